This design comes from an exercise in tuning for small area on the open sky130 flow, not from production work. In this exercise RTL edits were held to simulation tests only and were not proved equivalent to the original. The runs stand in the order in which they began. Some may have run side by side, so a run need not build on the results above it, and the first need not be the original design. Not every run is shown, and edits may drop behaviour that the tests do not exercise.

<file path="design/flow/design.v">
module goertzel_bin_scheduler #(
  parameter int X_WIDTH      = 16,
  parameter int W_WIDTH      = 16,
  parameter int CHANELS      = 2,
  parameter int FRAME_LENGTH = 64,
  parameter int N_BINS       = 4,
  localparam int BW = (N_BINS > 1) ? $clog2(N_BINS) : 1,
  localparam int XW = CHANELS * X_WIDTH
) (
  input  logic                      clk,
  input  logic                      rstn,
  input  logic                      s_valid,
  output logic                      s_ready,
  input  logic [XW-1:0]             s_x,
  input  logic                      cfg_we,
  input  logic [BW-1:0]             cfg_bin,
  input  logic signed [W_WIDTH-1:0] cfg_w_re,
  input  logic signed [W_WIDTH-1:0] cfg_w_im,
  output logic                      eng_valid,
  output logic [XW-1:0]             eng_x,
  output logic signed [W_WIDTH-1:0] eng_w_re,
  output logic signed [W_WIDTH-1:0] eng_w_im,
  input  logic                      eng_valid_o,
  output logic                      res_valid,
  output logic [BW-1:0]             res_bin,
  output logic                      res_last,
  output logic                      busy,
  output logic                      seq_err
);
  localparam int AW = $clog2(FRAME_LENGTH);
  localparam logic [1:0] FILL  = 2'd0;
  localparam logic [1:0] RUN   = 2'd1;
  localparam logic [1:0] DRAIN = 2'd2;
  localparam logic [AW-1:0] LAST_IDX = AW'(FRAME_LENGTH - 1);
  localparam logic [BW-1:0] LAST_BIN = BW'(N_BINS - 1);
  localparam logic [BW:0]   NUM_BIN  = (BW + 1)'(N_BINS);
  logic [1:0]                state;
  logic [AW-1:0]             wr_cnt;
  logic [AW-1:0]             rd_cnt;
  logic [BW-1:0]             bin;
  logic [BW-1:0]             nxt_bin;
  logic [XW-1:0]             buf_mem [FRAME_LENGTH];
  logic signed [W_WIDTH-1:0] tbl_re  [N_BINS];
  logic signed [W_WIDTH-1:0] tbl_im  [N_BINS];
  logic signed [W_WIDTH-1:0] act_re;
  logic signed [W_WIDTH-1:0] act_im;
  logic                      seq_err_r;
  logic                      fill_hs;
  logic                      cfg_hit;
  assign fill_hs = (state == FILL) && s_valid;
  assign cfg_hit = cfg_we && ({1'b0, cfg_bin} < NUM_BIN);
  assign nxt_bin = bin + BW'(1);
  always_ff @(posedge clk) begin
    if (fill_hs) begin
      buf_mem[wr_cnt] <= s_x;
    end
  end
  always_ff @(posedge clk) begin
    if (!rstn) begin
      for (int i = 0; i < N_BINS; i++) begin
        tbl_re[i] <= '0;
        tbl_im[i] <= '0;
      end
    end else if (cfg_hit) begin
      tbl_re[cfg_bin] <= cfg_w_re;
      tbl_im[cfg_bin] <= cfg_w_im;
    end
  end
  always_ff @(posedge clk) begin
    if (!rstn) begin
      state     <= FILL;
      wr_cnt    <= '0;
      rd_cnt    <= '0;
      bin       <= '0;
      act_re    <= '0;
      act_im    <= '0;
      seq_err_r <= 1'b0;
    end else begin
      if (eng_valid_o && (state != DRAIN)) begin
        seq_err_r <= 1'b1;
      end
      case (state)
        FILL: begin
          if (s_valid) begin
            if (wr_cnt == LAST_IDX) begin
              wr_cnt <= '0;
              bin    <= '0;
              act_re <= tbl_re[0];
              act_im <= tbl_im[0];
              state  <= RUN;
            end else begin
              wr_cnt <= wr_cnt + AW'(1);
            end
          end
        end
        RUN: begin
          if (rd_cnt == LAST_IDX) begin
            rd_cnt <= '0;
            state  <= DRAIN;
          end else begin
            rd_cnt <= rd_cnt + AW'(1);
          end
        end
        DRAIN: begin
          if (bin == LAST_BIN) begin
            state <= FILL;
          end else begin
            bin    <= nxt_bin;
            act_re <= tbl_re[nxt_bin];
            act_im <= tbl_im[nxt_bin];
            state  <= RUN;
          end
        end
        default: state <= FILL;
      endcase
    end
  end
  assign s_ready = (state == FILL);
  assign eng_valid    = (state == RUN);
  assign eng_x        = buf_mem[rd_cnt];
  assign eng_w_re     = act_re;
  assign eng_w_im     = act_im;
  assign res_valid    = (state == DRAIN) && eng_valid_o;
  assign res_bin      = bin;
  assign res_last     = res_valid && (bin == LAST_BIN);
  assign busy         = (state != FILL);
  assign seq_err      = seq_err_r;
endmodule
</file>
<file path="design/flow/run.sh">
#!/bin/bash
# synth_recipe.tcl (not shown) runs the flow's synth.tcl, then flattens the netlist and writes it again
# the make line also repeats each setting of config.mk as NAME=value (left out here)
make -C /OpenROAD-flow-scripts/flow DESIGN_CONFIG=/design/flow/config.mk WORK_HOME=/design/flow/orfs CLKGATE_MAP_FILE= SYNTH_SCRIPT=/design/flow/synth_recipe.tcl finish
</file>
<file path="design/flow/config.mk">
export PLATFORM = sky130hd
export DESIGN_NAME = goertzel_bin_scheduler
export DESIGN_NICKNAME = goertzel_bin_scheduler
export VERILOG_FILES = /design/flow/design.v
export SDC_FILE = /design/flow/constraint.sdc
export NUM_CORES = 4
export LEC_CHECK = 0
export CAP_MARGIN = 20
export CORE_MARGIN = 2
export CORE_UTILIZATION = 40
export SLEW_MARGIN = 20
</file>
<file path="design/flow/constraint.sdc">
create_clock -name core_clock -period 6.5 [get_ports {clk}]
set_input_delay 1.3000 -clock core_clock [delete_from_list [all_inputs] [get_ports {clk}]]
set_output_delay 1.3000 -clock core_clock [all_outputs]
set_load 0.01 [all_outputs]
</file>
==> results by group, run 1 <==
Clock tree
  – Post-CTS Hold Fix Bufs: 0
  – CTS tree: built
  – TritonCTS Buffers: 218
  – Clk root buf: clkbuf_16
  – Clk Latency, worst-skew pair: 0.87 ns
  – Setup Fix Bufs, Post-CTS: 0
  – Worst-path clk slew: 0.06 ns
  – Post-cts resize count: 0
  – H-tree Lvls: 4
  – Num Clock Sinks: 2231
  – Max clock buf depth: 3

Logic synthesis
  – Synth Flop Type: edfxtp_1
  – Post-synth top area share: 0.760
  – Most frequent cell after synthesis: edfxtp_1
  – Synth Warn #: 1
  – Synth unique cells: 50
  – Post-synth EDFFs: 2176
  – Syn avg cell area: 22.5 um^2
  – Yosys reg bits: 2231
  – Asr flop ratio synth: 0
  – Area contributors post-synth: edfxtp_1, mux4_2, dfxtp_1
  – Top cells by count, synth: edfxtp_1, mux4_2, and2_1
  – Syn Nets: 3896
  – Cell taking the most area after synthesis: edfxtp_1
  – Syn Inst Count: 3822
  – Post-Syn Area: 86000 um^2
  – Post-synthesis sequential area ratio: 0.773

STA
  – Fin. max-slew vios: 0
  – Period minus WS final: 5.88 ns
  – Final setup margin: 0.615 ns
  – Worst-Margin Slew: 1.11 ns
  – Fmax: 170 MHz
  – RSZ-0062 raised after global routing: false
  – Slew HR: 0.261
  – Worst clock skew: 0.0457 ns
  – Final setup fails: 0
  – Final worst-path cycle share: 0.905
  – Hold Vio Cnt, Final: 0
  – Sum Neg Setup Slack: 0 ns

Placement
  – HPWL Detailed: 117000 um
  – I/O Buffers: 142
  – Post-place setup slack: 1.39 ns
  – Placed insts: 6737
  – Routability Congestion: 0.777

Routing
  – Post-route DRC violation count: 0
  – Post-DR vias/cell: 5.65
  – Routed wire per std cell: 29.2 um
  – Pre-antenna DRT Iters: 7
  – DRT iter0 DRCs: 4339
  – Final WL: 208000 um
  – Antenna Nets Post-Route: 0
  – Via count: 40335

Global route
  – Number of global-route vias before repair: 40825
  – Tot GR Track Use: 0.190
  – Initial antenna violation count: 15
  – First-pass GRT wire length: 299000 um
  – Remaining Overflow, GRT: 0
  – Largest net degree at the start of global routing: 86

Cells and area
  – # fillers: 17533
  – Syn-to-layout area delta: 14.9%
  – Fraction of layout instances using a drive strength above 1: 0.279
  – Final nets: 4195
  – Finished Layout Cells: 7143

Die
  – Core Box Area: 214000 um^2
  – Initial core utilization: 0.401
  – Io pins: 143
  – DIE WIDTH: 468 um
  – Die area: 219000 um^2
  – FP Rows: 170
  – Die Ht: 468 um

Outcome
  – Status: timing/DRC/antenna clean

Critical path
  – Kind of critical path: reg -> out
  – WP data arrival: 4.58 ns
  – Crit Path Max Fanout: 63
  – Worst path required time: 5.20 ns
  – Startpoint Class: flip-flop
  – CP endpoint kind: output pin

Hold path
  – Hold crit path type: reg -> reg

Flow run
  – Maximum capacitance violations: 0
flip-flops by register name (all words and copies together), names as in the netlist, 2 cells and up, named ones only:
register	flops
tbl_im	64
wr_cnt	6
act_im	16
tbl_re	64
buf_mem	2048
act_re	16
state	2
bin	2
rd_cnt	6
kinds of logic after synthesis:
group / Yosys count / synth area share
buf+inv: 230 / 0.0134
mux: 722 / 0.169
flops: 2231 / 0.773
xor+xnor: 5 / 0.000509
simple gates: 388 / 0.0230
compound gates: 243 / 0.0208
fa+ha+maj: 3 / 0.000437
stage by stage:
| stage | hold slack, ns | util | area (um^2) |
|---|---|---|---|
| 6_report | 0.463 | 0.461 | 98800 |
| 5_1_grt | 0.478 | 0.461 | 98800 |
| 4_1_cts | 0.463 | 0.461 | 98700 |
| 3_5_place_dp | 0.451 | 0.428 | 91600 |
| 3_3_place_gp | 0.438 | 0.428 | 91600 |
| 2_1_floorplan | 0.447 | - | 86000 |
layout by cell type (no fill, tap or decap), drive strengths merged, types with 7 or more instances in the layout:
cell type and count:
o21ai 17, o221ai 46, and3 36, mux4 581, a21oi 31, a221o 7
nand2 75, o22ai 25, a21boi 34, clkinv 94, nand2b 15, clkdlybuf4s50 109
a22o 8, clkbuf 278, edfxtp 2176, inv 15, and2 104, o211ai 8
dfxtp 55, a31oi 14, a211oi 11, nand3 22, mux2i 96, nor2 98
bufinv 21, buf 192, o22a 30, nor2b 18, mux2 45
layout make-up:
| type | count | area, um^2 | area share |
|---|---|---|---|
| Timing Repair Buffer | 301 | 2760 | 0.0279 |
| Clock buffer | 278 | 5790 | 0.0586 |
| Inverter | 8 | 35.0 | 0.000354 |
| Antenna cell | 1 | 2.50 | 0.0000253 |
| Sequential cell | 2231 | 66500 | 0.672 |
| Clock inverter | 125 | 1320 | 0.0134 |
| Multi-Input combinational cell | 1361 | 18900 | 0.191 |
| Tap cell | 2838 | 3550 | 0.0359 |
final timing paths:
path              depth (start not counted)  startpoint              end  slack, ns
setup reg to reg                          5    state[1]  buf_mem[47][30]       2.33
hold reg to reg                           2   act_im[8]        act_im[8]       0.46
setup / recovery                          8   flip-flop        eng_x[24]       0.62
hold / removal                            2   act_im[8]        act_im[8]       0.46
worst max-delay path: stages (launching register included):
cell,delay (ns)
dfxtp_4,0.73
buf_12,0.41
buf_4,0.37
mux4_2,0.53
a31oi_1,0.18
o211ai_1,0.28
a21oi_1,0.33
nor2_1,0.15
clkdlybuf4s50_1,0.51
routing by layer:
layer,part of all wire,global-route usage,vias to the layer above
met5,0.00066,0,-
met4,0.023,0.0504,22
met3,0.074,0.0370,311
met2,0.48,0.304,1470
met1,0.42,0.269,21735
li1,-,-,16797
Power of run 1 is not shown: the default activity estimate is doubtful for this run.
==> inputs of run 2 (changes only) <==
==> design/flow/design.v (replaced) <==
module goertzel_bin_scheduler #(
  parameter int X_WIDTH      = 16,
  parameter int W_WIDTH      = 16,
  parameter int CHANELS      = 2,
  parameter int FRAME_LENGTH = 64,
  parameter int N_BINS       = 4,
  localparam int BW = (N_BINS > 1) ? $clog2(N_BINS) : 1,
  localparam int XW = CHANELS * X_WIDTH
) (
  input  logic                      clk,
  input  logic                      rstn,
  input  logic                      s_valid,
  output logic                      s_ready,
  input  logic [XW-1:0]             s_x,
  input  logic                      cfg_we,
  input  logic [BW-1:0]             cfg_bin,
  input  logic signed [W_WIDTH-1:0] cfg_w_re,
  input  logic signed [W_WIDTH-1:0] cfg_w_im,
  output logic                      eng_valid,
  output logic [XW-1:0]             eng_x,
  output logic signed [W_WIDTH-1:0] eng_w_re,
  output logic signed [W_WIDTH-1:0] eng_w_im,
  input  logic                      eng_valid_o,
  output logic                      res_valid,
  output logic [BW-1:0]             res_bin,
  output logic                      res_last,
  output logic                      busy,
  output logic                      seq_err
);
  localparam int AW = $clog2(FRAME_LENGTH);
  localparam logic [AW-1:0] LAST_IDX = AW'(FRAME_LENGTH - 1);
  localparam logic [BW-1:0] LAST_BIN = BW'(N_BINS - 1);
  logic                      run;       
  logic                      drain;     
  logic                      fill;
  logic [AW-1:0]             cnt;       
  logic [BW-1:0]             bin;
  logic [XW-1:0]             sr [FRAME_LENGTH];
  logic signed [W_WIDTH-1:0] tbl_re [N_BINS];
  logic signed [W_WIDTH-1:0] tbl_im [N_BINS];
  logic [N_BINS-1:0]         tbl_vld;   
  logic signed [W_WIDTH-1:0] act_re;
  logic signed [W_WIDTH-1:0] act_im;
  logic [BW-1:0]             ld_bin;
  logic                      seq_err_r;
  logic                      step;
  logic                      last;
  assign fill = !run && !drain;
  assign step = (fill && s_valid) || run;
  assign last = step && (cnt == LAST_IDX);
  always_ff @(posedge clk) begin
    if (step) begin
      sr[0] <= fill ? s_x : sr[FRAME_LENGTH-1];
      for (int i = 1; i < FRAME_LENGTH; i++) begin
        sr[i] <= sr[i-1];
      end
    end
  end
  always_ff @(posedge clk) begin
    if (cfg_we) begin
      tbl_re[cfg_bin] <= cfg_w_re;
      tbl_im[cfg_bin] <= cfg_w_im;
    end
  end
  always_ff @(posedge clk) begin
    if (!rstn) begin
      tbl_vld <= '0;
    end else if (cfg_we) begin
      tbl_vld[cfg_bin] <= 1'b1;
    end
  end
  assign ld_bin = drain ? bin + BW'(1) : '0;
  always_ff @(posedge clk) begin
    if (!run) begin
      act_re <= tbl_vld[ld_bin] ? tbl_re[ld_bin] : '0;
      act_im <= tbl_vld[ld_bin] ? tbl_im[ld_bin] : '0;
    end
  end
  always_ff @(posedge clk) begin
    if (!rstn) begin
      run       <= 1'b0;
      drain     <= 1'b0;
      cnt       <= '0;
      bin       <= '0;
      seq_err_r <= 1'b0;
    end else begin
      if (eng_valid_o && !drain) begin
        seq_err_r <= 1'b1;
      end
      if (step) begin
        cnt <= cnt + AW'(1);
      end
      if (last) begin
        run   <= fill;
        drain <= run;
        if (fill) begin
          bin <= '0;
        end
      end else if (drain) begin
        drain <= 1'b0;
        if (bin != LAST_BIN) begin
          bin <= bin + BW'(1);
          run <= 1'b1;
        end
      end
    end
  end
  assign s_ready   = fill;
  assign eng_valid = run;
  assign eng_x     = sr[FRAME_LENGTH-1];
  assign eng_w_re  = act_re;
  assign eng_w_im  = act_im;
  assign res_valid = drain && eng_valid_o;
  assign res_bin   = bin;
  assign res_last  = res_valid && (bin == LAST_BIN);
  assign busy      = !fill;
  assign seq_err   = seq_err_r;
endmodule
==> run 2 against run 1 <==
Effect of this change:
- hold slack worse by 0.082 ns
- global-route usage fell by 8.9 points
- cell count decreased by 27%
- first-iteration DRC count is 49% lower
- clock skew is 0.013 ns higher
- maximum frequency rose by 43%
- setup slack improved by 1.8 ns
- still clean
- count of clock-buffer cells in the layout fell by 29
- critical path depth is 2 lower
- highest routed layer is now met4
- register-to-register slack better by 0.54 ns
- die area decreased by 20%
- area after synthesis decreased by 20%
==> results by group, run 2 <==
Critical path
  – CP endpoint kind: flip-flop
  – Crit Path Max Fanout: 168
  – Startpoint Class: input port
  – WP data arrival: 4.56 ns
  – Kind of critical path: in -> reg
  – Worst path required time: 6.94 ns

Logic synthesis
  – Cell taking the most area after synthesis: edfxtp_1
  – Most frequent cell after synthesis: edfxtp_1
  – Area contributors post-synth: edfxtp_1, mux2_2, mux2i_1
  – Synth Flop Type: edfxtp_1
  – Syn avg cell area: 27.6 um^2
  – Yosys reg bits: 2223
  – Post-synth EDFFs: 2208
  – Post-Syn Area: 68400 um^2
  – Post-synth top area share: 0.969
  – Synth unique cells: 36
  – Post-synthesis sequential area ratio: 0.973
  – Syn Nets: 2548
  – Syn Inst Count: 2475
  – Asr flop ratio synth: 0
  – Synth Warn #: 2
  – Top cells by count, synth: edfxtp_1, mux2i_1, or3_1

Clock tree
  – CTS tree: built
  – Clk root buf: clkbuf_16
  – Post-cts resize count: 0
  – Num Clock Sinks: 2223
  – Setup Fix Bufs, Post-CTS: 0
  – Max clock buf depth: 3
  – TritonCTS Buffers: 204
  – Post-CTS Hold Fix Bufs: 0
  – Clk Latency, worst-skew pair: 0.83 ns
  – H-tree Lvls: 4
  – Worst-path clk slew: 0.06 ns

Die
  – Io pins: 143
  – Core Box Area: 170000 um^2
  – Die Ht: 418 um
  – Initial core utilization: 0.403
  – DIE WIDTH: 418 um
  – Die area: 174000 um^2
  – FP Rows: 151

Global route
  – Number of global-route vias before repair: 24002
  – Largest net degree at the start of global routing: 172
  – Initial antenna violation count: 0
  – First-pass GRT wire length: 140000 um
  – Tot GR Track Use: 0.101
  – Remaining Overflow, GRT: 0

STA
  – Worst clock skew: 0.0588 ns
  – Sum Neg Setup Slack: 0 ns
  – Final setup fails: 0
  – Fmax: 243 MHz
  – Fin. max-slew vios: 0
  – Worst-Margin Slew: 1.02 ns
  – Hold Worst Slack: 0.380 ns
  – RSZ-0062 raised after global routing: false
  – Slew HR: 0.322
  – Final worst-path cycle share: 0.634
  – Period minus WS final: 4.12 ns
  – Hold Vio Cnt, Final: 0

Routing
  – Via count: 23752
  – Pre-antenna DRT Iters: 5
  – DRT iter0 DRCs: 2212
  – Antenna Nets Post-Route: 0
  – Post-route DRC violation count: 0
  – Post-DR vias/cell: 4.55
  – Routed wire per std cell: 17.3 um
  – Final WL: 90400 um

Placement
  – I/O Buffers: 142
  – HPWL Detailed: 41600 um
  – Routability Congestion: 0.733

Cells and area
  – Most frequent cells in the layout: edfxtp_1, clkbuf_16, clkdlybuf4s50_1, clkbuf_1, clkinv_2
  – Fraction of layout instances using a drive strength above 1: 0.128
  – Diode count: 0
  – # fillers: 13402
  – Top reg by flops: sr
  – Most common cell after layout, fill and taps aside: edfxtp_1
  – Largest regs: sr x2048, tbl_im x64, tbl_re x64
  – Final Util: 0.470
  – Syn-to-layout area delta: 16.6%
  – Final nets: 2912
  – Max FFs per register: 2048

Flow run
  – Maximum capacitance violations: 0

Outcome
  – Status: timing/DRC/antenna clean

Hold path
  – Hold crit path type: reg -> reg
==> run 2: kinds of logic (layout without fill, tap and decap cells) <==
family / count (synthesis) / after routing / synth area share
buffers and inverters: 33 / 563 / 0.00254
adders and majority gates: 2 / 2 / 0.000366
and+or+nand+nor: 67 / 67 / 0.00559
xor gates and xnor gates: 5 / 5 / 0.000640
muxes: 66 / 66 / 0.0103
AOI/OAI and AO/OA: 79 / 79 / 0.00730
DFF: 2223 / 2223 / 0.973
==> run 2: path summary, 6_finish.rpt <==
| check | endpoint | from | slack [ns] | cells past startpoint |
|---|---|---|---|---|
| worst max-delay path | sr[7][10] | s_valid | 2.38 | 6 |
| worst min-delay path | sr[6][23] | sr[5][23] | 0.38 | 0 |
| worst max register to register | sr[7][10] | drain | 2.87 | 5 |
| worst min register to register | sr[6][23] | sr[5][23] | 0.38 | 0 |
==> run 2: per-stage QoR <==
step	std cells	worst slack [ns]	instance area, um^2
3_5_place_dp	4849	1.57	73000
6_report	5223	2.38	79800
5_1_grt	5223	2.27	79800
4_1_cts	5221	2.49	79800
3_3_place_gp	4849	1.65	73000
2_1_floorplan	2475	-26.40	68400
==> run 2: final cells by class <==
cell class / instances / area (um^2) / share of cell area
clock inverters: 123 / 1480 / 0.0185
flip-flops and latches: 2223 / 66600 / 0.834
multi-input cells: 219 / 1690 / 0.0212
repair buffers: 186 / 1950 / 0.0244
clock buffers: 249 / 5300 / 0.0663
well taps: 2218 / 2780 / 0.0348
inverters: 5 / 22.5 / 0.000282
==> run 2: layer usage <==
| layer | global-route usage | up-vias | part of all wire | wire [um] |
|---|---|---|---|---|
| met4 | 0.0472 | 0 | 0.033 | 2990 |
| met2 | 0.146 | 386 | 0.45 | 40300 |
| li1 | - | 10797 | - | - |
| met3 | 0.0260 | 200 | 0.040 | 3620 |
| met1 | 0.146 | 12369 | 0.48 | 43600 |
| met5 | 0 | - | 0 | 0 |
==> run 2: worst max-delay path, stage by stage <==
cell             delay (ns)
clkdlybuf4s50_1        0.47
nor2b_1                0.49
nor2_4                 0.09
clkinvlp_4             0.68
buf_12                 0.60
buf_4                  0.67
Power of run 2 is not shown: the default activity estimate is doubtful for this run.
==> inputs of run 3 (changes only) <==
--- a/design/flow/config.mk
+++ b/design/flow/config.mk
@@ -9,3 +9,4 @@
 export CORE_MARGIN = 2
-export CORE_UTILIZATION = 40
+export CORE_UTILIZATION = 70
+export CTS_BUF_LIST = sky130_fd_sc_hd__clkbuf_4
 export SLEW_MARGIN = 20
==> run 3 against run 2 <==
Effect of this change:
- still clean
- critical path depth decreased by 4
- critical path type is now reg -> out
- highest routed layer is now met5
- sequential share of layout area grew 1.6 points
- synthesized cell count stayed put
- area after synthesis unchanged
- largest cell class unchanged
==> results by group, run 3 <==
Routing
  – Post-DR vias/cell: 5.38
  – DRT iter0 DRCs: 2393
  – Pre-antenna DRT Iters: 5
  – Final WL: 91700 um
  – Antenna Nets Post-Route: 0
  – Via count: 25727
  – Post-route DRC violation count: 0
  – Routed wire per std cell: 19.2 um

Critical path
  – CP endpoint kind: output pin
  – CP max-delay cell: nor2_4
  – Kind of critical path: reg -> out
  – R2R cell count: 5
  – Sequence of cells on the critical path: nor2_4 -> clkdlybuf4s50_1
  – WP data arrival: 3.01 ns
  – Worst path required time: 5.20 ns
  – Slowest stage delay, CP: 0.71 ns
  – Startpoint Class: flip-flop
  – Crit Path Max Fanout: 15

Die
  – Initial core utilization: 0.707
  – Die area: 100000 um^2
  – Die Ht: 317 um
  – Core Box Area: 96900 um^2
  – FP Rows: 114
  – DIE WIDTH: 317 um
  – Io pins: 143

STA
  – Final worst-path cycle share: 0.663
  – Sum Neg Setup Slack: 0 ns
  – Worst-Margin Slew: 1.11 ns
  – Worst clock skew: 0.0582 ns
  – Final setup fails: 0
  – Fmax: 232 MHz
  – Fin. max-slew vios: 0
  – Hold Vio Cnt, Final: 0
  – RSZ-0062 raised after global routing: false
  – Slew HR: 0.242
  – Period minus WS final: 4.31 ns

Clock tree
  – Post-CTS Hold Fix Bufs: 0
  – CTS tree: built
  – Max clock buf depth: 4
  – Post-cts resize count: 0
  – TritonCTS Buffers: 537
  – Setup Fix Bufs, Post-CTS: 0
  – H-tree Lvls: 6
  – Worst-path clk slew: 0.07 ns
  – Clk root buf: clkbuf_4
  – Num Clock Sinks: 2223
  – Clk Latency, worst-skew pair: 1.14 ns

Cells and area
  – Largest regs: sr x2048, tbl_im x64, tbl_re x64
  – Max FFs per register: 2048
  – Syn-to-layout area delta: 14.4%
  – Fraction of layout instances using a drive strength above 1: 0.247
  – Most frequent cells in the layout: edfxtp_1, clkbuf_4, clkdlybuf4s50_1, clkinv_1, buf_4
  – # fillers: 4571
  – Most common cell after layout, fill and taps aside: edfxtp_1
  – Final nets: 3250
  – Final Util: 0.808
  – Top reg by flops: sr

Logic synthesis
  – Synth Flop Type: edfxtp_1
  – Syn Inst Count: 2475
  – Syn avg cell area: 27.6 um^2
  – Area contributors post-synth: edfxtp_1, mux2_2, mux2i_1
  – Synth Warn #: 2
  – Post-Syn Area: 68400 um^2
  – Post-synthesis sequential area ratio: 0.973
  – Yosys reg bits: 2223
  – Post-synth top area share: 0.969
  – Synth unique cells: 36
  – Most frequent cell after synthesis: edfxtp_1
  – Top cells by count, synth: edfxtp_1, mux2i_1, or3_1
  – Cell taking the most area after synthesis: edfxtp_1
  – Asr flop ratio synth: 0
  – Syn Nets: 2548
  – Post-synth EDFFs: 2208

Placement
  – HPWL Detailed: 40100 um
  – I/O Buffers: 142
  – Routability Congestion: 0.746

Hold path
  – Hold Path Depth: 0
  – Hold crit path type: reg -> reg

Global route
  – Number of global-route vias before repair: 26392
  – Largest net degree at the start of global routing: 179
  – Tot GR Track Use: 0.184
  – First-pass GRT wire length: 140000 um
  – Remaining Overflow, GRT: 0
  – Initial antenna violation count: 3

Flow run
  – Maximum capacitance violations: 0

Outcome
  – Status: timing/DRC/antenna clean
-- run 3: cell counts after synthesis --
No cell type changed its count.
-- run 3: worst paths after layout --
check | end | slack [ns] | startpoint
min reg2reg | sr[14][23] | 0.39 | sr[13][23]
max reg2reg | sr[43][0] | 3.50 | drain
max | s_ready | 2.19 | run
min | sr[14][23] | 0.39 | sr[13][23]
-- run 3: routing by layer --
layer	vias up	GRT usage	routed length [um]
li1	11784	-	-
met1	13061	0.297	45700
met2	729	0.235	39000
met3	151	0.0576	5320
met4	2	0.0882	1620
met5	-	0	13
-- run 3: final cells by class --
type / instances / area, um^2 / area share
inverters: 5 / 22.5 / 0.000288
clock inverters: 133 / 875 / 0.0112
well taps: 1276 / 1600 / 0.0204
clock buffers: 733 / 5500 / 0.0703
flip-flops and latches: 2223 / 66600 / 0.851
multi-input cells: 219 / 1690 / 0.0216
repair buffers: 191 / 1980 / 0.0253
diodes: 6 / 15.0 / 0.000192
-- run 3: stage by stage --
step	hold slack (ns)	instance area, um^2	instances	worst slack (ns)
floorplan	0.400	68400	2475	-26.40
global placement	0.401	71900	3913	1.85
detailed placement	0.405	71900	3913	1.77
CTS	0.378	78300	4779	1.97
global route	0.389	78300	4786	1.96
finish	0.387	78300	4786	2.19
-- run 3: cells by family (layout without fill, tap and decap cells) --
group / Yosys count / after routing / share of synthesized area
XOR/XNOR: 5 / 5 / 0.000640
flip-flops: 2223 / 2223 / 0.973
AND/OR/NAND/NOR: 67 / 67 / 0.00559
AO/OA/AOI/OAI: 79 / 79 / 0.00730
multiplexers: 66 / 66 / 0.0103
buffers and inverters: 33 / 1062 / 0.00254
other: 0 / 6 / 0
adder cells (fa/ha/maj): 2 / 2 / 0.000366
-- run 3: critical path, delay by kind of cell, from the launching register on --
kind	cells	cell delay, ns
simple gates	1	0.71
flops	1	0.47
buf+inv	1	0.69
Power of run 3 is not shown: the default activity estimate is doubtful for this run.
==> inputs of run 4 (changes only) <==
--- a/design/flow/config.mk
+++ b/design/flow/config.mk
@@ -10,3 +10,4 @@
 export CORE_UTILIZATION = 70
-export CTS_BUF_LIST = sky130_fd_sc_hd__clkbuf_4
+export CTS_BUF_LIST = sky130_fd_sc_hd__clkbuf_8
+export CTS_CLUSTER_SIZE = 20
 export SLEW_MARGIN = 20
==> run 4 against run 3 <==
Effect of this change:
- synthesized cell count unchanged
- sequential share of layout area up 0.66 points
- critical path type unchanged
- still clean on timing, DRC and antenna
- non-clock buffer count stayed put
- count of clock-buffer cells in the layout shrank 397
- highest routed layer unchanged
- core utilization is 0.62 points lower
==> results by group, run 4 <==
Logic synthesis
  – Yosys reg bits: 2223
  – Asr flop ratio synth: 0
  – Cell taking the most area after synthesis: edfxtp_1
  – Most frequent cell after synthesis: edfxtp_1
  – Top cells by count, synth: edfxtp_1, mux2i_1, or3_1
  – Area contributors post-synth: edfxtp_1, mux2_2, mux2i_1
  – Post-Syn Area: 68400 um^2
  – Syn Inst Count: 2475
  – Syn avg cell area: 27.6 um^2
  – Synth Warn #: 2
  – Synth Flop Type: edfxtp_1
  – Syn Nets: 2548
  – Post-synthesis sequential area ratio: 0.973
  – Post-synth top area share: 0.969
  – Synth unique cells: 36
  – Post-synth EDFFs: 2208

Critical path
  – CP max-delay cell: nor2_4
  – CP endpoint kind: output pin
  – R2R cell count: 5
  – Slowest stage delay, CP: 0.72 ns
  – Origin of the critical flop-to-flop path: drain
  – Worst path required time: 5.20 ns
  – Kind of critical path: reg -> out
  – R2r setup slk: 3.52 ns
  – RR Endpoint: sr[13][2]
  – Crit Path Max Fanout: 15
  – Sequence of cells on the critical path: nor2_4 -> clkdlybuf4s50_1
  – WP data arrival: 2.79 ns
  – Startpoint Class: flip-flop

Hold path
  – Hold crit path type: reg -> reg
  – Hold Path Depth: 0
  – Hold Path End: sr[35][23]
  – Hold Path Origin: sr[34][23]

Routing
  – Pre-antenna DRT Iters: 8
  – DRT iter0 DRCs: 2175
  – Post-DR vias/cell: 5.47
  – Antenna Nets Post-Route: 0
  – Post-route DRC violation count: 0
  – Via count: 24465
  – Final WL: 88400 um
  – Routed wire per std cell: 19.8 um

Die
  – DIE WIDTH: 317 um
  – FP Rows: 114
  – Io pins: 143
  – Initial core utilization: 0.707
  – Core Box Area: 96900 um^2
  – Die Ht: 317 um
  – Die area: 100000 um^2

STA
  – Final worst-path cycle share: 0.629
  – Period minus WS final: 4.09 ns
  – Fmax: 245 MHz
  – Slew HR: 0.255
  – RSZ-0062 raised after global routing: false
  – Fin. max-slew vios: 0
  – Sum Neg Setup Slack: 0 ns
  – Final setup fails: 0
  – Worst clock skew: 0.0410 ns
  – Hold Vio Cnt, Final: 0
  – Worst-Margin Slew: 1.09 ns

Clock tree
  – Num Clock Sinks: 2223
  – Clk root buf: clkbuf_8
  – Post-CTS Hold Fix Bufs: 0
  – Max clock buf depth: 4
  – Post-cts resize count: 0
  – Clk Latency, worst-skew pair: 0.91 ns
  – TritonCTS Buffers: 331
  – Setup Fix Bufs, Post-CTS: 0
  – H-tree Lvls: 5
  – CTS tree: built
  – Worst-path clk slew: 0.06 ns

Cells and area
  – Fraction of layout instances using a drive strength above 1: 0.151
  – Syn-to-layout area delta: 13.5%
  – Largest regs: sr x2048, tbl_im x64, tbl_re x64
  – Fin area: 77700 um^2
  – Final Util: 0.802
  – Max FFs per register: 2048
  – # fillers: 4385
  – Final nets: 3044
  – Top reg by flops: sr
  – Most common cell after layout, fill and taps aside: edfxtp_1
  – Most frequent cells in the layout: edfxtp_1, clkbuf_8, clkdlybuf4s50_1, inv_1, clkinv_1

Global route
  – Number of global-route vias before repair: 24548
  – Tot GR Track Use: 0.177
  – First-pass GRT wire length: 134000 um
  – Initial antenna violation count: 2
  – Largest net degree at the start of global routing: 179
  – Remaining Overflow, GRT: 0

Placement
  – Routability Congestion: 0.746
  – I/O Buffers: 142
  – Area after DPL: 71900 um^2
  – HPWL Detailed: 40100 um

Outcome
  – Status: timing/DRC/antenna clean

Flow run
  – Maximum capacitance violations: 0
[run 4: cell counts after synthesis]
No cell type changed its count.
[run 4: worst max-delay path by stage]
stage | cells past startpoint | slack [ns] | end | start
global placement | 6 | 1.85 | sr[1][1] | s_valid
detailed placement | 6 | 1.77 | sr[0][1] | s_valid
CTS | 2 | 2.27 | s_ready | run
global route | 2 | 2.27 | s_ready | run
finish | 2 | 2.41 | s_ready | run
floorplan | 4 | -26.40 | sr[0][0] | s_valid
[run 4: area by class of cell]
| class | count | area [um^2] | share of cell area |
|---|---|---|---|
| clock inverter | 221 | 1170 | 0.0150 |
| inverter | 5 | 22.5 | 0.000290 |
| multi-input combinational | 219 | 1690 | 0.0218 |
| sequential | 2223 | 66600 | 0.857 |
| timing repair buffer | 191 | 1980 | 0.0254 |
| clock buffer | 336 | 4620 | 0.0595 |
| tap | 1276 | 1600 | 0.0206 |
| antenna | 1 | 2.50 | 0.0000322 |
[run 4: worst max-delay path: cells and delay by family, from the launching register on]
family                 cells  cell delay [ns]
buffers and inverters      1             0.69
flip-flops                 1             0.47
AND/OR/NAND/NOR            1             0.72
[run 4: through the flow]
| step | cells | setup slack [ns] | hold slack [ns] |
|---|---|---|---|
| floorplan | 2475 | -26.40 | 0.400 |
| global placement | 3913 | 1.85 | 0.401 |
| detailed placement | 3913 | 1.77 | 0.405 |
| CTS | 4470 | 2.27 | 0.389 |
| global route | 4472 | 2.27 | 0.396 |
| finish | 4472 | 2.41 | 0.390 |
[run 4: cell families after synthesis]
logic type               share of synthesized area
AND/OR/NAND/NOR                            0.00559
adder cells (fa/ha/maj)                   0.000366
AO/OA/AOI/OAI                              0.00730
XOR/XNOR                                  0.000640
multiplexers                                0.0103
buffers and inverters                      0.00254
flip-flops                                   0.973
[run 4: layer usage]
layer	share of wire	up-vias	GRT usage
met5	0.00015	-	0
met4	0.021	2	0.0750
met3	0.055	169	0.0471
met2	0.42	644	0.229
met1	0.50	12541	0.293
li1	-	11109	-
Power of run 4 is not shown: the default activity estimate is doubtful for this run.
==> inputs of run 5 (changes only) <==
--- a/design/flow/design.v
+++ b/design/flow/design.v
@@ -37,3 +37,12 @@
   logic [BW-1:0]             bin;
-  logic [XW-1:0]             sr [FRAME_LENGTH];
+  localparam int NP = FRAME_LENGTH / 2;
+  logic [XW-1:0]             ra [NP];
+  logic [XW-1:0]             rb [NP];
+  logic [XW-1:0]             rx;        
+  logic                      pend;      
+  logic                      odd;       
+  logic                      late;      
+  logic                      arr;
+  logic                      wr_now;    
+  logic                      shift;
   logic signed [W_WIDTH-1:0] tbl_re [N_BINS];
@@ -50,8 +59,30 @@
   assign last = step && (cnt == LAST_IDX);
+  assign arr    = fill && s_valid;
+  assign wr_now = arr && !pend && (odd || (cnt == '0));
+  assign shift  = !fill || pend || wr_now;
   always_ff @(posedge clk) begin
-    if (step) begin
-      sr[0] <= fill ? s_x : sr[FRAME_LENGTH-1];
-      for (int i = 1; i < FRAME_LENGTH; i++) begin
-        sr[i] <= sr[i-1];
+    rx <= fill ? s_x : rb[NP-1];
+    if (shift) begin
+      ra[0] <= wr_now ? s_x : rx;
+      for (int j = 1; j < NP; j++) begin
+        ra[j] <= rb[j-1];
       end
+    end else begin
+      for (int j = 0; j < NP; j++) begin
+        ra[j] <= rb[j];
+      end
+    end
+    for (int j = 0; j < NP; j++) begin
+      rb[j] <= ra[j];
+    end
+  end
+  always_ff @(posedge clk) begin
+    odd <= shift ? 1'b1 : !odd;
+    if (!rstn) begin
+      pend <= 1'b0;
+    end else begin
+      pend <= arr && !wr_now;
+    end
+    if (last && fill) begin
+      late <= !wr_now;
     end
@@ -109,3 +140,3 @@
   assign eng_valid = run;
-  assign eng_x     = sr[FRAME_LENGTH-1];
+  assign eng_x     = late ? ra[NP-1] : rb[NP-1];
   assign eng_w_re  = act_re;
--- a/design/flow/config.mk
+++ b/design/flow/config.mk
@@ -9,5 +9,3 @@
 export CORE_MARGIN = 2
-export CORE_UTILIZATION = 70
-export CTS_BUF_LIST = sky130_fd_sc_hd__clkbuf_8
-export CTS_CLUSTER_SIZE = 20
+export CORE_UTILIZATION = 40
 export SLEW_MARGIN = 20
==> run 5 against run 4 <==
Effect of this change:
- register-to-register slack lost 0.39 ns
- synthesized cell count grew 51%
- sequential share of layout area shrank 21 points
- via count grew 9.2%
- count of clock-buffer cells in the layout shrank 15
- hold slack lost 0.080 ns
- cell count grew 38%
- sequential cell count grew 35
- first-iteration DRC count shrank 43%
- critical path depth grew 1
==> results by group, run 5 <==
Logic synthesis
  – Post-synthesis sequential area ratio: 0.760
  – Post-Syn Area: 61600 um^2
  – Synth Flop Type: dfxtp_1
  – Syn avg cell area: 16.5 um^2
  – Area contributors post-synth: dfxtp_1, mux2_2, edfxtp_1
  – Asr flop ratio synth: 0
  – Top cells by count, synth: dfxtp_1, mux2_2, mux2_1
  – Post-synth EDFFs: 161
  – Yosys reg bits: 2258
  – Syn Nets: 3803
  – Synth Warn #: 3
  – Most frequent cell after synthesis: dfxtp_1
  – Synth unique cells: 40
  – Syn Inst Count: 3729
  – Cell taking the most area after synthesis: dfxtp_1
  – Post-synth top area share: 0.681

Clock tree
  – Post-cts resize count: 0
  – Clk root buf: clkbuf_16
  – TritonCTS Buffers: 203
  – Setup Fix Bufs, Post-CTS: 0
  – Worst-path clk slew: 0.06 ns
  – Max clock buf depth: 3
  – Post-CTS Hold Fix Bufs: 0
  – CTS tree: built
  – H-tree Lvls: 4
  – Clk Latency, worst-skew pair: 0.80 ns
  – Num Clock Sinks: 2258

Cells and area
  – Fin area: 71800 um^2
  – Finished Layout Cells: 6170
  – Syn-to-layout area delta: 16.6%
  – Fraction of layout instances using a drive strength above 1: 0.307
  – Most common cell after layout, fill and taps aside: dfxtp_1
  – Largest regs: ra x1024, rb x1024
  – Final nets: 4029
  – Most frequent cells in the layout: dfxtp_1, mux2_2, clkbuf_16, mux2_1, edfxtp_1

Placement
  – Post-place setup slack: 2.44 ns
  – Area after DPL: 65100 um^2
  – Routability Congestion: 0.716
  – I/O Buffers: 142
  – HPWL Detailed: 49300 um
  – Placed insts: 5794

STA
  – Final setup fails: 0
  – Worst-Margin Slew: 0.978 ns
  – Period minus WS final: 4.56 ns
  – Fin. max-slew vios: 0
  – Final worst-path cycle share: 0.702
  – Sum Neg Setup Slack: 0 ns
  – Slew HR: 0.348
  – RSZ-0062 raised after global routing: false
  – Fmax: 219 MHz
  – Hold Vio Cnt, Final: 0
  – Final setup margin: 1.94 ns
  – Worst clock skew: 0.0316 ns

Routing
  – Antenna Nets Post-Route: 0
  – Routed wire per std cell: 14.1 um
  – Final WL: 87300 um
  – Via count: 26719
  – DRT iter0 DRCs: 1231
  – Post-DR vias/cell: 4.33
  – Post-route DRC violation count: 0
  – Pre-antenna DRT Iters: 6

Hold path
  – Hold crit path type: reg -> reg

Die
  – Core Box Area: 154000 um^2
  – Initial core utilization: 0.401
  – DIE WIDTH: 396 um
  – FP Rows: 144
  – Die Ht: 396 um
  – Die area: 157000 um^2
  – Io pins: 143

Global route
  – Initial antenna violation count: 12
  – Number of global-route vias before repair: 27151
  – First-pass GRT wire length: 143000 um
  – Largest net degree at the start of global routing: 143
  – Remaining Overflow, GRT: 0
  – Tot GR Track Use: 0.112

Critical path
  – Crit Path Max Fanout: 19
  – Startpoint Class: flip-flop
  – CP endpoint kind: output pin
  – WP data arrival: 3.26 ns
  – Sequence of cells on the critical path: buf_4 -> mux2_2 -> clkdlybuf4s50_1
  – Slowest stage delay, CP: 0.92 ns
  – CP bufs+invs: 2
  – Crit-path leading delay family: buffers and inverters
  – CP max-delay cell: edfxtp_1
  – Worst path required time: 5.20 ns
  – Kind of critical path: reg -> out

Outcome
  – Status: timing/DRC/antenna clean

Flow run
  – Maximum capacitance violations: 0
## run 5: kinds of logic after synthesis
| family | count (synthesis) | synth area share |
|---|---|---|
| AOI/OAI and AO/OA | 112 | 0.0155 |
| xor gates and xnor gates | 5 | 0.000711 |
| adders and majority gates | 3 | 0.000609 |
| buffers and inverters | 156 | 0.0139 |
| DFF | 2258 | 0.760 |
| muxes | 1093 | 0.199 |
| and+or+nand+nor | 102 | 0.0102 |
## run 5: metal layers
metal  track usage  part of all wire  wire length, um  vias up
li1              -                 -                -    13363
met1         0.154              0.50            43700    12850
met2         0.167              0.43            37800      328
met3        0.0283             0.043             3730      174
met4        0.0443             0.024             2070        4
met5             0           0.00034               30        -
## run 5: through the flow
stage,utilization,hold WS [ns]
final,0.468,0.310
after global placement,0.424,0.310
after global routing,0.468,0.310
after floorplan,-,0.310
after detailed placement,0.424,0.312
after CTS,0.468,0.306
## run 5: worst paths after layout
check	start	endpoint	slack, ns	depth (start not counted)
min	ra[27][25]	rb[27][25]	0.31	0
max	late	eng_x[28]	1.94	3
min reg2reg	ra[27][25]	rb[27][25]	0.31	0
max reg2reg	run	ra[31][7]	3.13	5
## run 5: worst reg2reg max path, stage by stage (launching register included)
cell and delay, ns:
dfxtp_1 0.43, or3_2 0.49, buf_4 0.34, a21oi_4 0.81, buf_12 0.61, mux2_2 0.56
## run 5: layout make-up
cell class	count	area (um^2)
repair buffers	171	1760
clock buffers	321	6150
flip-flops and latches	2258	46800
clock inverters	52	563
multi-input cells	1315	14000
well taps	2044	2560
diodes	3	7.51
inverters	6	22.5
fillers	13147	81700
Power of run 5 is not shown: the default activity estimate is doubtful for this run.
==> inputs of run 6 (changes only) <==
--- a/design/flow/design.v
+++ b/design/flow/design.v
@@ -37,11 +37,18 @@
   logic [BW-1:0]             bin;
-  localparam int NP = FRAME_LENGTH / 2;
-  logic [XW-1:0]             ra [NP];
-  logic [XW-1:0]             rb [NP];
+  localparam int NG = FRAME_LENGTH / 4;
+  logic [XW-1:0]             q0 [NG];
+  logic [XW-1:0]             q1 [NG];
+  logic [XW-1:0]             q2 [NG];
+  logic [XW-1:0]             q3 [NG];
   logic [XW-1:0]             rx;        
-  logic                      pend;      
-  logic                      odd;       
-  logic                      late;      
+  logic [XW-1:0]             d2;        
+  logic [XW-1:0]             d3;        
+  logic [XW-1:0]             wsrc;
+  logic                      v1, v2, v3;  
+  logic [1:0]                ph;        
+  logic [1:0]                z;         
+  logic [1:0]                tap;       
   logic                      arr;
-  logic                      wr_now;    
+  logic                      slot;
+  logic                      wr;
   logic                      shift;
@@ -59,19 +66,24 @@
   assign last = step && (cnt == LAST_IDX);
-  assign arr    = fill && s_valid;
-  assign wr_now = arr && !pend && (odd || (cnt == '0));
-  assign shift  = !fill || pend || wr_now;
+  assign arr   = fill && s_valid;
+  assign slot  = (ph == 2'd0) || (fill && (cnt == '0));
+  assign wr    = slot && (v1 || v2 || v3 || arr);
+  assign shift = fill ? wr : slot;
+  always_comb begin
+    if (v3)                  wsrc = d3;
+    else if (v2)             wsrc = d2;
+    else if (v1 || !fill)    wsrc = rx;
+    else                     wsrc = s_x;
+  end
   always_ff @(posedge clk) begin
-    rx <= fill ? s_x : rb[NP-1];
-    if (shift) begin
-      ra[0] <= wr_now ? s_x : rx;
-      for (int j = 1; j < NP; j++) begin
-        ra[j] <= rb[j-1];
-      end
-    end else begin
-      for (int j = 0; j < NP; j++) begin
-        ra[j] <= rb[j];
-      end
+    rx <= fill ? s_x : q3[NG-1];
+    d2 <= rx;
+    d3 <= d2;
+    q0[0] <= shift ? wsrc : q3[0];
+    for (int j = 1; j < NG; j++) begin
+      q0[j] <= shift ? q3[j-1] : q3[j];
     end
-    for (int j = 0; j < NP; j++) begin
-      rb[j] <= ra[j];
+    for (int j = 0; j < NG; j++) begin
+      q1[j] <= q0[j];
+      q2[j] <= q1[j];
+      q3[j] <= q2[j];
     end
@@ -79,10 +91,15 @@
   always_ff @(posedge clk) begin
-    odd <= shift ? 1'b1 : !odd;
+    ph <= shift ? 2'd0 : ph + 2'd1;
+    z  <= (fill && (cnt == '0) && arr) ? 2'd0 : z + 2'd1;
+    if (last && fill) begin
+      tap <= z + 2'd1;
+    end
     if (!rstn) begin
-      pend <= 1'b0;
+      v1 <= 1'b0;
+      v2 <= 1'b0;
+      v3 <= 1'b0;
     end else begin
-      pend <= arr && !wr_now;
-    end
-    if (last && fill) begin
-      late <= !wr_now;
+      v1 <= arr && !(wr && !v1 && !v2 && !v3);
+      v2 <= v1 && !(wr && !v2 && !v3);
+      v3 <= v2 && !(wr && !v3);
     end
@@ -140,3 +157,10 @@
   assign eng_valid = run;
-  assign eng_x     = late ? ra[NP-1] : rb[NP-1];
+  always_comb begin
+    case (tap)
+      2'd0:    eng_x = q0[NG-1];
+      2'd1:    eng_x = q1[NG-1];
+      2'd2:    eng_x = q2[NG-1];
+      default: eng_x = q3[NG-1];
+    endcase
+  end
   assign eng_w_re  = act_re;
--- a/design/flow/config.mk
+++ b/design/flow/config.mk
@@ -7,5 +7,9 @@
 export LEC_CHECK = 0
+export ABC_AREA = 1
 export CAP_MARGIN = 20
 export CORE_MARGIN = 2
-export CORE_UTILIZATION = 40
+export CORE_UTILIZATION = 70
+export CTS_BUF_LIST = sky130_fd_sc_hd__clkbuf_8
+export CTS_CLUSTER_DIAMETER = 50
+export CTS_CLUSTER_SIZE = 16
 export SLEW_MARGIN = 20
==> run 6 against run 5 <==
Effect of this change:
- still clean on timing, DRC and antenna
- die area decreased by 45%
- core utilization increased by 29 points
- first-iteration DRC count increased by 38%
- cell count about the same
- hold slack improved by 0.0056 ns
- sequential cell count increased by 70
- clock skew increased by 0.0065 ns
- critical endpoint is now eng_x[11]
- highest routed layer is now met4
==> results by group, run 6 <==
Outcome
  – Status: timing/DRC/antenna clean

Die
  – Die area: 86300 um^2
  – Initial core utilization: 0.704
  – Die Ht: 294 um
  – DIE WIDTH: 294 um
  – Io pins: 143
  – Core Box Area: 83400 um^2
  – FP Rows: 106

Clock tree
  – TritonCTS Buffers: 169
  – Setup Fix Bufs, Post-CTS: 0
  – Clk root buf: clkbuf_8
  – Num Clock Sinks: 2328
  – Max clock buf depth: 3
  – H-tree Lvls: 4
  – CTS tree: built
  – Clk Latency, worst-skew pair: 0.85 ns
  – Worst-path clk slew: 0.10 ns
  – Post-CTS Hold Fix Bufs: 0
  – Post-cts resize count: 0

Routing
  – Via count: 30250
  – Post-route DRC violation count: 0
  – Antenna Nets Post-Route: 0
  – Routed wire per std cell: 15.7 um
  – Pre-antenna DRT Iters: 6
  – Post-DR vias/cell: 4.90
  – DRT iter0 DRCs: 1701
  – Final WL: 96900 um

Logic synthesis
  – Asr flop ratio synth: 0
  – Top cells by count, synth: dfxtp_1, nand2_1, edfxtp_1
  – Cell taking the most area after synthesis: dfxtp_1
  – Most frequent cell after synthesis: dfxtp_1
  – Yosys reg bits: 2328
  – Synth unique cells: 38
  – Syn Nets: 4951
  – Synth Flop Type: dfxtp_1
  – Post-synthesis sequential area ratio: 0.821
  – Post-synth EDFFs: 162
  – Syn avg cell area: 12.0 um^2
  – Syn Inst Count: 4876
  – Post-synth top area share: 0.738
  – Post-Syn Area: 58700 um^2
  – Area contributors post-synth: dfxtp_1, nand2_1, edfxtp_1
  – Synth Warn #: 5

Global route
  – First-pass GRT wire length: 155000 um
  – Tot GR Track Use: 0.227
  – Largest net degree at the start of global routing: 149
  – Remaining Overflow, GRT: 0
  – Initial antenna violation count: 3
  – Number of global-route vias before repair: 29855

STA
  – Fin. max-slew vios: 0
  – Worst-Margin Slew: 1.01 ns
  – Sum Neg Setup Slack: 0 ns
  – Slew HR: 0.326
  – Worst clock skew: 0.0380 ns
  – Final setup fails: 0
  – RSZ-0062 raised after global routing: false
  – Final worst-path cycle share: 0.686
  – Hold Vio Cnt, Final: 0
  – Fmax: 224 MHz
  – Period minus WS final: 4.46 ns

Cells and area
  – Syn-to-layout area delta: 8.16%
  – Sequential cell area: 48200 um^2
  – Fraction of layout instances using a drive strength above 1: 0.0490
  – Area of the multi-input gates: 9070 um^2
  – Most frequent cells in the layout: dfxtp_1, nand2_1, clkbuf_8, edfxtp_1, clkdlybuf4s50_1
  – Final nets: 5118
  – # fillers: 5488
  – Most common cell after layout, fill and taps aside: dfxtp_1

Critical path
  – CP endpoint kind: output pin
  – Kind of critical path: reg -> out
  – WP data arrival: 3.16 ns
  – Worst path required time: 5.20 ns
  – Startpoint Class: flip-flop
  – Crit Path Max Fanout: 29

Placement
  – I/O Buffers: 142
  – Routability Congestion: 0.875
  – HPWL Detailed: 58100 um

Flow run
  – Maximum capacitance violations: 0

Hold path
  – Hold crit path type: reg -> reg
## run 6: cell types whose count changed in the layout (fill, tap and decap cells not counted), sizes merged, moves of 69 or more
cell / before / now
nor2: 3 / 106
dfxtp: 2097 / 2166
o21ai: 4 / 110
mux2: 1057 / 0
clkbuf: 321 / 174
inv: 11 / 144
nand2: 7 / 1906
## run 6: final cells by class
cell class | instances | area share
clock buffer | 174 | 0.0377
clock inverter | 40 | 0.00571
inverter | 123 | 0.00748
sequential | 2328 | 0.759
timing repair buffer | 165 | 0.0261
tap | 1080 | 0.0213
antenna | 3 | 0.000118
multi-input combinational | 2256 | 0.143
## run 6: final timing paths
kind                                 start         end  slack, ns  cells past startpoint
worst max register to register       drain  q0[11][16]       3.49                      8
worst min register to register  q2[13][31]  q3[13][31]       0.32                      0
worst min-delay path            q2[13][31]  q3[13][31]       0.32                      0
worst max-delay path                tap[1]   eng_x[11]       2.04                      5
## run 6: logic make-up (layout without fill, tap and decap cells)
group                      Yosys count  after routing  synth area share
adders and majority gates            4              4          0.000852
DFF                               2328           2328             0.821
and+or+nand+nor                   2060           2060             0.134
buffers and inverters              292            502            0.0260
xor gates and xnor gates             2              2          0.000298
other                                0              3                 0
AOI/OAI and AO/OA                  190            190            0.0177
## run 6: critical path, cell delays in order, from the launching register on
cell	delay (ns)
edfxtp_1	0.49
nand2_1	0.17
inv_1	0.74
nand2_1	0.12
nand4_1	0.19
clkdlybuf4s50_1	0.58
## run 6: per-stage QoR
stage                     cells  setup slack, ns  hold WS (ns)   util  instance area (um^2)
after floorplan            4876             2.41         0.310      -                 58700
after global placement     5952             2.69         0.310  0.729                 60800
after detailed placement   5952             2.71         0.312  0.729                 60800
after CTS                  6166             1.96         0.316  0.762                 63500
after global routing       6169             1.80         0.321  0.762                 63500
final                      6169             2.04         0.315  0.762                 63500
## run 6: per-layer routing
layer / up-vias / global-route usage / part of all wire
met5: - / 0 / 0
met4: 0 / 0.107 / 0.039
met3: 221 / 0.0373 / 0.037
met2: 541 / 0.367 / 0.47
met1: 14231 / 0.303 / 0.46
li1: 15257 / - / -
Power of run 6 is not shown: the default activity estimate is doubtful for this run.
==> inputs of run 7 (changes only) <==
==> design/flow/flow/run.sh (new file) <==
#!/bin/bash
# Standard ORFS layout, with the port buffers made from the smallest buffer
# cell (sky130_fd_sc_hd__buf_1) instead of the resizer's default choice.
set -e
export BUFFER_PORTS_ARGS="-buffer_cell sky130_fd_sc_hd__buf_1"
bash standard.sh > standard.log 2>&1
==> design/flow/standard.sh (new file) <==
#!/bin/bash
# synth_recipe.tcl (not shown) runs the flow's synth.tcl, then flattens the netlist and writes it again
# the make line also repeats each setting of config.mk as NAME=value (left out here)
make -C /OpenROAD-flow-scripts/flow DESIGN_CONFIG=/design/flow/config.mk WORK_HOME=/design/flow/orfs CLKGATE_MAP_FILE= SYNTH_SCRIPT=/design/flow/synth_recipe.tcl "${@:-finish}"
removed: design/flow/run.sh
==> run 7 against run 6 <==
Effect of this change:
- largest cell class unchanged
- die area unchanged
- setup slack better by 0.20 ns
- final area down 1.6%
- via count decreased by 0.80%
==> results by group, run 7 <==
Outcome
  – Status: timing/DRC/antenna clean

Clock tree
  – TritonCTS Buffers: 167
  – Max clock buf depth: 3
  – Post-CTS Hold Fix Bufs: 0
  – Post-cts resize count: 0
  – CTS tree: built
  – Setup Fix Bufs, Post-CTS: 0
  – Clk Latency, worst-skew pair: 0.83 ns
  – Num Clock Sinks: 2328
  – Worst-path clk slew: 0.10 ns
  – Clk root buf: clkbuf_8
  – H-tree Lvls: 4

Logic synthesis
  – Compound-Gate Fraction of Synth Area: 0.0177
  – Largest family of logic cells by synthesized area: simple AND/OR/NAND/NOR gates
  – Asr flop ratio synth: 0
  – Cell taking the most area after synthesis: dfxtp_1
  – Yosys reg bits: 2328
  – Post-synth top area share: 0.738
  – Post-synthesis xor/xnor area fraction: 0.000298
  – Adder-cell share of the synthesized area: 0.000852
  – Syn Inst Count: 4876
  – Most frequent cell after synthesis: dfxtp_1
  – Syn Nets: 4951
  – Synth Flop Type: dfxtp_1
  – Synth unique cells: 38
  – Post-Syn Area: 58700 um^2
  – Post-synthesis sequential area ratio: 0.821
  – Top cells by count, synth: dfxtp_1, nand2_1, edfxtp_1
  – Post-synth EDFFs: 162
  – Simple-Gate Fraction of Synth Area: 0.134
  – Mux share of post-synthesis cell area: 0
  – Syn avg cell area: 12.0 um^2
  – Synth Warn #: 5
  – Area contributors post-synth: dfxtp_1, nand2_1, edfxtp_1

Global route
  – Met2 Use GR: 0.362
  – First-pass GRT wire length: 153000 um
  – Initial antenna violation count: 1
  – Global routing's busiest layer: met2
  – Largest net degree at the start of global routing: 201
  – Met1 usage: 0.307
  – Tot GR Track Use: 0.224
  – Remaining Overflow, GRT: 0
  – Global-route met3 utilization: 0.0372
  – Number of global-route vias before repair: 29354

Cells and area
  – Fraction of layout instances using a drive strength above 1: 0.0478
  – Sequential cell area: 48200 um^2
  – Most common cell after layout, fill and taps aside: dfxtp_1
  – Final nets: 5115
  – Most frequent cells in the layout: dfxtp_1, nand2_1, clkbuf_8, edfxtp_1, buf_1
  – Area of the multi-input gates: 9070 um^2
  – Syn-to-layout area delta: 6.47%
  – # fillers: 5636

Critical path
  – Origin of the critical flop-to-flop path: drain
  – Kind of critical path: reg -> out
  – Critical path launch point: tap[1]
  – Worst path required time: 5.20 ns
  – R2R cell count: 8
  – Startpoint Class: flip-flop
  – WP data arrival: 2.95 ns
  – CP endpoint kind: output pin
  – Crit Path Max Fanout: 29
  – Critical Path End: eng_x[13]
  – R2r setup slk: 3.31 ns
  – RR Endpoint: q0[13][28]

Die
  – Initial core utilization: 0.704
  – Die area: 86300 um^2
  – Die Ht: 294 um
  – DIE WIDTH: 294 um
  – FP Rows: 106
  – Core Box Area: 83400 um^2
  – Io pins: 143

Placement
  – HPWL Detailed: 55800 um
  – I/O Buffers: 142
  – Routability Congestion: 0.820

Routing
  – Routed wire per std cell: 15.5 um
  – Antenna Nets Post-Route: 0
  – Final WL: 95700 um
  – Pre-antenna DRT Iters: 5
  – Via count: 30008
  – Post-DR vias/cell: 4.87
  – DRT iter0 DRCs: 1690
  – Post-route DRC violation count: 0

STA
  – Worst clock skew: 0.0305 ns
  – Sum Neg Setup Slack: 0 ns
  – Fmax: 235 MHz
  – Period minus WS final: 4.25 ns
  – RSZ-0062 raised after global routing: false
  – Final worst-path cycle share: 0.655
  – Fin. max-slew vios: 0
  – Slew HR: 0.280
  – Final setup fails: 0
  – Hold Vio Cnt, Final: 0
  – Worst-Margin Slew: 1.08 ns

Hold path
  – Hold crit path type: reg -> reg

Flow run
  – Maximum capacitance violations: 0
==> run 7: kinds of logic (layout without fill, tap and decap cells) <==
logic type | after synthesis | in the layout
AOI/OAI and AO/OA | 190 | 190
adders and majority gates | 4 | 4
DFF | 2328 | 2328
xor gates and xnor gates | 2 | 2
other | 0 | 1
buffers and inverters | 292 | 497
and+or+nand+nor | 2060 | 2060
==> run 7: metal layers <==
layer / routed length (um) / up-vias / part of all wire
met1: 44900 / 14093 / 0.47
met2: 44700 / 462 / 0.47
met4: 2810 / 0 / 0.029
met5: 0 / - / 0
met3: 3330 / 176 / 0.035
li1: - / 15277 / -
==> run 7: critical path, stage by stage, from the launching register on <==
cell and delay, ns:
edfxtp_1 0.49, nand2_1 0.22, inv_1 0.83, nand2_1 0.15
nand4_1 0.25, buf_1 0.18
==> run 7: how the worst min path moves through the flow <==
| stage | from | endpoint | slack [ns] | cells past startpoint |
|---|---|---|---|---|
| 4_1_cts | q0[12][17] | q1[12][17] | 0.31 | 0 |
| 2_1_floorplan | q0[0][0] | q1[0][0] | 0.31 | 0 |
| 3_3_place_gp | q0[7][2] | q1[7][2] | 0.31 | 0 |
| 5_1_grt | q2[8][7] | q3[8][7] | 0.32 | 0 |
| 3_5_place_dp | q1[14][27] | q2[14][27] | 0.31 | 0 |
| 6_report | q0[12][17] | q1[12][17] | 0.30 | 0 |
==> run 7: metrics by stage <==
| stage | instance area [um^2] | hold slack (ns) | worst slack [ns] | cells | utilization |
|---|---|---|---|---|---|
| after floorplan | 58700 | 0.310 | 2.41 | 4876 | - |
| after global placement | 59900 | 0.310 | 3.09 | 5951 | 0.718 |
| after detailed placement | 59900 | 0.312 | 3.07 | 5951 | 0.718 |
| after CTS | 62500 | 0.311 | 2.16 | 6161 | 0.750 |
| after global routing | 62500 | 0.315 | 2.09 | 6162 | 0.750 |
| final | 62500 | 0.304 | 2.25 | 6162 | 0.750 |
==> run 7: area by class of cell <==
class,instances,area share
Sequential cell,2328,0.771
Multi-Input combinational cell,2256,0.145
Clock inverter,33,0.00348
Antenna cell,1,0.0000400
Tap cell,1080,0.0216
Inverter,123,0.00760
Clock buffer,177,0.0389
Timing Repair Buffer,164,0.0124
Power of run 7 is not shown: the default activity estimate is doubtful for this run.
==> inputs of run 8 (changes only) <==
--- a/design/flow/design.v
+++ b/design/flow/design.v
@@ -49,3 +49,5 @@
   logic [1:0]                z;         
-  logic [1:0]                tap;       
+  logic [3:0]                tap;       
+  logic [3:0]                wsel;      
+  logic [N_BINS-1:0]         ld_sel;    
   logic                      arr;
@@ -59,2 +61,4 @@
   logic signed [W_WIDTH-1:0] act_im;
+  logic signed [W_WIDTH-1:0] act_re_d;
+  logic signed [W_WIDTH-1:0] act_im_d;
   logic [BW-1:0]             ld_bin;
@@ -70,8 +74,8 @@
   assign shift = fill ? wr : slot;
-  always_comb begin
-    if (v3)                  wsrc = d3;
-    else if (v2)             wsrc = d2;
-    else if (v1 || !fill)    wsrc = rx;
-    else                     wsrc = s_x;
-  end
+  assign wsel[3] = v3;
+  assign wsel[2] = !v3 && v2;
+  assign wsel[1] = !v3 && !v2 && (v1 || !fill);
+  assign wsel[0] = !v3 && !v2 && !v1 && fill;
+  assign wsrc = ({XW{wsel[3]}} & d3) | ({XW{wsel[2]}} & d2) |
+                ({XW{wsel[1]}} & rx) | ({XW{wsel[0]}} & s_x);
   always_ff @(posedge clk) begin
@@ -94,3 +98,8 @@
     if (last && fill) begin
-      tap <= z + 2'd1;
+      case (z)
+        2'd0:    tap <= 4'b0010;
+        2'd1:    tap <= 4'b0100;
+        2'd2:    tap <= 4'b1000;
+        default: tap <= 4'b0001;
+      endcase
     end
@@ -120,6 +129,15 @@
   assign ld_bin = drain ? bin + BW'(1) : '0;
+  always_comb begin
+    act_re_d = '0;
+    act_im_d = '0;
+    for (int e = 0; e < N_BINS; e++) begin
+      ld_sel[e] = (ld_bin == BW'(e)) && tbl_vld[e];
+      act_re_d = act_re_d | ({W_WIDTH{ld_sel[e]}} & tbl_re[e]);
+      act_im_d = act_im_d | ({W_WIDTH{ld_sel[e]}} & tbl_im[e]);
+    end
+  end
   always_ff @(posedge clk) begin
     if (!run) begin
-      act_re <= tbl_vld[ld_bin] ? tbl_re[ld_bin] : '0;
-      act_im <= tbl_vld[ld_bin] ? tbl_im[ld_bin] : '0;
+      act_re <= act_re_d;
+      act_im <= act_im_d;
     end
@@ -157,10 +175,4 @@
   assign eng_valid = run;
-  always_comb begin
-    case (tap)
-      2'd0:    eng_x = q0[NG-1];
-      2'd1:    eng_x = q1[NG-1];
-      2'd2:    eng_x = q2[NG-1];
-      default: eng_x = q3[NG-1];
-    endcase
-  end
+  assign eng_x = ({XW{tap[0]}} & q0[NG-1]) | ({XW{tap[1]}} & q1[NG-1]) |
+                 ({XW{tap[2]}} & q2[NG-1]) | ({XW{tap[3]}} & q3[NG-1]);
   assign eng_w_re  = act_re;
==> design/flow/flow/run.sh (replaced) <==
#!/bin/bash
# Standard ORFS layout (standard.sh) with two changes:
# - port buffers use the smallest buffer cell (sky130_fd_sc_hd__buf_1);
# - clock tree: clkbuf_16 for the root and trunk, clkbuf_8 for the sink
#   clusters of up to 20 registers, no dummy loads.
set -e
export BUFFER_PORTS_ARGS="-buffer_cell sky130_fd_sc_hd__buf_1"
export CTS_ARGS="-sink_clustering_enable -repair_clock_nets -sink_clustering_size 20 -sink_clustering_max_diameter 50 -root_buf sky130_fd_sc_hd__clkbuf_16 -tree_buf sky130_fd_sc_hd__clkbuf_16 -sink_clustering_buffer sky130_fd_sc_hd__clkbuf_8 -buf_list {sky130_fd_sc_hd__clkbuf_8 sky130_fd_sc_hd__clkbuf_16} -dont_use_dummy_load"
bash standard.sh > standard.log 2>&1
--- a/design/flow/config.mk
+++ b/design/flow/config.mk
@@ -11,5 +11,2 @@
 export CORE_UTILIZATION = 70
-export CTS_BUF_LIST = sky130_fd_sc_hd__clkbuf_8
-export CTS_CLUSTER_DIAMETER = 50
-export CTS_CLUSTER_SIZE = 16
 export SLEW_MARGIN = 20
==> run 8 against run 7 <==
Effect of this change:
- synthesized cell count is 2.9% lower
- routed wire length is 2.8% lower
- clock skew is 0.011 ns higher
- cell count is 3.2% lower
- critical path depth is 1 lower
- count of clock-buffer cells in the layout is 33 lower
- critical endpoint is now eng_x[0]
- largest cell class unchanged
- hold slack worse by 0.0089 ns
- critical path type unchanged
- die area is 0.81% lower
- core utilization is 0.073 points lower
- maximum frequency is 18% higher
- via count is 2.6% lower
- still clean
==> results by group, run 8 <==
Logic synthesis
  – Yosys reg bits: 2330
  – Post-synth EDFFs: 164
  – Post-synthesis sequential area ratio: 0.829
  – Asr flop ratio synth: 0
  – Synth unique cells: 30
  – Top cells by count, synth: dfxtp_1, nand2_1, edfxtp_1
  – Cell taking the most area after synthesis: dfxtp_1
  – Area contributors post-synth: dfxtp_1, nand2_1, edfxtp_1
  – Synth Flop Type: dfxtp_1
  – Syn avg cell area: 12.3 um^2
  – Post-synth top area share: 0.744
  – Most frequent cell after synthesis: dfxtp_1
  – Syn Nets: 4815
  – Post-Syn Area: 58300 um^2
  – Syn Inst Count: 4736
  – Synth Warn #: 5

Outcome
  – Status: timing/DRC/antenna clean

STA
  – Final worst-path cycle share: 0.557
  – Period minus WS final: 3.62 ns
  – Worst-Margin Slew: 1.08 ns
  – Fin. max-slew vios: 0
  – Final setup fails: 0
  – RSZ-0062 raised after global routing: false
  – Hold Vio Cnt, Final: 0
  – Slew HR: 0.277
  – Fmax: 276 MHz
  – Worst clock skew: 0.0414 ns
  – Sum Neg Setup Slack: 0 ns

Routing
  – Post-route DRC violation count: 0
  – Met2 Wirelength: 43400 um
  – M1 WL: 43100 um
  – Final WL: 93100 um
  – Routed wire per std cell: 15.6 um
  – Antenna Nets Post-Route: 0
  – Pre-antenna DRT Iters: 5
  – Met3 routed WL: 3580 um
  – Top Metal Used: met4
  – DRT iter0 DRCs: 1717
  – Post-DR vias/cell: 4.90
  – Via count: 29241

Cells and area
  – Final nets: 4962
  – Most common cell after layout, fill and taps aside: dfxtp_1
  – Syn-to-layout area delta: 5.72%
  – # fillers: 5560
  – Final Util: 0.749
  – Fraction of layout instances using a drive strength above 1: 0.0385
  – Most frequent cells in the layout: dfxtp_1, nand2_1, edfxtp_1, buf_1, clkbuf_8

Die
  – DIE WIDTH: 293 um
  – Die Ht: 293 um
  – Io pins: 143
  – FP Rows: 105
  – Initial core utilization: 0.709
  – Die area: 85600 um^2
  – Core Box Area: 82200 um^2

Critical path
  – Total stage count of the critical path: 4
  – Startpoint Class: flip-flop
  – CP max-delay cell: buf_4
  – R2R cell count: 9
  – Kind of critical path: reg -> out
  – Slowest stage delay, CP: 0.41 ns
  – Crit-path leading delay family: buffers and inverters
  – CP endpoint kind: output pin
  – Sequence of cells on the critical path: inv_1 -> buf_4 -> o2111ai_1 -> buf_1
  – Crit Path Max Fanout: 24
  – Worst path required time: 5.20 ns
  – WP data arrival: 2.32 ns
  – CP bufs+invs: 3

Flow run
  – Maximum capacitance violations: 0

Clock tree
  – Clk Latency, worst-skew pair: 0.71 ns
  – Post-cts resize count: 0
  – TritonCTS Buffers: 144
  – CTS tree: built
  – Worst-path clk slew: 0.11 ns
  – Setup Fix Bufs, Post-CTS: 0
  – Clk root buf: clkbuf_16
  – Num Clock Sinks: 2330
  – Max clock buf depth: 3
  – Post-CTS Hold Fix Bufs: 0
  – H-tree Lvls: 4

Hold path
  – Hold Path Depth: 0
  – Hold crit path type: reg -> reg

Global route
  – Initial antenna violation count: 5
  – Tot GR Track Use: 0.222
  – Number of global-route vias before repair: 29468
  – Remaining Overflow, GRT: 0
  – Largest net degree at the start of global routing: 197
  – First-pass GRT wire length: 151000 um

Placement
  – HPWL Detailed: 54800 um
  – Routability Congestion: 0.842
  – I/O Buffers: 142
-- run 8: layout make-up --
type                            instances  area [um^2]  area share
Tap cell                             1070         1340      0.0217
Clock buffer                          144         2170      0.0353
Antenna cell                           11         27.5    0.000447
Inverter                               64          240     0.00390
Multi-Input combinational cell       2178         8770       0.142
Sequential cell                      2330        48300       0.784
Timing Repair Buffer                  165          768      0.0125
-- run 8: stage by stage --
stage	cells	area, um^2	setup slack, ns	hold WS (ns)
after global placement	5807	59400	3.04	0.310
after detailed placement	5807	59400	3.05	0.312
after global routing	5955	61600	2.80	0.303
final	5962	61600	2.88	0.295
after CTS	5951	61600	2.86	0.296
after floorplan	4736	58300	2.41	0.310
-- run 8: final timing paths --
| kind | start | end | slack [ns] |
|---|---|---|---|
| hold / removal | q1[3][4] | q2[3][4] | 0.30 |
| setup / recovery | tap[3] | eng_x[0] | 2.88 |
| setup reg to reg | drain | q0[5][0] | 3.13 |
| hold reg to reg | q1[3][4] | q2[3][4] | 0.30 |
-- run 8: worst register-to-register path: cells and delay by family (launching register included) --
kind,cells,cell delay [ns]
DFF,1,0.42
and+or+nand+nor,7,1.78
buffers and inverters,2,1.15
-- run 8: kinds of logic after synthesis --
logic type / share of synthesized area
adder cells (fa/ha/maj): 0.00172
buffers and inverters: 0.0221
AO/OA/AOI/OAI: 0.0119
flip-flops: 0.829
AND/OR/NAND/NOR: 0.136
-- run 8: metal layers --
metal,up-vias,global-route usage
met1,13761,0.300
met4,0,0.0883
met3,208,0.0401
met2,443,0.358
met5,-,0
li1,14829,-
Power of run 8 is not shown: the default activity estimate is doubtful for this run.
==> inputs of run 9 (changes only) <==
--- a/design/flow/design.v
+++ b/design/flow/design.v
@@ -48,3 +48,3 @@
   logic [1:0]                ph;        
-  logic [1:0]                z;         
+  logic [1:0]                tap_idx;   
   logic [3:0]                tap;       
@@ -71,5 +71,6 @@
   assign arr   = fill && s_valid;
-  assign slot  = (ph == 2'd0) || (fill && (cnt == '0));
+  assign slot  = (ph == 2'd0);
   assign wr    = slot && (v1 || v2 || v3 || arr);
   assign shift = fill ? wr : slot;
+  assign tap_idx = ph - 2'd1 - (2'(v1) + 2'(v2) + 2'(v3));
   assign wsel[3] = v3;
@@ -95,11 +96,5 @@
   always_ff @(posedge clk) begin
-    ph <= shift ? 2'd0 : ph + 2'd1;
-    z  <= (fill && (cnt == '0) && arr) ? 2'd0 : z + 2'd1;
+    ph <= (shift || !rstn) ? 2'd0 : ph + 2'd1;
     if (last && fill) begin
-      case (z)
-        2'd0:    tap <= 4'b0010;
-        2'd1:    tap <= 4'b0100;
-        2'd2:    tap <= 4'b1000;
-        default: tap <= 4'b0001;
-      endcase
+      tap <= 4'b0001 << tap_idx;
     end
==> run 9 against run 8 <==
Effect of this change:
- cell count is 1.6% lower
- maximum frequency is 11% lower
- synthesized cell count is 1.9% lower
- critical endpoint is now s_ready
- sequential share of layout area grew 0.21 points
- first-iteration DRC count fell by 1.6%
==> results by group, run 9 <==
STA
  – RSZ-0062 raised after global routing: false
  – Sum Neg Setup Slack: 0 ns
  – Fmax: 247 MHz
  – Worst-Margin Slew: 1.08 ns
  – Final setup fails: 0
  – Fin. max-slew vios: 0
  – Worst clock skew: 0.0515 ns
  – Hold Worst Slack: 0.302 ns
  – Hold Vio Cnt, Final: 0
  – Slew HR: 0.282
  – Period minus WS final: 4.05 ns
  – Final worst-path cycle share: 0.623

Logic synthesis
  – Syn Nets: 4725
  – Synth Flop Type: dfxtp_1
  – Largest family of logic cells by synthesized area: simple AND/OR/NAND/NOR gates
  – Syn Inst Count: 4647
  – Synth Warn #: 5
  – Mux share of post-synthesis cell area: 0
  – Post-synthesis xor/xnor area fraction: 0.000303
  – Yosys reg bits: 2328
  – Asr flop ratio synth: 0
  – Compound-Gate Fraction of Synth Area: 0.0180
  – Syn avg cell area: 12.4 um^2
  – Area contributors post-synth: dfxtp_1, nand2_1, edfxtp_1
  – Top cells by count, synth: dfxtp_1, nand2_1, edfxtp_1
  – Post-synth EDFFs: 164
  – Simple-Gate Fraction of Synth Area: 0.126
  – Post-Syn Area: 57900 um^2
  – Post-synth top area share: 0.749
  – Post-synthesis sequential area ratio: 0.834
  – Cell taking the most area after synthesis: dfxtp_1
  – Synth unique cells: 29
  – Most frequent cell after synthesis: dfxtp_1
  – Adder-cell share of the synthesized area: 0.00164

Critical path
  – Slowest stage delay, CP: 0.61 ns
  – Kind of critical path: reg -> out
  – Crit-path leading delay family: buffers and inverters
  – WP data arrival: 2.75 ns
  – Sequence of cells on the critical path: inv_2 -> nand2_2 -> inv_2 -> buf_4 -> buf_1
  – Worst path required time: 5.20 ns
  – CP bufs+invs: 4
  – Most common cell on crit path: inv_2
  – Startpoint Class: flip-flop
  – CP max-delay cell: inv_2
  – Crit Path Max Fanout: 66
  – CP endpoint kind: output pin

Flow run
  – Maximum capacitance violations: 0

Clock tree
  – Clk Latency, worst-skew pair: 0.72 ns
  – Max clock buf depth: 3
  – Num Clock Sinks: 2328
  – Worst-path clk slew: 0.10 ns
  – Post-cts resize count: 0
  – Post-CTS Hold Fix Bufs: 0
  – H-tree Lvls: 4
  – TritonCTS Buffers: 144
  – CTS tree: built
  – Clk root buf: clkbuf_16
  – Setup Fix Bufs, Post-CTS: 0

Global route
  – Largest net degree at the start of global routing: 149
  – Number of global-route vias before repair: 28212
  – Remaining Overflow, GRT: 0
  – Initial antenna violation count: 2
  – First-pass GRT wire length: 146000 um
  – Tot GR Track Use: 0.216

Routing
  – Routed wire per std cell: 15.6 um
  – Antenna Nets Post-Route: 0
  – Via count: 28755
  – Final WL: 91600 um
  – Post-route DRC violation count: 0
  – DRT iter0 DRCs: 1689
  – Post-DR vias/cell: 4.90
  – Pre-antenna DRT Iters: 7

Cells and area
  – Fraction of layout instances using a drive strength above 1: 0.0379
  – Most common cell after layout, fill and taps aside: dfxtp_1
  – # fillers: 5527
  – Syn-to-layout area delta: 6.11%
  – Finished Layout Cells: 5868
  – Most frequent cells in the layout: dfxtp_1, nand2_1, edfxtp_1, buf_1, clkbuf_8
  – Final nets: 4876

Placement
  – Placed insts: 5722
  – HPWL Detailed: 53600 um
  – I/O Buffers: 142
  – Routability Congestion: 0.792

Outcome
  – Status: timing/DRC/antenna clean

Die
  – Die area: 85000 um^2
  – DIE WIDTH: 291 um
  – Die Ht: 291 um
  – Initial core utilization: 0.706
  – FP Rows: 105
  – Io pins: 143
  – Core Box Area: 82000 um^2

Hold path
  – Hold crit path type: reg -> reg
==> run 9: changes by cell type after synthesis, moves of 5 or more <==
cell and delta:
clkbuf_1 +18, inv_1 +34, nand2_1 -163, o21ai_0 +46, buf_1 -5, buf_4 -34, buf_2 +34, buf_6 -16
a21oi_1 -32, a22o_1 +32
==> run 9: per-stage QoR <==
step / instance area, um^2 / worst slack [ns] / utilization
final: 61400 / 2.45 / 0.749
after global routing: 61400 / 2.25 / 0.749
after CTS: 61400 / 2.37 / 0.749
after detailed placement: 59200 / 2.40 / 0.722
after global placement: 59200 / 2.44 / 0.722
after floorplan: 57900 / 2.41 / -
==> run 9: area by class of cell <==
cell class              instances  area [um^2]  share of cell area
diodes                          2         5.00           0.0000815
clock buffers                 144         2170              0.0354
inverters                      96          368             0.00599
multi-input cells            2064         8510               0.139
flip-flops and latches       2328        48200               0.786
well taps                    1070         1340              0.0218
repair buffers                164          748              0.0122
==> run 9: worst reg2reg max path, stage by stage, from the launching register on <==
cell	delay, ns
dfxtp_1	0.39
inv_2	0.34
nand2_2	0.29
inv_2	0.06
nand4_1	0.17
nand2_8	0.31
inv_8	0.74
buf_4	0.92
nand2_1	0.22
nand2_1	0.11
==> run 9: kinds of logic (layout without fill, tap and decap cells) <==
family                   after synthesis  after routing
buffers and inverters                255            404
other                                  0              2
AO/OA/AOI/OAI                        159            159
flip-flops                          2328           2328
XOR/XNOR                               2              2
adder cells (fa/ha/maj)                7              7
AND/OR/NAND/NOR                     1896           1896
==> run 9: layer usage <==
metal | GRT usage | wire length, um | part of all wire | up-vias
li1 | - | - | - | 14619
met1 | 0.297 | 43200 | 0.47 | 13503
met2 | 0.348 | 42000 | 0.46 | 441
met3 | 0.0346 | 3370 | 0.037 | 192
met4 | 0.0825 | 2940 | 0.032 | 0
met5 | 0 | 0 | 0 | -
==> run 9: path summary, 6_finish.rpt <==
check,from,endpoint,slack [ns],cells past startpoint
max,run,s_ready,2.45,5
min,q2[6][25],q3[6][25],0.30,0
max reg2reg,run,q0[11][25],2.93,9
min reg2reg,q2[6][25],q3[6][25],0.30,0
Power of run 9 is not shown: the default activity estimate is doubtful for this run.
==> inputs of run 10 (changes only) <==
==> design/flow/flow/run.sh (replaced) <==
#!/bin/bash
# Standard ORFS layout (standard.sh) with three changes:
# - synthesis maps the logic with an area-oriented ABC script
#   (flow/abc_area.script, ABC's amap) in place of ORFS's abc_area.script;
#   the rest of the synthesis (registers, flattening, renaming) is the standard flow's own;
# - port buffers use the smallest buffer cell (sky130_fd_sc_hd__buf_1);
# - clock tree: clkbuf_16 for the root and trunk, clkbuf_8 for the sink
#   clusters of up to 20 registers, no dummy loads.
# Each step's output goes to its own log here (synth.log, standard.log).
set -e
export BUFFER_PORTS_ARGS="-buffer_cell sky130_fd_sc_hd__buf_1"
export CTS_ARGS="-sink_clustering_enable -repair_clock_nets -sink_clustering_size 20 -sink_clustering_max_diameter 50 -root_buf sky130_fd_sc_hd__clkbuf_16 -tree_buf sky130_fd_sc_hd__clkbuf_16 -sink_clustering_buffer sky130_fd_sc_hd__clkbuf_8 -buf_list {sky130_fd_sc_hd__clkbuf_8 sky130_fd_sc_hd__clkbuf_16} -dont_use_dummy_load"
rm -rf scripts_area
cp -r "$FLOW_HOME/scripts" scripts_area
cp flow/abc_area.script scripts_area/abc_area.script
SCRIPTS_DIR="$PWD/scripts_area" bash standard.sh synth > synth.log 2>&1
bash standard.sh > standard.log 2>&1
==> design/flow/flow/abc_area.script (new file) <==
strash
dch -f
amap -F 4 -A 4
topo
==> run 10 against run 9 <==
Effect of this change:
- still clean
- maximum frequency up 0.19%
- clock skew up 0.0027 ns
- area after synthesis down 4.2%
- sequential cell count unchanged
- register-to-register slack better by 0.06 ns
- via count down 12%
==> results by group, run 10 <==
Logic synthesis
  – Post-synthesis sequential area ratio: 0.870
  – Yosys reg bits: 2328
  – Synth Flop Type: dfxtp_1
  – Asr flop ratio synth: 0
  – Post-Syn Area: 55400 um^2
  – Syn Nets: 3436
  – Syn avg cell area: 16.5 um^2
  – Synth unique cells: 28
  – Cell taking the most area after synthesis: dfxtp_1
  – Most frequent cell after synthesis: dfxtp_1
  – Synth Warn #: 5
  – Top cells by count, synth: dfxtp_1, o22a_1, edfxtp_1
  – Post-synth EDFFs: 164
  – Post-synth top area share: 0.781
  – Syn Inst Count: 3358
  – Area contributors post-synth: dfxtp_1, edfxtp_1, o22a_1

Cells and area
  – Final nets: 3750
  – Fraction of layout instances using a drive strength above 1: 0.0499
  – Diode count: 0
  – Finished Layout Cells: 4720
  – Most frequent cells in the layout: dfxtp_1, o22a_1, edfxtp_1, buf_1, clkbuf_8
  – Most common cell after layout, fill and taps aside: dfxtp_1
  – Syn-to-layout area delta: 7.87%
  – # fillers: 4730

Global route
  – Largest net degree at the start of global routing: 223
  – First-pass GRT wire length: 140000 um
  – Initial antenna violation count: 3
  – Tot GR Track Use: 0.214
  – Remaining Overflow, GRT: 0
  – Number of global-route vias before repair: 26559

Critical path
  – Startpoint Class: flip-flop
  – CP endpoint kind: output pin
  – Sequence of cells on the critical path: buf_4 -> a222oi_1 -> nand2_1 -> buf_1
  – Slowest stage delay, CP: 0.97 ns
  – Crit-path leading delay family: flip-flops
  – Crit Path Max Fanout: 20
  – Kind of critical path: reg -> out
  – WP data arrival: 2.74 ns
  – CP bufs+invs: 2
  – CP max-delay cell: edfxtp_1
  – Worst path required time: 5.20 ns

Clock tree
  – Clk Latency, worst-skew pair: 0.71 ns
  – Num Clock Sinks: 2328
  – CTS tree: built
  – Post-CTS Hold Fix Bufs: 0
  – Clk root buf: clkbuf_16
  – Max clock buf depth: 3
  – Worst-path clk slew: 0.11 ns
  – H-tree Lvls: 4
  – Setup Fix Bufs, Post-CTS: 0
  – Post-cts resize count: 0
  – TritonCTS Buffers: 142

Routing
  – DRT iter0 DRCs: 1726
  – Pre-antenna DRT Iters: 7
  – Post-route DRC violation count: 0
  – Via count: 25424
  – Antenna Nets Post-Route: 0
  – Routed wire per std cell: 18.3 um
  – Post-DR vias/cell: 5.39
  – Final WL: 86300 um

STA
  – Period minus WS final: 4.04 ns
  – Hold Vio Cnt, Final: 0
  – Final setup fails: 0
  – Hold Worst Slack: 0.309 ns
  – Worst clock skew: 0.0542 ns
  – Worst-Margin Slew: 1.15 ns
  – Final worst-path cycle share: 0.621
  – Slew HR: 0.235
  – Fin. max-slew vios: 0
  – Final setup margin: 2.46 ns
  – RSZ-0062 raised after global routing: false
  – Sum Neg Setup Slack: 0 ns
  – Fmax: 248 MHz

Hold path
  – Hold crit path type: reg -> reg

Placement
  – I/O Buffers: 142
  – Placed insts: 4578
  – Routability Congestion: 0.735
  – HPWL Detailed: 46600 um
  – Post-place setup slack: 2.26 ns

Die
  – DIE WIDTH: 285 um
  – Core Box Area: 78700 um^2
  – FP Rows: 103
  – Die area: 81500 um^2
  – Die Ht: 285 um
  – Io pins: 143
  – Initial core utilization: 0.704

Flow run
  – Maximum capacitance violations: 0

Outcome
  – Status: timing/DRC/antenna clean
==> run 10: changes by cell type after synthesis, moves of 59 or more <==
cell,before,now
inv_1,91,0
nor2_1,25,89
o22a_1,0,449
clkbuf_1,59,0
buf_2,86,0
a222oi_1,0,96
clkinv_1,1,117
nand2_1,1784,72
a21oi_1,9,68
==> run 10: through the flow <==
step,area [um^2],utilization
floorplan,55500,-
global placement,57700,0.732
detailed placement,57700,0.732
CTS,59800,0.760
global route,59800,0.760
finish,59800,0.760
==> run 10: final timing paths <==
| check | from | end | slack (ns) | cells past startpoint |
|---|---|---|---|---|
| max | tap[0] | eng_x[29] | 2.46 | 4 |
| min | q0[2][18] | q1[2][18] | 0.31 | 0 |
| max reg2reg | run | q0[0][0] | 2.99 | 8 |
| min reg2reg | q0[2][18] | q1[2][18] | 0.31 | 0 |
==> run 10: cell type report <==
cell class / instances / area (um^2) / area share
Timing Repair Buffer: 170 / 806 / 0.0135
Sequential cell: 2328 / 48200 / 0.807
Multi-Input combinational cell: 913 / 6840 / 0.114
Clock buffer: 142 / 2150 / 0.0359
Inverter: 117 / 452 / 0.00755
Tap cell: 1050 / 1310 / 0.0220
==> run 10: metal layers <==
layer | share of wire | track usage | up-vias
met2 | 0.46 | 0.342 | 472
met5 | 0.000081 | 0 | -
met1 | 0.47 | 0.303 | 12433
met4 | 0.024 | 0.0691 | 2
li1 | - | - | 12367
met3 | 0.044 | 0.0348 | 150
==> run 10: worst register-to-register path: stages (launching register included) <==
cell,delay [ns]
dfxtp_1,0.38
nor2_4,0.21
buf_4,0.50
clkinv_1,0.24
nand2_1,0.22
nand2_8,0.32
inv_8,0.73
buf_4,0.59
o22ai_1,0.18
==> run 10: logic make-up after synthesis <==
family / share of synthesized area
flip-flops: 0.870
adder cells (fa/ha/maj): 0.00172
AND/OR/NAND/NOR: 0.0133
buffers and inverters: 0.00792
AO/OA/AOI/OAI: 0.107
Power of run 10 is not shown: the default activity estimate is doubtful for this run.
==> inputs of run 11 (changes only) <==
--- a/design/flow/design.v
+++ b/design/flow/design.v
@@ -49,3 +49,3 @@
   logic [1:0]                tap_idx;   
-  logic [3:0]                tap;       
+  logic [1:0]                tap;       
   logic [3:0]                wsel;      
@@ -53,2 +53,5 @@
   logic                      arr;
+  logic [2:0]                pc;        
+  logic                      pinv;      
+  logic                      xinv;      
   logic                      slot;
@@ -75,2 +78,4 @@
   assign tap_idx = ph - 2'd1 - (2'(v1) + 2'(v2) + 2'(v3));
+  assign pinv  = pc[2] && (fill || v1 || v2 || v3);
+  assign xinv  = !(3'(pc - 3'(tap) - 3'd1) >> 2);
   assign wsel[3] = v3;
@@ -85,5 +90,5 @@
     d3 <= d2;
-    q0[0] <= shift ? wsrc : q3[0];
+    q0[0] <= ~(shift ? (wsrc ^ {XW{pinv}}) : q3[0]);
     for (int j = 1; j < NG; j++) begin
-      q0[j] <= shift ? q3[j-1] : q3[j];
+      q0[j] <= ~(shift ? q3[j-1] : q3[j]);
     end
@@ -97,4 +102,9 @@
     ph <= (shift || !rstn) ? 2'd0 : ph + 2'd1;
+    if (!rstn) begin
+      pc <= '0;
+    end else if (!drain) begin
+      pc <= pc + 3'd1;
+    end
     if (last && fill) begin
-      tap <= 4'b0001 << tap_idx;
+      tap <= tap_idx;
     end
@@ -170,4 +180,11 @@
   assign eng_valid = run;
-  assign eng_x = ({XW{tap[0]}} & q0[NG-1]) | ({XW{tap[1]}} & q1[NG-1]) |
-                 ({XW{tap[2]}} & q2[NG-1]) | ({XW{tap[3]}} & q3[NG-1]);
+  always_comb begin
+    case (tap)
+      2'd0:    eng_x = q0[NG-1];
+      2'd1:    eng_x = q1[NG-1];
+      2'd2:    eng_x = q2[NG-1];
+      default: eng_x = q3[NG-1];
+    endcase
+    eng_x = eng_x ^ {XW{xinv}};
+  end
   assign eng_w_re  = act_re;
==> run 11 against run 10 <==
Effect of this change:
- critical path depth rose by 4
- setup slack got worse by 1.1 ns
- routed wire length up 5.8%
- hold slack worse by 0.026 ns
- via count is 4.2% higher
- sequential share of layout area up 0.87 points
- sequential cell count is 1 higher
- area after synthesis down 1.3%
- core utilization is 0.42 points higher
- count of clock-buffer cells in the layout up 1
- still clean on timing, DRC and antenna
- first-iteration DRC count increased by 22%
==> results by group, run 11 <==
Die
  – Die area: 80400 um^2
  – Die Ht: 284 um
  – Io pins: 143
  – DIE WIDTH: 284 um
  – FP Rows: 102
  – Core Box Area: 77500 um^2
  – Initial core utilization: 0.706

Logic synthesis
  – Yosys reg bits: 2329
  – Synth Warn #: 5
  – Post-synthesis sequential area ratio: 0.882
  – Syn avg cell area: 16.0 um^2
  – Synth Flop Type: dfxtp_1
  – Top cells by count, synth: dfxtp_1, o22ai_1, edfxtp_1
  – Synth unique cells: 24
  – Post-synth EDFFs: 162
  – Post-synth top area share: 0.793
  – Cell taking the most area after synthesis: dfxtp_1
  – Syn Nets: 3491
  – Area contributors post-synth: dfxtp_1, edfxtp_1, o22ai_1
  – Syn Inst Count: 3411
  – Post-Syn Area: 54700 um^2
  – Asr flop ratio synth: 0
  – Most frequent cell after synthesis: dfxtp_1

Routing
  – Post-route DRC violation count: 0
  – Antenna Nets Post-Route: 0
  – Pre-antenna DRT Iters: 8
  – Post-DR vias/cell: 5.55
  – Routed wire per std cell: 19.1 um
  – DRT iter0 DRCs: 2107
  – Via count: 26489
  – Final WL: 91300 um

Clock tree
  – Max clock buf depth: 3
  – CTS tree: built
  – Clk Latency, worst-skew pair: 0.72 ns
  – Clk root buf: clkbuf_16
  – TritonCTS Buffers: 143
  – Post-cts resize count: 0
  – Setup Fix Bufs, Post-CTS: 0
  – Num Clock Sinks: 2329
  – H-tree Lvls: 4
  – Post-CTS Hold Fix Bufs: 0
  – Worst-path clk slew: 0.11 ns

Hold path
  – Hold crit path type: reg -> reg

Cells and area
  – Sequential cell area: 48200 um^2
  – Syn-to-layout area delta: 8.17%
  – Fraction of layout instances using a drive strength above 1: 0.0518
  – Final nets: 3810
  – Most frequent cells in the layout: dfxtp_1, o22ai_1, edfxtp_1, buf_1, o21ai_0
  – Area of the multi-input gates: 6130 um^2
  – Final Util: 0.764
  – # fillers: 4727
  – Most common cell after layout, fill and taps aside: dfxtp_1

Global route
  – Initial antenna violation count: 2
  – Tot GR Track Use: 0.228
  – Largest net degree at the start of global routing: 218
  – Remaining Overflow, GRT: 0
  – Number of global-route vias before repair: 27600
  – First-pass GRT wire length: 148000 um

Critical path
  – Crit Path Max Fanout: 35
  – WP data arrival: 3.87 ns
  – CP endpoint kind: output pin
  – Startpoint Class: flip-flop
  – Worst path required time: 5.20 ns
  – Kind of critical path: reg -> out

STA
  – Period minus WS final: 5.17 ns
  – Final setup margin: 1.33 ns
  – Worst-Margin Slew: 1.12 ns
  – Fmax: 193 MHz
  – Final worst-path cycle share: 0.795
  – Hold Vio Cnt, Final: 0
  – Worst clock skew: 0.0528 ns
  – RSZ-0062 raised after global routing: false
  – Final setup fails: 0
  – Slew HR: 0.254
  – Fin. max-slew vios: 0

Flow run
  – Maximum capacitance violations: 0

Placement
  – Routability Congestion: 0.764
  – Post-place setup slack: 1.68 ns
  – HPWL Detailed: 50200 um
  – I/O Buffers: 142

Outcome
  – Status: timing/DRC/antenna clean
-- run 11: changes by cell type after synthesis, moves of 2 or more --
cell	previous run	this run
a21oi_1	68	74
o22a_1	449	0
nand2_1	72	7
nor2_1	89	63
o21ai_0	36	136
edfxtp_1	164	162
dfxtp_1	2164	2167
a32oi_1	2	0
o22ai_1	31	544
ha_1	6	8
o21a_1	32	0
clkinv_1	117	119
-- run 11: metrics by stage --
stage	area, um^2	setup TNS, ns	hold WS [ns]	std cells
floorplan	54800	-3026.44	0.310	3411
global placement	57000	0	0.310	4624
detailed placement	57000	0	0.312	4624
CTS	59100	0	0.286	4767
global route	59200	0	0.297	4769
finish	59200	0	0.283	4770
-- run 11: area by class of cell --
cell class              instances  area share
flip-flops and latches       2329       0.815
multi-input cells             963       0.104
clock buffers                 143      0.0365
well taps                    1040      0.0220
repair buffers                174      0.0147
inverters                     119     0.00776
diodes                          2   0.0000846
-- run 11: worst max-delay path, cell delays in order, from the launching register on --
cell and delay [ns]:
edfxtp_1 0.37, buf_4 0.32, nor2_2 0.93, buf_4 0.44
a222oi_1 0.14, o22ai_1 0.46, nor2_1 0.12, a21oi_1 0.22
buf_1 0.18
-- run 11: final timing paths --
check                               from         to  slack, ns  cells after the start
worst max-delay path              tap[1]  eng_x[30]       1.33                      8
worst min-delay path            q2[6][5]   q3[6][5]       0.28                      0
worst max register to register     drain  q0[0][18]       2.10                     10
worst min register to register  q2[6][5]   q3[6][5]       0.28                      0
-- run 11: layer usage --
layer / GRT usage / part of all wire / wire (um)
met3: 0.0372 / 0.039 / 3530
met2: 0.364 / 0.46 / 42300
met1: 0.323 / 0.47 / 43200
met4: 0.0763 / 0.025 / 2260
met5: 0 / 0.00012 / 11
-- run 11: logic make-up (layout without fill, tap and decap cells) --
group | Yosys count | count (layout) | synth area share
AND/OR/NAND/NOR | 96 | 96 | 0.00748
flip-flops | 2329 | 2329 | 0.882
adder cells (fa/ha/maj) | 9 | 9 | 0.00220
other | 0 | 2 | 0
buffers and inverters | 119 | 436 | 0.00817
AO/OA/AOI/OAI | 858 | 858 | 0.100
Power of run 11 is not shown: the default activity estimate is doubtful for this run.

## re-timing with driven ports
How much do the figures lean on ideal ports? The routed layouts below were timed once more, with nothing changed but the port constraints.
Step 1 sets driving cells, clkbuf_16 on the clock port and buf_2 on the other inputs (assumed; they add their load-dependent delay and slew).
Step 2 moves the port delays by t, midway between the first and last clock arrival at a register: inputs arrive t later, outputs are due t later. That takes back most of the time a late clock gives input paths.
Three values: no drivers, after step 1, after step 2; two values: the first two.
run	t (ns)	setup WS [ns]	worst hold slack (ns)	clock arrival spread, ns
run 1	0.947	0.615 / 0.526 / 1.359	0.463 / 0.463 / 0.463	0.069 / 0.069
run 2	0.877	2.382 / 2.432 / 1.555	0.380 / 0.380 / 0.380	0.061 / 0.061
run 3	1.187	2.190 / 2.120 / 2.180	0.387 / 0.387 / 0.387	0.073 / 0.072
run 4	0.968	2.414 / 2.343 / 2.182	0.390 / 0.390 / 0.390	0.049 / 0.049
run 5	0.860	1.937 / 1.860 / 2.392	0.310 / 0.310 / 0.310	0.040 / 0.040
run 6	0.889	2.042 / 1.982 / 2.677	0.315 / 0.315 / 0.315	0.041 / 0.041
run 7	0.871	2.246 / 2.184 / 3.046	0.304 / 0.304 / 0.304	0.039 / 0.039
run 8	0.754	2.881 / 2.817 / 3.049	0.295 / 0.295 / 0.295	0.047 / 0.047
run 9	0.760	2.453 / 2.387 / 2.445	0.302 / 0.302 / 0.302	0.059 / 0.059
run 10	0.742	2.461 / 2.395 / 2.277	0.309 / 0.309 / 0.309	0.063 / 0.063
run 11	0.762	1.332 / 1.261 / 2.023	0.283 / 0.283 / 0.283	0.057 / 0.058
After both steps setup and hold are still met in every run listed. The setup slack of run 2, which loses most, moves by +0.050 ns with the drivers and by -0.827 ns with both steps.
